This is an optimization exercise on Yosys and OpenROAD, whose aim is small area, not a production implementation. Where RTL was checked, it was by simulation tests only, not by an equivalence proof against the original. Runs are listed by start time; runs that overlapped did not see each other's results, and the first one shown may already differ from the original design. The series may have gaps, and a smaller design here may also do less where the tests do not look. Only the layout flow was run in run 4; the RTL was not checked for function there. No activity file was given, so power comes from the tool's default toggle rates.

===== flow/config.mk =====
export PLATFORM = sky130hd
export DESIGN_NAME = decode_stage
export DESIGN_NICKNAME = decode_stage
export VERILOG_FILES = /design/flow/design.v
export SDC_FILE = /design/flow/constraint.sdc
export NUM_CORES = 4
export LEC_CHECK = 0
export ABC_CLOCK_PERIOD_IN_PS = 7000
export CAP_MARGIN = 20
export CORE_MARGIN = 2
export CORE_UTILIZATION = 30
export SLEW_MARGIN = 20

===== flow/constraint.sdc =====
create_clock -name core_clock -period 8.5 [get_ports {clk}]
set_input_delay 1.7000 -clock core_clock [delete_from_list [all_inputs] [get_ports {clk}]]
set_output_delay 1.7000 -clock core_clock [all_outputs]
set_load 0.01 [all_outputs]

===== flow/design.v =====
package decode_pkg;
    localparam int word_w     = 32;
    localparam int reg_addr_w = 5;
    localparam int field_w    = 6;     
    localparam int shamt_w    = 5;
    localparam int imm16_w    = 16;
    localparam int reg_count  = 32;
    localparam int opcode_lsb = 26;
    localparam int rs_lsb     = 21;
    localparam int rt_lsb     = 16;
    localparam int rd_lsb     = 11;
    localparam int shamt_lsb  = 6;
    localparam int funct_lsb  = 0;
    localparam int imm16_lsb  = 0;
    typedef logic [word_w-1:0]     word_t;
    typedef logic [reg_addr_w-1:0] reg_addr_t;
    typedef logic [field_w-1:0]    opcode_t;
    typedef logic [field_w-1:0]    funct_t;
    localparam opcode_t op_special = 6'b000000;
    localparam opcode_t op_addi    = 6'b001000;
    localparam opcode_t op_addiu   = 6'b001001;
    localparam opcode_t op_slti    = 6'b001010;
    localparam opcode_t op_sltiu   = 6'b001011;
    localparam opcode_t op_andi    = 6'b001100;
    localparam opcode_t op_ori     = 6'b001101;
    localparam opcode_t op_xori    = 6'b001110;
    localparam opcode_t op_lui     = 6'b001111;
    localparam funct_t fn_sll  = 6'b000000;
    localparam funct_t fn_srl  = 6'b000010;
    localparam funct_t fn_sra  = 6'b000011;
    localparam funct_t fn_sllv = 6'b000100;
    localparam funct_t fn_srlv = 6'b000110;
    localparam funct_t fn_srav = 6'b000111;
    localparam funct_t fn_movz = 6'b001010;
    localparam funct_t fn_movn = 6'b001011;
    localparam funct_t fn_add  = 6'b100000;
    localparam funct_t fn_addu = 6'b100001;
    localparam funct_t fn_sub  = 6'b100010;
    localparam funct_t fn_subu = 6'b100011;
    localparam funct_t fn_and  = 6'b100100;
    localparam funct_t fn_or   = 6'b100101;
    localparam funct_t fn_xor  = 6'b100110;
    localparam funct_t fn_nor  = 6'b100111;
    localparam funct_t fn_slt  = 6'b101010;
    localparam funct_t fn_sltu = 6'b101011;
    typedef enum logic [7:0] {
        aluop_rst   = 8'b0000_0000,     
        aluop_srl   = 8'b0000_0010,
        aluop_sra   = 8'b0000_0011,
        aluop_movz  = 8'b0000_1010,
        aluop_movn  = 8'b0000_1011,
        aluop_add   = 8'b0010_0000,
        aluop_addu  = 8'b0010_0001,
        aluop_sub   = 8'b0010_0010,
        aluop_subu  = 8'b0010_0011,
        aluop_and   = 8'b0010_0100,
        aluop_or    = 8'b0010_0101,
        aluop_xor   = 8'b0010_0110,
        aluop_nor   = 8'b0010_0111,
        aluop_slt   = 8'b0010_1010,
        aluop_sltu  = 8'b0010_1011,
        aluop_addi  = 8'b0101_0101,
        aluop_addiu = 8'b0101_0110,
        aluop_slti  = 8'b0101_0111,
        aluop_sltiu = 8'b0101_1000,
        aluop_sll   = 8'b0111_1100
    } aluop_e;
    localparam aluop_e aluop_nop = aluop_sll;
    typedef enum logic [2:0] {
        alusel_none  = 3'b000,
        alusel_logic = 3'b001,
        alusel_shift = 3'b010,
        alusel_move  = 3'b011,
        alusel_arith = 3'b100
    } alusel_e;
    typedef enum logic [1:0] {
        imm_zext  = 2'd0,
        imm_sext  = 2'd1,
        imm_upper = 2'd2,
        imm_shamt = 2'd3
    } imm_kind_e;
endpackage
module inst_decoder (
    input  logic      rst,
    input  decode_pkg::word_t     inst_i,
    input  decode_pkg::word_t     rt_value_i,      
    output decode_pkg::aluop_e    aluop_o,
    output decode_pkg::alusel_e   alusel_o,
    output logic      wreg_o,
    output decode_pkg::reg_addr_t wd_o,
    output logic      reg1_read_o,
    output decode_pkg::reg_addr_t reg1_addr_o,
    output logic      reg2_read_o,
    output decode_pkg::reg_addr_t reg2_addr_o,
    output decode_pkg::imm_kind_e imm_kind_o
);
    decode_pkg::opcode_t   opcode;
    decode_pkg::funct_t    funct;
    decode_pkg::reg_addr_t rs;
    decode_pkg::reg_addr_t rt;
    decode_pkg::reg_addr_t rd;
    logic      wreg_raw;
    logic      wreg_nz;     
    logic      wreg_z;      
    logic      rt_nonzero;
    assign opcode = inst_i[decode_pkg::opcode_lsb +: decode_pkg::field_w];
    assign funct  = inst_i[decode_pkg::funct_lsb +: decode_pkg::field_w];
    assign rs     = inst_i[decode_pkg::rs_lsb +: decode_pkg::reg_addr_w];
    assign rt     = inst_i[decode_pkg::rt_lsb +: decode_pkg::reg_addr_w];
    assign rd     = inst_i[decode_pkg::rd_lsb +: decode_pkg::reg_addr_w];
    function automatic decode_pkg::aluop_e special_aluop(decode_pkg::funct_t fn);
        case (fn)
            decode_pkg::fn_and:          special_aluop = decode_pkg::aluop_and;
            decode_pkg::fn_or:           special_aluop = decode_pkg::aluop_or;
            decode_pkg::fn_xor:          special_aluop = decode_pkg::aluop_xor;
            decode_pkg::fn_nor:          special_aluop = decode_pkg::aluop_nor;
            decode_pkg::fn_sll, decode_pkg::fn_sllv: special_aluop = decode_pkg::aluop_sll;
            decode_pkg::fn_srl, decode_pkg::fn_srlv: special_aluop = decode_pkg::aluop_srl;
            decode_pkg::fn_sra, decode_pkg::fn_srav: special_aluop = decode_pkg::aluop_sra;
            decode_pkg::fn_movn:         special_aluop = decode_pkg::aluop_movn;
            decode_pkg::fn_movz:         special_aluop = decode_pkg::aluop_movz;
            decode_pkg::fn_add:          special_aluop = decode_pkg::aluop_add;
            decode_pkg::fn_addu:         special_aluop = decode_pkg::aluop_addu;
            decode_pkg::fn_sub:          special_aluop = decode_pkg::aluop_sub;
            decode_pkg::fn_subu:         special_aluop = decode_pkg::aluop_subu;
            decode_pkg::fn_slt:          special_aluop = decode_pkg::aluop_slt;
            decode_pkg::fn_sltu:         special_aluop = decode_pkg::aluop_sltu;
            default:         special_aluop = decode_pkg::aluop_nop;
        endcase
    endfunction
    function automatic decode_pkg::aluop_e imm_aluop(decode_pkg::opcode_t op);
        case (op)
            decode_pkg::op_andi:         imm_aluop = decode_pkg::aluop_and;
            decode_pkg::op_ori, decode_pkg::op_lui:  imm_aluop = decode_pkg::aluop_or;     
            decode_pkg::op_xori:         imm_aluop = decode_pkg::aluop_xor;
            decode_pkg::op_addi:         imm_aluop = decode_pkg::aluop_addi;
            decode_pkg::op_addiu:        imm_aluop = decode_pkg::aluop_addiu;
            decode_pkg::op_slti:         imm_aluop = decode_pkg::aluop_slti;
            decode_pkg::op_sltiu:        imm_aluop = decode_pkg::aluop_sltiu;
            default:         imm_aluop = decode_pkg::aluop_nop;
        endcase
    endfunction
    always_comb begin
        aluop_o     = decode_pkg::aluop_nop;
        alusel_o    = decode_pkg::alusel_none;
        wreg_raw    = 1'b0;
        wreg_nz     = 1'b0;
        wreg_z      = 1'b0;
        wd_o        = rd;
        reg1_read_o = 1'b0;
        reg1_addr_o = rs;
        reg2_read_o = 1'b0;
        reg2_addr_o = rt;
        imm_kind_o  = decode_pkg::imm_zext;
        if (rst) begin
            aluop_o     = decode_pkg::aluop_rst;
            wd_o        = '0;
            reg1_addr_o = '0;
            reg2_addr_o = '0;
        end else begin
            aluop_o = (opcode == decode_pkg::op_special) ? special_aluop(funct) : imm_aluop(opcode);
            case (opcode)
                decode_pkg::op_special: begin
                    case (funct)
                        decode_pkg::fn_and, decode_pkg::fn_or, decode_pkg::fn_xor, decode_pkg::fn_nor: begin
                            alusel_o    = decode_pkg::alusel_logic;
                            wreg_raw    = 1'b1;
                            reg1_read_o = 1'b1;
                            reg2_read_o = 1'b1;
                        end
                        decode_pkg::fn_sll, decode_pkg::fn_srl, decode_pkg::fn_sra: begin
                            alusel_o    = decode_pkg::alusel_shift;
                            wreg_raw    = 1'b1;
                            reg2_read_o = 1'b1;
                            imm_kind_o  = decode_pkg::imm_shamt;     
                        end
                        decode_pkg::fn_sllv, decode_pkg::fn_srlv, decode_pkg::fn_srav: begin
                            alusel_o    = decode_pkg::alusel_shift;
                            wreg_raw    = 1'b1;
                            reg1_read_o = 1'b1;
                            reg2_read_o = 1'b1;
                        end
                        decode_pkg::fn_movn, decode_pkg::fn_movz: begin
                            alusel_o    = decode_pkg::alusel_move;
                            wreg_nz     = (funct == decode_pkg::fn_movn);
                            wreg_z      = (funct == decode_pkg::fn_movz);
                            reg1_read_o = 1'b1;
                            reg2_read_o = 1'b1;
                        end
                        decode_pkg::fn_add, decode_pkg::fn_addu, decode_pkg::fn_sub, decode_pkg::fn_subu, decode_pkg::fn_slt, decode_pkg::fn_sltu: begin
                            alusel_o    = decode_pkg::alusel_arith;
                            wreg_raw    = 1'b1;
                            reg1_read_o = 1'b1;
                            reg2_read_o = 1'b1;
                        end
                        default: begin
                        end
                    endcase
                end
                decode_pkg::op_andi, decode_pkg::op_ori, decode_pkg::op_xori, decode_pkg::op_lui: begin
                    alusel_o    = decode_pkg::alusel_logic;
                    wreg_raw    = 1'b1;
                    wd_o        = rt;
                    reg1_read_o = 1'b1;     
                    imm_kind_o  = (opcode == decode_pkg::op_lui) ? decode_pkg::imm_upper : decode_pkg::imm_zext;
                end
                decode_pkg::op_addi, decode_pkg::op_addiu, decode_pkg::op_slti, decode_pkg::op_sltiu: begin
                    alusel_o    = decode_pkg::alusel_arith;
                    wreg_raw    = 1'b1;
                    wd_o        = rt;
                    reg1_read_o = 1'b1;
                    imm_kind_o  = decode_pkg::imm_sext;
                end
                default: begin
                end
            endcase
        end
    end
    assign rt_nonzero = |rt_value_i;
    assign wreg_o     = wreg_raw | (wreg_nz & rt_nonzero) | (wreg_z & ~rt_nonzero);
endmodule
module imm_gen (
    input  decode_pkg::word_t     inst_i,
    input  decode_pkg::imm_kind_e imm_kind_i,
    output decode_pkg::word_t     imm_o
);
    logic [decode_pkg::imm16_w-1:0] imm16;
    logic [decode_pkg::shamt_w-1:0] shamt;
    assign imm16 = inst_i[decode_pkg::imm16_lsb +: decode_pkg::imm16_w];
    assign shamt = inst_i[decode_pkg::shamt_lsb +: decode_pkg::shamt_w];
    always_comb begin
        case (imm_kind_i)
            decode_pkg::imm_zext: begin
                imm_o = {{(decode_pkg::word_w - decode_pkg::imm16_w){1'b0}}, imm16};
            end
            decode_pkg::imm_sext: begin
                imm_o = {{(decode_pkg::word_w - decode_pkg::imm16_w){imm16[decode_pkg::imm16_w-1]}}, imm16};     
            end
            decode_pkg::imm_upper: begin
                imm_o = {imm16, {(decode_pkg::word_w - decode_pkg::imm16_w){1'b0}}};
            end
            default: begin
                imm_o = {{(decode_pkg::word_w - decode_pkg::shamt_w){1'b0}}, shamt};
            end
        endcase
    end
endmodule
module operand_fwd (
    input  logic      rst,
    input  logic      read_i,
    input  decode_pkg::reg_addr_t addr_i,
    input  decode_pkg::word_t     reg_data_i,
    input  decode_pkg::word_t     imm_i,
    input  logic      ex_wreg_i,
    input  decode_pkg::reg_addr_t ex_wd_i,
    input  decode_pkg::word_t     ex_wdata_i,
    input  logic      mem_wreg_i,
    input  decode_pkg::reg_addr_t mem_wd_i,
    input  decode_pkg::word_t     mem_wdata_i,
    output decode_pkg::word_t     operand_o
);
    logic ex_hit;
    logic mem_hit;
    assign ex_hit  = read_i && ex_wreg_i && (ex_wd_i == addr_i);
    assign mem_hit = read_i && mem_wreg_i && (mem_wd_i == addr_i);
    always_comb begin
        if (rst) begin
            operand_o = '0;
        end else if (ex_hit) begin
            operand_o = ex_wdata_i;     
        end else if (mem_hit) begin
            operand_o = mem_wdata_i;
        end else if (read_i) begin
            operand_o = reg_data_i;
        end else begin
            operand_o = imm_i;
        end
    end
endmodule
module reg_file (
    input  logic      clk,
    input  logic      rst,
    input  decode_pkg::reg_addr_t raddr1_i,
    input  decode_pkg::reg_addr_t raddr2_i,
    output decode_pkg::word_t     rdata1_o,
    output decode_pkg::word_t     rdata2_o,
    input  logic      we_i,
    input  decode_pkg::reg_addr_t waddr_i,
    input  decode_pkg::word_t     wdata_i
);
    logic [decode_pkg::reg_count-1:0][decode_pkg::word_w-1:0] regs;     
    logic  wr_en;
    logic  byp1;
    logic  byp2;
    assign wr_en = we_i && (waddr_i != '0);     
    always_ff @(posedge clk) begin
        if (rst) begin
            for (int i = 0; i < decode_pkg::reg_count; i++) begin
                regs[i] <= '0;
            end
        end else if (wr_en) begin
            regs[waddr_i] <= wdata_i;
        end
    end
    assign byp1 = wr_en && (raddr1_i == waddr_i);
    assign byp2 = wr_en && (raddr2_i == waddr_i);
    assign rdata1_o = (raddr1_i == '0) ? '0 : (byp1 ? wdata_i : regs[raddr1_i]);
    assign rdata2_o = (raddr2_i == '0) ? '0 : (byp2 ? wdata_i : regs[raddr2_i]);
endmodule
module decode_stage (
    input   logic        clk,
    input   logic        rst,
    input   logic [31:0] inst_i,
    input   logic        ex_wreg_i,
    input   logic [4:0]  ex_wd_i,
    input   logic [31:0] ex_wdata_i,
    input   logic        mem_wreg_i,
    input   logic [4:0]  mem_wd_i,
    input   logic [31:0] mem_wdata_i,
    input   logic        wb_we_i,
    input   logic [4:0]  wb_waddr_i,
    input   logic [31:0] wb_wdata_i,
    output  logic [7:0]  aluop_o,
    output  logic [2:0]  alusel_o,
    output  logic        wreg_o,
    output  logic [4:0]  wd_o,
    output  logic [31:0] reg1_o,
    output  logic [31:0] reg2_o
);
    logic reg1_read;
    logic reg2_read;
    logic [4:0] reg1_addr;
    logic [4:0] reg2_addr;
    decode_pkg::imm_kind_e imm_kind;
    logic [31:0] imm;
    logic [31:0] rdata1;
    logic [31:0] rdata2;
    inst_decoder u_decoder (
        .rst         (rst),
        .inst_i      (inst_i),
        .rt_value_i  (reg2_o),     
        .aluop_o     (aluop_o),
        .alusel_o    (alusel_o),
        .wreg_o      (wreg_o),
        .wd_o        (wd_o),
        .reg1_read_o (reg1_read),
        .reg1_addr_o (reg1_addr),
        .reg2_read_o (reg2_read),
        .reg2_addr_o (reg2_addr),
        .imm_kind_o  (imm_kind)
    );
    imm_gen u_imm (
        .inst_i     (inst_i),
        .imm_kind_i (imm_kind),
        .imm_o      (imm)
    );
    reg_file u_regs (
        .clk      (clk),
        .rst      (rst),
        .raddr1_i (reg1_addr),
        .raddr2_i (reg2_addr),
        .rdata1_o (rdata1),
        .rdata2_o (rdata2),
        .we_i     (wb_we_i),
        .waddr_i  (wb_waddr_i),
        .wdata_i  (wb_wdata_i)
    );
    operand_fwd fwd_rs (
        .rst         (rst),
        .read_i      (reg1_read),
        .addr_i      (reg1_addr),
        .reg_data_i  (rdata1),
        .imm_i       (imm),
        .ex_wreg_i   (ex_wreg_i),
        .ex_wd_i     (ex_wd_i),
        .ex_wdata_i  (ex_wdata_i),
        .mem_wreg_i  (mem_wreg_i),
        .mem_wd_i    (mem_wd_i),
        .mem_wdata_i (mem_wdata_i),
        .operand_o   (reg1_o)
    );
    operand_fwd fwd_rt (
        .rst         (rst),
        .read_i      (reg2_read),
        .addr_i      (reg2_addr),
        .reg_data_i  (rdata2),
        .imm_i       (imm),
        .ex_wreg_i   (ex_wreg_i),
        .ex_wd_i     (ex_wd_i),
        .ex_wdata_i  (ex_wdata_i),
        .mem_wreg_i  (mem_wreg_i),
        .mem_wd_i    (mem_wd_i),
        .mem_wdata_i (mem_wdata_i),
        .operand_o   (reg2_o)
    );
endmodule

===== flow/run.sh =====
#!/bin/bash
# synth_recipe.tcl (not shown) runs the flow's synth.tcl, then flattens the netlist and writes it again
# the make line also repeats each setting of config.mk as NAME=value (left out here)
make -C /OpenROAD-flow-scripts/flow DESIGN_CONFIG=/design/flow/config.mk WORK_HOME=/design/flow/orfs CLKGATE_MAP_FILE= SYNTH_SCRIPT=/design/flow/synth_recipe.tcl finish

==> results of run 1 <==
## cell families after synthesis
kind of cell    Yosys count  synth area share, %
simple gates           1871                13.67
fa+ha+maj                 9               0.2000
flops                  1024                36.41
mux                     631                19.55
xor+xnor                 25               0.3889
other cells               1             0.006661
buf+inv                 873                6.060
compound gates         1788                23.72
## stage by stage
stage | util, % | TNS (ps) | instances
after global routing | 35.97 | 0 | 8826
after detailed placement | 33.86 | -352.4 | 8615
final | 35.99 | 0 | 8839
after floorplan | - | 0 | 6222
after global placement | 33.85 | -428.6 | 8614
after CTS | 35.95 | 0 | 8824
## cells in the mapped netlist, types with 61 or more instances
master and instances:
mux4_2 369, nor2b_1 75, dfxtp_1 1024, clkbuf_1 691, nor3_1 61, nor2_1 932
nand2_1 657, o21ai_0 140, a32oi_1 775, a21oi_1 391, o22ai_1 70, mux2i_1 202
## worst register-to-register path, cell delays in order (launching register included)
cell and delay [ps]:
dfxtp_1 340, a32oi_1 200, nor2_1 80
## how the worst max path moves through the flow
stage                              from      to  slack [ps]  cells past startpoint
final                     wb_waddr_i[1]  wreg_o         120                     17
after global routing         inst_i[26]  wreg_o         100                     15
after CTS                    inst_i[27]  wreg_o           2                     14
after detailed placement  wb_waddr_i[1]  wreg_o        -350                     16
after global placement    wb_waddr_i[0]  wreg_o        -380                     16
after floorplan              inst_i[16]  wreg_o        1190                     17
## power breakdown
part           total [mW]  internal [mW]  leakage (nW)  switching, mW
clock network        5.23           3.01          1.91           2.22
logic                1.75          0.521          12.8           1.23
registers            4.87           4.84          8.25         0.0335
total                11.9           8.38          23.0           3.48
## timing repair
item,in CTS,in global routing
pin swaps,0,1
hold endpoints to repair,0,0
resized for setup,4,6
setup endpoints to repair,1,1
## cell type report
cell class,count,area (um2)
Clock buffer,168,3327
Timing Repair Buffer,726,6808
Inverter,45,168.9
Fill cell,18690,119800
Sequential cell,1024,20500
Tap cell,2495,3122
Clock inverter,41,571.8
Multi-Input combinational cell,4325,32830
Antenna cell,15,37.54
## per-layer routing
| layer | share of wire, % | GRT usage, % | wire length (um) | vias up |
|---|---|---|---|---|
| met3 | 16 | 12.06 | 49520 | 1400 |
| met2 | 40 | 42.55 | 123700 | 5782 |
| met1 | 35 | 37.97 | 108700 | 29160 |
| met5 | 0.066 | 0 | 204 | - |
| met4 | 8.4 | 22.10 | 25980 | 28 |
| li1 | - | - | - | 23700 |
==> notes.md, run 1 <==
Die W=437.2 um; Reg2Reg Capture Point=u_regs.regs[972]; Core Box Area=187,200 um2; total wire length=308.1 mm; synth unique cells=84; port bufs=227; worst-margin pin slew=1390 ps; I/O pin count=229; clk buf depth=3; DP Wirelength=190.7 mm; worst clock skew=0 ps; max-cap viol count=0; unrepaired setup endpoints after global routing=false; max reg flops=1,024; PnR worst setup slack=120.0 ps; Seq cells post-synth=1,024; Layout Nets=6,393; Slew Limit Fails=0; dpl ws=-352.4 ps; Clk Latency, worst-skew pair=770 ps; PD cells=176.1 nW/um2; Placed Area=63,390 um2; DRC Markers=0; Clk pin slew, worst setup/hold paths=60 ps; min Tclk post-route=8380 ps; Synth async-reset ratio=0%; relative slew slack=7.331%; Starting Density=30.08%; most frequent CP cell=or4_1; CP top delay family=simple AND/OR/NAND/NOR gates; syn_nets=6,379; die area=191,200 um2; crit path kind=input pin to output port; final worst-path cycle share=98.59%; share of the synthesized area in the top cell type=36.41%; Tot GR Track Use=30.54%; slowest cell on the critical path=or4b_1; leading area contributor after synthesis=dfxtp_1; GPL Wtd Cong=1.036; top post-synthesis cells by area=dfxtp_1 36%, mux4_2 15%, a32oi_1 12%; vias in the first global route=55,170; first-pass GRT wire length=425.0 mm; CTS tree=built; cell breakdown of the critical path=clkdlybuf4s50_1, inv_1, ha_1, and2_1, ha_1, nand2b_1, a211o_2, buf_4, nor3_1, nor4_1, a21o_1, or4_1, or4b_1, or4_1, or4_1, o211ai_1, clkbuf_2; Most flops, register=u_regs.regs; f_max=0.1193 GHz; CP peak stage delay=580 ps; clk sinks=1,024; Cells after Synth=6,222; Area growth, synth to finish=19.65%; Regs by FF count=u_regs.regs x1024; Min-Delay Endpoint=u_regs.regs[642]; Top FF cell, synth=dfxtp_1; P_leak=22.96 nW; hold path start=u_regs.regs[642]; sequential area share after synthesis=36.41%; synthesized area per cell=9.049 um2; Root Driver=clkbuf_16; setup bufs post-CTS=0; antenna violations before repair=26; initial DRC count=11,290; R2R depth=2; hold_ws=466.6 ps; average via count per standard cell=6.796; Rows=159; hold crit path type=flop to flop; global route overflow=0; Final setup violation count=0; via count=60,070; flop2flop setup slack=7730 ps; Synth warnings=4; share of layout cells above drive strength 1=19.24%; CP Capture Type=output port; Post-synth EDFFs=0; commonest cells after routing, fill and taps aside=1,024 x dfxtp_1, 925 x nor2_1, 775 x a32oi_1; crit path launch type=input pin; antenna viol nets, final=0; worst path arrival time=6680 ps; largest net degree at the start of global routing=176; Layout Cell Area excl Fill=67,370 um2; total CTS buffers=114; Reg-to-Reg Start=u_regs.regs[972]; peak supply drop=0.2126 mV; crit path buf inv count=4; Data required, critical path=6800 ps; status=complete, no violations; hold path depth=2; Final Hold Viols=0; Die Y-Extent=437.2 um; Synth Cell Area=56,300 um2; crit-path max FO=4; first-pass detailed-route iteration total=12; commonest non-fill, non-tap cell in the layout=dfxtp_1; H-Tree Depth=3; cts hold-fix bufs=0; WL/cell=34.85 um; Power Total=11.86 mW
==> inputs of run 2 (changes only) <==
==> flow/design.v (replaced) <==
package decode_pkg;
    localparam int opcode_lsb = 26;
    localparam int rs_lsb     = 21;
    localparam int rt_lsb     = 16;
    localparam int rd_lsb     = 11;
    localparam int shamt_lsb  = 6;
endpackage
module inst_decoder (
    input  logic [31:0] inst_i,
    output logic [7:0]  aluop_o,
    output logic [2:0]  alusel_o,
    output logic        wreg_raw_o,    
    output logic        movn_o,
    output logic        movz_o,
    output logic [4:0]  wd_o,
    output logic        rd1_o,         
    output logic        rd2_o,         
    output logic        shamt_o,       
    output logic        sext_o,        
    output logic        upper_o        
);
    logic [5:0] op;
    logic [5:0] fn;
    assign op = inst_i[31:26];
    assign fn = inst_i[5:0];
    always_comb begin
        aluop_o    = 8'h7c;
        alusel_o   = 3'd0;
        wreg_raw_o = 1'b0;
        movn_o     = 1'b0;
        movz_o     = 1'b0;
        wd_o       = inst_i[15:11];
        rd1_o      = 1'b0;
        rd2_o      = 1'b0;
        shamt_o    = 1'b0;
        sext_o     = 1'b0;
        upper_o    = 1'b0;
        case (op)
            6'h00: begin
                case (fn)
                    6'h24, 6'h25, 6'h26, 6'h27: begin
                        aluop_o = {2'b00, fn};
                        alusel_o = 3'd1;
                        wreg_raw_o = 1'b1;
                        rd1_o = 1'b1;
                        rd2_o = 1'b1;
                    end
                    6'h20, 6'h21, 6'h22, 6'h23, 6'h2a, 6'h2b: begin
                        aluop_o = {2'b00, fn};
                        alusel_o = 3'd4;
                        wreg_raw_o = 1'b1;
                        rd1_o = 1'b1;
                        rd2_o = 1'b1;
                    end
                    6'h00, 6'h02, 6'h03: begin
                        aluop_o = (fn == 6'h00) ? 8'h7c : {2'b00, fn};
                        alusel_o = 3'd2;
                        wreg_raw_o = 1'b1;
                        rd2_o = 1'b1;
                        shamt_o = 1'b1;
                    end
                    6'h04, 6'h06, 6'h07: begin
                        aluop_o = (fn == 6'h04) ? 8'h7c : {6'b0, fn[1:0]};
                        alusel_o = 3'd2;
                        wreg_raw_o = 1'b1;
                        rd1_o = 1'b1;
                        rd2_o = 1'b1;
                    end
                    6'h0a, 6'h0b: begin
                        aluop_o = {2'b00, fn};
                        alusel_o = 3'd3;
                        movn_o = fn[0];
                        movz_o = ~fn[0];
                        rd1_o = 1'b1;
                        rd2_o = 1'b1;
                    end
                    default: begin
                    end
                endcase
            end
            6'h0c, 6'h0d, 6'h0e, 6'h0f: begin
                aluop_o = (op == 6'h0c) ? 8'h24 : (op == 6'h0e) ? 8'h26 : 8'h25;
                alusel_o = 3'd1;
                wreg_raw_o = 1'b1;
                wd_o = inst_i[20:16];
                rd1_o = 1'b1;
                upper_o = (op == 6'h0f);
            end
            6'h08, 6'h09, 6'h0a, 6'h0b: begin
                aluop_o = 8'h55 + {6'b0, op[1:0]};
                alusel_o = 3'd4;
                wreg_raw_o = 1'b1;
                wd_o = inst_i[20:16];
                rd1_o = 1'b1;
                sext_o = 1'b1;
            end
            default: begin
            end
        endcase
    end
endmodule
module imm_gen (
    input  logic [31:0] inst_i,
    input  logic        shamt_i,
    input  logic        sext_i,
    input  logic        upper_i,
    output logic [31:0] imm1_o,     
    output logic [31:0] imm2_o      
);
    assign imm1_o = shamt_i ? {27'b0, inst_i[10:6]} : {16'b0, inst_i[15:0]};
    assign imm2_o = upper_i ? {inst_i[15:0], 16'b0}
                            : {{16{sext_i & inst_i[15]}}, inst_i[15:0]};
endmodule
module operand_fwd (
    input  logic              rst,
    input  logic              read_i,
    input  logic [4:0]        addr_i,
    input  logic [31:1][31:0] regs_i,
    input  logic [31:0]       imm_i,
    input  logic              ex_wreg_i,
    input  logic [4:0]        ex_wd_i,
    input  logic [31:0]       ex_wdata_i,
    input  logic              mem_wreg_i,
    input  logic [4:0]        mem_wd_i,
    input  logic [31:0]       mem_wdata_i,
    input  logic              wb_we_i,
    input  logic [4:0]        wb_waddr_i,
    input  logic [31:0]       wb_wdata_i,
    output logic [31:0]       operand_o
);
    logic        rd;
    logic        ex_hit;
    logic        mem_hit;
    logic        wb_hit;
    logic        rf;
    logic        sel_ex;
    logic        sel_mem;
    logic        sel_wb;
    logic        sel_imm;
    logic [31:1] sel_reg;
    assign rd      = read_i & ~rst;
    assign ex_hit  = ex_wreg_i & (ex_wd_i == addr_i);
    assign mem_hit = mem_wreg_i & (mem_wd_i == addr_i);
    assign wb_hit  = wb_we_i & (wb_waddr_i == addr_i);
    assign sel_ex  = rd & ex_hit;
    assign sel_mem = rd & ~ex_hit & mem_hit;
    assign rf      = rd & ~ex_hit & ~mem_hit;
    assign sel_wb  = rf & wb_hit & (addr_i != 5'd0);
    assign sel_imm = ~read_i & ~rst;
    always_comb begin
        for (int k = 1; k < 32; k++) begin
            sel_reg[k] = rf & ~wb_hit & (addr_i == k[4:0]);
        end
    end
    always_comb begin
        operand_o = ({32{sel_ex}} & ex_wdata_i)
                  | ({32{sel_mem}} & mem_wdata_i)
                  | ({32{sel_wb}} & wb_wdata_i)
                  | ({32{sel_imm}} & imm_i);
        for (int k = 1; k < 32; k++) begin
            operand_o = operand_o | ({32{sel_reg[k]}} & regs_i[k]);
        end
    end
endmodule
module reg_file (
    input  logic              clk,
    input  logic              rst,
    input  logic              we_i,
    input  logic [4:0]        waddr_i,
    input  logic [31:0]       wdata_i,
    output logic [31:1][31:0] regs_o
);
    logic [31:1][31:0] regs;
    logic [31:0]       wd;
    assign wd = rst ? 32'b0 : wdata_i;
    always_ff @(posedge clk) begin
        for (int k = 1; k < 32; k++) begin
            if (rst || (we_i && waddr_i == k[4:0])) begin
                regs[k] <= wd;
            end
        end
    end
    assign regs_o = regs;
endmodule
module decode_stage (
    input   logic        clk,
    input   logic        rst,
    input   logic [31:0] inst_i,
    input   logic        ex_wreg_i,
    input   logic [4:0]  ex_wd_i,
    input   logic [31:0] ex_wdata_i,
    input   logic        mem_wreg_i,
    input   logic [4:0]  mem_wd_i,
    input   logic [31:0] mem_wdata_i,
    input   logic        wb_we_i,
    input   logic [4:0]  wb_waddr_i,
    input   logic [31:0] wb_wdata_i,
    output  logic [7:0]  aluop_o,
    output  logic [2:0]  alusel_o,
    output  logic        wreg_o,
    output  logic [4:0]  wd_o,
    output  logic [31:0] reg1_o,
    output  logic [31:0] reg2_o
);
    logic [7:0]        aluop;
    logic [2:0]        alusel;
    logic              wreg_raw;
    logic              movn;
    logic              movz;
    logic [4:0]        wd;
    logic              rd1;
    logic              rd2;
    logic              shamt;
    logic              sext;
    logic              upper;
    logic [31:0]       imm1;
    logic [31:0]       imm2;
    logic [31:1][31:0] regs;
    logic              rt_nonzero;
    inst_decoder u_decoder (
        .inst_i     (inst_i),
        .aluop_o    (aluop),
        .alusel_o   (alusel),
        .wreg_raw_o (wreg_raw),
        .movn_o     (movn),
        .movz_o     (movz),
        .wd_o       (wd),
        .rd1_o      (rd1),
        .rd2_o      (rd2),
        .shamt_o    (shamt),
        .sext_o     (sext),
        .upper_o    (upper)
    );
    imm_gen u_imm (
        .inst_i  (inst_i),
        .shamt_i (shamt),
        .sext_i  (sext),
        .upper_i (upper),
        .imm1_o  (imm1),
        .imm2_o  (imm2)
    );
    reg_file u_regs (
        .clk     (clk),
        .rst     (rst),
        .we_i    (wb_we_i),
        .waddr_i (wb_waddr_i),
        .wdata_i (wb_wdata_i),
        .regs_o  (regs)
    );
    operand_fwd fwd_rs (
        .rst         (rst),
        .read_i      (rd1),
        .addr_i      (inst_i[25:21]),
        .regs_i      (regs),
        .imm_i       (imm1),
        .ex_wreg_i   (ex_wreg_i),
        .ex_wd_i     (ex_wd_i),
        .ex_wdata_i  (ex_wdata_i),
        .mem_wreg_i  (mem_wreg_i),
        .mem_wd_i    (mem_wd_i),
        .mem_wdata_i (mem_wdata_i),
        .wb_we_i     (wb_we_i),
        .wb_waddr_i  (wb_waddr_i),
        .wb_wdata_i  (wb_wdata_i),
        .operand_o   (reg1_o)
    );
    operand_fwd fwd_rt (
        .rst         (rst),
        .read_i      (rd2),
        .addr_i      (inst_i[20:16]),
        .regs_i      (regs),
        .imm_i       (imm2),
        .ex_wreg_i   (ex_wreg_i),
        .ex_wd_i     (ex_wd_i),
        .ex_wdata_i  (ex_wdata_i),
        .mem_wreg_i  (mem_wreg_i),
        .mem_wd_i    (mem_wd_i),
        .mem_wdata_i (mem_wdata_i),
        .wb_we_i     (wb_we_i),
        .wb_waddr_i  (wb_waddr_i),
        .wb_wdata_i  (wb_wdata_i),
        .operand_o   (reg2_o)
    );
    assign rt_nonzero = |reg2_o;
    assign aluop_o  = rst ? 8'h00 : aluop;
    assign alusel_o = rst ? 3'd0 : alusel;
    assign wd_o     = rst ? 5'd0 : wd;
    assign wreg_o   = ~rst & (wreg_raw | (movn & rt_nonzero) | (movz & ~rt_nonzero));
endmodule
==> run 2 against run 1 <==
Now fails the layout checks on negative setup slack. Utilization is 2.5 points higher. Design area is 12% lower. Sequential power is 26% higher. Sequential share of layout area grew 20 points. Clock power is 7.6% lower. Area after synthesis decreased by 17%. First-iteration DRC count rose by 1.4%. Die area fell by 17%. Fmax down 2.7%. Via count fell by 23%. Wire length grew 2.9%. Critical path type unchanged.
==> notes.md, run 2 <==
total CTS buffers=102 (was 114); Top FF cell, synth=edfxtp_1 (was dfxtp_1); commonest cells after routing, fill and taps aside=992 x edfxtp_1, 409 x a22oi_1, 407 x buf_4 (was 1,024 x dfxtp_1, 925 x nor2_1, 775 x a32oi_1); antenna violations before repair=23 (was 26); Tot GR Track Use=38.53% (was 30.54%); max reg flops=992 (was 1,024); Seq pwr share=49.9% (was 41.1%); top post-synthesis cells by area=edfxtp_1 64%, a22oi_1 6.6%, a221oi_1 2.8% (was dfxtp_1 36%, mux4_2 15%, a32oi_1 12%); synthesized area per cell=13.30 um2 (was 9.049 um2); PD cells=207.1 nW/um2 (was 176.1 nW/um2); commonest non-fill, non-tap cell in the layout=edfxtp_1 (was dfxtp_1); Post-synth EDFFs=992 (was 0); relative slew slack=6.470% (was 7.331%); sw frac=27.45% (was 29.38%); die area=159,200 um2 (was 191,200 um2); WL/cell=51.25 um (was 34.85 um); share of the synthesized area in the top cell type=63.63% (was 36.41%); CP peak stage delay=790 ps (was 580 ps); DP Wirelength=206.0 mm (was 190.7 mm); port bufs=227 (unchanged); f_max=0.1161 GHz (was 0.1193 GHz); syn_nets=3,671 (was 6,379); I/O pin count=229 (unchanged); Area growth, synth to finish=27.23% (was 19.65%); largest net degree at the start of global routing=52 (was 176); dpl ws=-599.3 ps (was -352.4 ps); Sw Pwr=3.386 mW (was 3.485 mW); hold crit path type=input pin to flop (was flop to flop); status=complete, but fails checks (was complete, no violations); final worst-path cycle share=101.3% (was 98.59%); H-Tree Depth=3 (unchanged); min Tclk post-route=8612 ps (was 8380 ps); antenna viol nets, final=0 (unchanged); GPL Wtd Cong=1.097 (was 1.036); worst-margin pin slew=1400 ps (was 1390 ps); cts hold-fix bufs=0 (unchanged); synth unique cells=94 (was 84); Die W=399.0 um (was 437.2 um); Cells after Synth=3,519 (was 6,222); crit-path max FO=25 (was 4); Final Hold Viols=0 (unchanged); Fillers=14,620 (was 18,690); leading area contributor after synthesis=edfxtp_1 (was dfxtp_1); DRC Markers=0 (unchanged); crit path launch type=input pin (unchanged); global route overflow=0 (unchanged); share of layout cells above drive strength 1=20.58% (was 19.24%); vias in the first global route=42,550 (was 55,170); Starting Density=30.28% (was 30.08%); peak supply drop=0.1480 mV (was 0.2126 mV); Synth Cell Area=46,820 um2 (was 56,300 um2); Failing Checks=negative setup slack; via count=46,080 (was 60,070); Pint=8.949 mW (was 8.376 mW); cell breakdown of the critical path=clkdlybuf4s50_1, inv_1, ha_1, or3b_4, nor3_2, buf_6, o211ai_4, buf_12, nor4_2, buf_4, a22oi_1, nand2_1, or3_1, or4_1, nor4_2, buf_4, a2111oi_0, a311o_2, buf_4 (was clkdlybuf4s50_1, inv_1, ha_1, and2_1, ha_1, nand2b_1, a211o_2, buf_4, nor3_1, nor4_1, a21o_1, or4_1, or4b_1, or4_1, or4_1, o211ai_1, clkbuf_2); crit path kind=input pin to output port (unchanged); Most flops, register=u_regs.regs (unchanged); clk buf depth=3 (unchanged); first-pass GRT wire length=405.6 mm (was 425.0 mm); clk sinks=992 (was 1,024); most frequent cells after synthesis=992 x edfxtp_1, 409 x a22oi_1, 184 x nand3_1, 183 x clkbuf_1, 159 x nand2_1 (was 1,024 x dfxtp_1, 932 x nor2_1, 775 x a32oi_1, 691 x clkbuf_1, 657 x nand2_1); average via count per standard cell=7.449 (was 6.796); max-cap viol count=0 (unchanged); Synth warnings=3 (was 4); Data required, critical path=6800 ps (about the same); P_leak=19.92 nW (was 22.96 nW); total wire length=317.0 mm (was 308.1 mm); Clk pin slew, worst setup/hold paths=70 ps (was 60 ps); most frequent CP cell=buf_4 (was or4_1); Die Y-Extent=399.0 um (was 437.2 um); Core Box Area=154,600 um2 (was 187,200 um2); CP Capture Type=output port (unchanged); most numerous cell in the Yosys netlist=edfxtp_1 (was dfxtp_1); Placed Cells=5,974 (was 8,615); initial DRC count=11,450 (was 11,290); CTS tree=built (unchanged); clock share of power=39.2% (was 44.1%); Rows=144 (was 159); Non-Filler Instances=6,186 (was 8,839); Synth async-reset ratio=0% (unchanged); first-pass detailed-route iteration total=15 (was 12); worst path arrival time=6910 ps (was 6680 ps); Slew Limit Fails=0 (unchanged); sequential area share after synthesis=63.63% (was 36.41%); area of the multi-input gates=16,410 um2 (was 32,830 um2); slowest cell on the critical path=nor4_2 (was or4b_1); Power Total=12.33 mW (was 11.86 mW); PnR worst setup slack=-111.7 ps (was 120.0 ps); Comb power frac=10.9% (was 14.8%); FF+latch area=29,790 um2 (was 20,500 um2); Regs by FF count=u_regs.regs x992 (was u_regs.regs x1024); unrepaired setup endpoints after global routing=true (was false); Layout Nets=4,195 (was 6,393); hold_ws=1589 ps (was 466.6 ps); Final setup violation count=1 (was 0); Root Driver=clkbuf_16 (unchanged); Seq cells post-synth=992 (was 1,024)
## run 2: power groups by stage
stage,Combinational [mW],Clock (mW),Sequential (mW)
after floorplan,0.463,0,6.11
after global placement,1.23,0,6.24
after detailed placement,1.23,0,6.23
after CTS,1.24,4.78,6.14
after global routing,1.30,4.95,6.18
final,1.34,4.83,6.16
## run 2: worst max-delay path: cells and delay by family
family	cells	cell delay, ps
buffers and inverters	7	1670
AO/OA/AOI/OAI	4	930
adder cells (fa/ha/maj)	1	250
AND/OR/NAND/NOR	7	2320
## run 2: layer usage
layer	up-vias	wire length, um	global-route usage (%)
met2	5936	119100	50.57
met4	26	31590	28.94
met1	22330	106900	47.09
met5	-	371	0.9383
li1	16010	-	-
met3	1773	59100	20.30
## run 2: stage by stage
step | utilization [%] | TNS (ps) | instance area, um2
5_1_grt | 38.50 | -48.31 | 59520
6_report | 38.53 | -111.7 | 59560
3_5_place_dp | 36.14 | -937.1 | 55870
2_1_floorplan | - | 0 | 46820
4_1_cts | 38.44 | 0 | 59420
3_3_place_gp | 36.05 | -3499 | 55730
## run 2: what timing repair did
item | 4_1_cts | 5_1_grt
setup buffers | 2 | 7
gates cloned | 0 | 0
setup endpoints to repair | 11 | 26
gates resized for setup | 12 | 12
pin swaps | 1 | 2
## run 2: path summary, 6_finish.rpt
check	start	end	cells past startpoint
worst max-delay path	inst_i[26]	wreg_o	19
worst min-delay path	rst	u_regs.regs[747]	2
## run 2: cell type report
type                    instances  area share [%]
diodes                         17         0.07142
clock buffers                 112           4.420
clock inverters                74           1.399
inverters                      32          0.2017
multi-input cells            2192           27.54
flip-flops and latches        992           50.01
well taps                    2044           4.294
repair buffers                723           12.06
## run 2: cells by family after synthesis
kind of cell / synth area share (%)
AOI/OAI and AO/OA: 20.75
DFF: 63.63
and+or+nand+nor: 9.317
buffers and inverters: 3.103
muxes: 2.413
xor gates and xnor gates: 0.6735
adders and majority gates: 0.1069
other: 0.008010
==> inputs of run 3 (changes only) <==
--- a/flow/design.v
+++ b/flow/design.v
@@ -87,7 +87,12 @@
                 upper_o = (op == 6'h0f);
             end
             6'h08, 6'h09, 6'h0a, 6'h0b: begin
-                aluop_o = 8'h55 + {6'b0, op[1:0]};
+                case (op[1:0])
+                    2'd0: aluop_o = 8'h55;
+                    2'd1: aluop_o = 8'h56;
+                    2'd2: aluop_o = 8'h57;
+                    default: aluop_o = 8'h58;
+                endcase
                 alusel_o = 3'd4;
                 wreg_raw_o = 1'b1;
                 wd_o = inst_i[20:16];
@@ -116,51 +121,59 @@
     input  logic              read_i,
     input  logic [4:0]        addr_i,
     input  logic [31:1][31:0] regs_i,
+    input  logic              wb_we_i,
+    input  logic [4:0]        wb_waddr_i,
     input  logic [31:0]       imm_i,
+    input  logic              imm_nz_i,     
     input  logic              ex_wreg_i,
     input  logic [4:0]        ex_wd_i,
     input  logic [31:0]       ex_wdata_i,
     input  logic              mem_wreg_i,
     input  logic [4:0]        mem_wd_i,
     input  logic [31:0]       mem_wdata_i,
-    input  logic              wb_we_i,
-    input  logic [4:0]        wb_waddr_i,
     input  logic [31:0]       wb_wdata_i,
-    output logic [31:0]       operand_o
+    output logic [31:0]       operand_o,
+    output logic              nonzero_o     
 );
-    logic        rd;
+    logic [31:1] dec;
+    logic [31:1] sel_reg;
+    logic        wb_hit;
+    logic        sel_wb;
+    logic [31:0] regval;
     logic        ex_hit;
     logic        mem_hit;
-    logic        wb_hit;
-    logic        rf;
     logic        sel_ex;
     logic        sel_mem;
-    logic        sel_wb;
+    logic        sel_rf;
     logic        sel_imm;
-    logic [31:1] sel_reg;
-    assign rd      = read_i & ~rst;
-    assign ex_hit  = ex_wreg_i & (ex_wd_i == addr_i);
-    assign mem_hit = mem_wreg_i & (mem_wd_i == addr_i);
-    assign wb_hit  = wb_we_i & (wb_waddr_i == addr_i);
-    assign sel_ex  = rd & ex_hit;
-    assign sel_mem = rd & ~ex_hit & mem_hit;
-    assign rf      = rd & ~ex_hit & ~mem_hit;
-    assign sel_wb  = rf & wb_hit & (addr_i != 5'd0);
-    assign sel_imm = ~read_i & ~rst;
+    assign wb_hit = wb_we_i & (wb_waddr_i == addr_i);
+    assign sel_wb = wb_hit & (addr_i != 5'd0);
     always_comb begin
         for (int k = 1; k < 32; k++) begin
-            sel_reg[k] = rf & ~wb_hit & (addr_i == k[4:0]);
+            dec[k]     = (addr_i == k[4:0]);
+            sel_reg[k] = dec[k] & ~wb_hit;
         end
     end
     always_comb begin
-        operand_o = ({32{sel_ex}} & ex_wdata_i)
-                  | ({32{sel_mem}} & mem_wdata_i)
-                  | ({32{sel_wb}} & wb_wdata_i)
-                  | ({32{sel_imm}} & imm_i);
+        regval = {32{sel_wb}} & wb_wdata_i;
         for (int k = 1; k < 32; k++) begin
-            operand_o = operand_o | ({32{sel_reg[k]}} & regs_i[k]);
+            regval = regval | ({32{sel_reg[k]}} & regs_i[k]);
         end
     end
+    assign ex_hit  = ex_wreg_i & (ex_wd_i == addr_i);
+    assign mem_hit = mem_wreg_i & (mem_wd_i == addr_i);
+    assign sel_ex  = ~rst & read_i & ex_hit;
+    assign sel_mem = ~rst & read_i & ~ex_hit & mem_hit;
+    assign sel_rf  = ~rst & read_i & ~ex_hit & ~mem_hit;
+    assign sel_imm = ~rst & ~read_i;
+    assign operand_o = ({32{sel_ex}} & ex_wdata_i)
+                     | ({32{sel_mem}} & mem_wdata_i)
+                     | ({32{sel_rf}} & regval)
+                     | ({32{sel_imm}} & imm_i);
+    assign nonzero_o = (sel_ex & (|ex_wdata_i))
+                     | (sel_mem & (|mem_wdata_i))
+                     | (sel_rf & (|regval))
+                     | (sel_imm & imm_nz_i);
 endmodule
 module reg_file (
     input  logic              clk,
@@ -168,14 +181,20 @@
     input  logic              we_i,
     input  logic [4:0]        waddr_i,
     input  logic [31:0]       wdata_i,
+    output logic [31:1]       wen_o,
     output logic [31:1][31:0] regs_o
 );
     logic [31:1][31:0] regs;
     logic [31:0]       wd;
     assign wd = rst ? 32'b0 : wdata_i;
+    always_comb begin
+        for (int k = 1; k < 32; k++) begin
+            wen_o[k] = we_i && (waddr_i == k[4:0]);
+        end
+    end
     always_ff @(posedge clk) begin
         for (int k = 1; k < 32; k++) begin
-            if (rst || (we_i && waddr_i == k[4:0])) begin
+            if (rst || wen_o[k]) begin
                 regs[k] <= wd;
             end
         end
@@ -216,6 +235,10 @@
     logic [31:0]       imm1;
     logic [31:0]       imm2;
     logic [31:1][31:0] regs;
+    logic [31:1]       wen;
+    logic              imm1_nz;
+    logic              imm2_nz;
+    logic              rs_nonzero;
     logic              rt_nonzero;
     inst_decoder u_decoder (
         .inst_i     (inst_i),
@@ -245,6 +268,7 @@
         .we_i    (wb_we_i),
         .waddr_i (wb_waddr_i),
         .wdata_i (wb_wdata_i),
+        .wen_o   (wen),
         .regs_o  (regs)
     );
     operand_fwd fwd_rs (
@@ -252,36 +276,41 @@
         .read_i      (rd1),
         .addr_i      (inst_i[25:21]),
         .regs_i      (regs),
+        .wb_we_i     (wb_we_i),
+        .wb_waddr_i  (wb_waddr_i),
         .imm_i       (imm1),
+        .imm_nz_i    (imm1_nz),
         .ex_wreg_i   (ex_wreg_i),
         .ex_wd_i     (ex_wd_i),
         .ex_wdata_i  (ex_wdata_i),
         .mem_wreg_i  (mem_wreg_i),
         .mem_wd_i    (mem_wd_i),
         .mem_wdata_i (mem_wdata_i),
-        .wb_we_i     (wb_we_i),
-        .wb_waddr_i  (wb_waddr_i),
         .wb_wdata_i  (wb_wdata_i),
-        .operand_o   (reg1_o)
+        .operand_o   (reg1_o),
+        .nonzero_o   (rs_nonzero)
     );
     operand_fwd fwd_rt (
         .rst         (rst),
         .read_i      (rd2),
         .addr_i      (inst_i[20:16]),
         .regs_i      (regs),
+        .wb_we_i     (wb_we_i),
+        .wb_waddr_i  (wb_waddr_i),
         .imm_i       (imm2),
+        .imm_nz_i    (imm2_nz),
         .ex_wreg_i   (ex_wreg_i),
         .ex_wd_i     (ex_wd_i),
         .ex_wdata_i  (ex_wdata_i),
         .mem_wreg_i  (mem_wreg_i),
         .mem_wd_i    (mem_wd_i),
         .mem_wdata_i (mem_wdata_i),
-        .wb_we_i     (wb_we_i),
-        .wb_waddr_i  (wb_waddr_i),
         .wb_wdata_i  (wb_wdata_i),
-        .operand_o   (reg2_o)
+        .operand_o   (reg2_o),
+        .nonzero_o   (rt_nonzero)
     );
-    assign rt_nonzero = |reg2_o;
+    assign imm1_nz = |imm1;
+    assign imm2_nz = |inst_i[15:0];
     assign aluop_o  = rst ? 8'h00 : aluop;
     assign alusel_o = rst ? 3'd0 : alusel;
     assign wd_o     = rst ? 5'd0 : wd;
==> run 3 against run 2 <==
The run now finishes clean. Wire length down 11%. Hold slack gained 380 ps. Worst setup slack gained 150 ps. Critical path depth down 3. Utilization down 0.95 points. Sequential share of layout area up 1.3 points. Non-clock buffer count down 97. Clock power hardly changed. Area after synthesis hardly changed. Critical endpoint is now reg1_o[10]. Largest cell class unchanged.
==> notes.md, run 3 <==
status=complete, no violations (was complete, but fails checks); crit path launch type=input pin (unchanged); Non-Filler Instances=6,089 (was 6,186); synth unique cells=92 (was 94); Data required, critical path=6800 ps (about the same); top post-synthesis cells by area=edfxtp_1 64%, a22oi_1 6.8%, mux2i_1 3.0% (was edfxtp_1 64%, a22oi_1 6.6%, a221oi_1 2.8%); Area growth, synth to finish=24.06% (was 27.23%); f_max=0.1182 GHz (was 0.1161 GHz); sw frac=28.41% (was 27.45%); hold path start=wb_wdata_i[11] (was rst); Layout Nets=4,098 (was 4,195); Seq pwr share=48.6% (was 49.9%); commonest cells after routing, fill and taps aside=992 x edfxtp_1, 426 x a22oi_1, 373 x buf_4 (was 992 x edfxtp_1, 409 x a22oi_1, 407 x buf_4); Pint=9.114 mW (was 8.949 mW); CTS tree=built (unchanged); Cells after Synth=3,506 (was 3,519); crit path buf inv count=6 (was 7); GPL Wtd Cong=1.053 (was 1.097); antenna viol nets, final=0 (unchanged); hold path depth=2 (unchanged); P_leak=19.21 nW (was 19.92 nW); Regs by FF count=u_regs.regs x992 (unchanged); Root Driver=clkbuf_16 (unchanged); GR peak layer=met2 (unchanged); min Tclk post-route=8457 ps (was 8612 ps); DRC Markers=0 (unchanged); hold crit path type=input pin to flop (unchanged); Synth async-reset ratio=0% (unchanged); peak supply drop=0.1701 mV (was 0.1480 mV); leading area contributor after synthesis=edfxtp_1 (unchanged); CP peak stage delay=1050 ps (was 790 ps); total wire length=281.5 mm (was 317.0 mm); worst-margin pin slew=1251 ps (was 1400 ps); GR Util met3=15.05% (was 20.30%); I/O pin count=229 (unchanged); die area=159,100 um2 (was 159,200 um2); Die W=398.9 um (was 399.0 um); Rows=144 (unchanged); Final setup violation count=0 (was 1); Power Total=12.73 mW (was 12.33 mW); Placed Area=54,300 um2 (was 55,870 um2); Final Hold Viols=0 (unchanged); Die Y-Extent=398.9 um (was 399.0 um); Layout Cell Area excl Fill=58,030 um2 (was 59,560 um2); PnR worst setup slack=43.15 ps (was -111.7 ps); dpl ws=-123.8 ps (was -599.3 ps); Top FF cell, synth=edfxtp_1 (unchanged); final worst-path cycle share=99.49% (was 101.3%); global route overflow=0 (unchanged); WL/cell=46.24 um (was 51.25 um); cell breakdown of the critical path=clkdlybuf4s50_1, buf_4, xnor2_1, and4_1, a211o_1, nor2_4, buf_4, buf_4, a22oi_1, nand4_1, nor2_1, nand4_1, nor2_1, o21ai_0, buf_4, clkdlybuf4s50_1 (was clkdlybuf4s50_1, inv_1, ha_1, or3b_4, nor3_2, buf_6, o211ai_4, buf_12, nor4_2, buf_4, a22oi_1, nand2_1, or3_1, or4_1, nor4_2, buf_4, a2111oi_0, a311o_2, buf_4); DP Wirelength=186.5 mm (was 206.0 mm); Comb power frac=13.2% (was 10.9%); Tot GR Track Use=34.02% (was 38.53%); synthesized area per cell=13.34 um2 (was 13.30 um2); Clk pin slew, worst setup/hold paths=60 ps (was 70 ps); average via count per standard cell=7.168 (was 7.449); via count=43,650 (was 46,080); clk buf depth=3 (unchanged); syn_nets=3,659 (was 3,671); Placed Cells=5,878 (was 5,974); most frequent CP cell=buf_4 (unchanged); slowest cell on the critical path=nor2_4 (was nor4_2); initial DRC count=9,635 (was 11,450); total CTS buffers=105 (was 102); hold_ws=1970 ps (was 1589 ps); Most flops, register=u_regs.regs (unchanged); cts hold-fix bufs=0 (unchanged); Post-synth EDFFs=992 (unchanged); CP top delay family=buffers and inverters (was simple AND/OR/NAND/NOR gates); Util after Layout=37.58% (was 38.53%); worst path arrival time=6760 ps (was 6910 ps); share of layout cells above drive strength 1=17.93% (was 20.58%); unrepaired setup endpoints after global routing=false (was true); M1 GR Usage=40.34% (was 47.09%); share of the synthesized area in the top cell type=63.68% (was 63.63%); antenna violations before repair=17 (was 23); max reg flops=992 (unchanged); sequential area share after synthesis=63.68% (was 63.63%); first-pass GRT wire length=366.4 mm (was 405.6 mm); crit-path max FO=12 (was 25); Synth warnings=3 (unchanged); Min-Delay Endpoint=u_regs.regs[139] (was u_regs.regs[747]); Slew Limit Fails=0 (unchanged); GRT met2 Usage=48.34% (was 50.57%); H-Tree Depth=3 (unchanged); max-cap viol count=0 (unchanged); clk sinks=992 (unchanged); commonest non-fill, non-tap cell in the layout=edfxtp_1 (unchanged); Seq cells post-synth=992 (unchanged); vias in the first global route=40,740 (was 42,550); clock share of power=38.2% (was 39.2%); Core Box Area=154,400 um2 (was 154,600 um2); Synth Cell Area=46,770 um2 (was 46,820 um2); CP Capture Type=output port (unchanged); largest net degree at the start of global routing=37 (was 52); Sw Pwr=3.617 mW (was 3.386 mW); most numerous cell in the Yosys netlist=edfxtp_1 (unchanged); PD cells=219.4 nW/um2 (was 207.1 nW/um2); Setup TNS Final=0 ps (was -111.7 ps); relative slew slack=16.23% (was 6.470%); port bufs=227 (unchanged); Starting Density=30.29% (was 30.28%); first-pass detailed-route iteration total=12 (was 15); most frequent cells after synthesis=992 x edfxtp_1, 426 x a22oi_1, 185 x clkbuf_1, 173 x nand2_1, 154 x a22o_1 (was 992 x edfxtp_1, 409 x a22oi_1, 184 x nand3_1, 183 x clkbuf_1, 159 x nand2_1); crit path kind=input pin to output port (unchanged)
run 3: cell count changes after synthesis, moves of 17 or more:
cell,delta
a22oi_1,+17
a222oi_1,-52
nor3_1,-33
inv_1,-20
mux2i_1,+64
a21oi_1,+33
o22ai_1,+51
nor2_1,+27
buf_2,-17
or4_1,-21
o21ai_0,+28
nand4_1,+59
nand3_1,-114
run 3: final cells by class:
type / count / area [um2]
Timing Repair Buffer: 626 / 5669
Multi-Input combinational cell: 2207 / 16390
Antenna cell: 8 / 20.02
Clock buffer: 117 / 2694
Fill cell: 14580 / 96380
Clock inverter: 82 / 862.1
Tap cell: 2044 / 2557
Inverter: 13 / 48.80
Sequential cell: 992 / 29790
run 3: worst max-delay path by stage:
stage | from | endpoint | cells after the start
6_report | wb_waddr_i[3] | reg1_o[10] | 16
5_1_grt | wb_waddr_i[2] | wreg_o | 15
4_1_cts | wb_waddr_i[4] | wreg_o | 15
3_5_place_dp | wb_we_i | wreg_o | 14
3_3_place_gp | wb_waddr_i[4] | wreg_o | 14
2_1_floorplan | inst_i[20] | wreg_o | 15
run 3: per-layer routing:
layer	wire length [um]	up-vias	part of all wire (%)
met5	214	-	0.076
met3	47150	1576	17
met1	94160	21260	33
met4	27050	24	9.6
met2	113000	5074	40
li1	-	15710	-
run 3: power groups by stage:
stage | clock network [mW] | logic, mW | registers, mW
after floorplan | 0 | 0.629 | 6.11
after global placement | 0 | 1.55 | 6.26
after detailed placement | 0 | 1.55 | 6.26
after CTS | 4.82 | 1.56 | 6.16
after global routing | 5.01 | 1.65 | 6.20
final | 4.86 | 1.69 | 6.19
run 3: kinds of logic (layout without fill, tap and decap cells):
kind of cell / count (synthesis) / in the layout / synth area share [%]
mux: 165 / 165 / 3.809
simple gates: 729 / 729 / 8.108
other cells: 1 / 9 / 0.008017
fa+ha+maj: 5 / 5 / 0.1337
buf+inv: 307 / 838 / 2.793
compound gates: 1278 / 1278 / 20.86
flops: 992 / 992 / 63.68
xor+xnor: 29 / 29 / 0.6072
run 3: repair_timing:
item	CTS	global route
cloned	0	0
setup buffers	0	1
setup endpoints to repair	1	1
pin swaps	0	1
gates resized for setup	3	6
==> inputs of run 4 (changes only) <==
--- a/flow/design.v
+++ b/flow/design.v
@@ -136,7 +136,6 @@
     output logic              nonzero_o     
 );
     logic [31:1] dec;
-    logic [31:1] sel_reg;
     logic        wb_hit;
     logic        sel_wb;
     logic [31:0] regval;
@@ -146,32 +145,33 @@
     logic        sel_mem;
     logic        sel_rf;
     logic        sel_imm;
-    assign wb_hit = wb_we_i & (wb_waddr_i == addr_i);
-    assign sel_wb = wb_hit & (addr_i != 5'd0);
     always_comb begin
         for (int k = 1; k < 32; k++) begin
-            dec[k]     = (addr_i == k[4:0]);
-            sel_reg[k] = dec[k] & ~wb_hit;
+            dec[k] = (addr_i == k[4:0]);
         end
     end
     always_comb begin
-        regval = {32{sel_wb}} & wb_wdata_i;
+        regval = '0;
         for (int k = 1; k < 32; k++) begin
-            regval = regval | ({32{sel_reg[k]}} & regs_i[k]);
+            regval = regval | ({32{dec[k]}} & regs_i[k]);
         end
     end
     assign ex_hit  = ex_wreg_i & (ex_wd_i == addr_i);
     assign mem_hit = mem_wreg_i & (mem_wd_i == addr_i);
+    assign wb_hit  = wb_we_i & (wb_waddr_i == addr_i) & (addr_i != 5'd0);
     assign sel_ex  = ~rst & read_i & ex_hit;
     assign sel_mem = ~rst & read_i & ~ex_hit & mem_hit;
-    assign sel_rf  = ~rst & read_i & ~ex_hit & ~mem_hit;
+    assign sel_wb  = ~rst & read_i & ~ex_hit & ~mem_hit & wb_hit;
+    assign sel_rf  = ~rst & read_i & ~ex_hit & ~mem_hit & ~wb_hit;
     assign sel_imm = ~rst & ~read_i;
     assign operand_o = ({32{sel_ex}} & ex_wdata_i)
                      | ({32{sel_mem}} & mem_wdata_i)
+                     | ({32{sel_wb}} & wb_wdata_i)
                      | ({32{sel_rf}} & regval)
                      | ({32{sel_imm}} & imm_i);
     assign nonzero_o = (sel_ex & (|ex_wdata_i))
                      | (sel_mem & (|mem_wdata_i))
+                     | (sel_wb & (|wb_wdata_i))
                      | (sel_rf & (|regval))
                      | (sel_imm & imm_nz_i);
 endmodule
==> flow/flow/run.sh (new file) <==
#!/bin/bash
# Layout flow: the standard ORFS flow (standard.sh) with three changes to
# how the layout is built, not to what it is measured against:
#  - ports are buffered with a plain buffer instead of a delay cell,
#  - clock tree synthesis uses small clock buffers and inserts no dummy loads.
# Synthesis is the standard one. ORFS writes each step's log under orfs/logs;
# make's own output goes to flow_make.log here.
set -euo pipefail
cd "$(dirname "$0")/.."
bash standard.sh finish \
  "BUFFER_PORTS_ARGS=-buffer_cell sky130_fd_sc_hd__buf_2" \
  "CTS_ARGS=-sink_clustering_enable -repair_clock_nets -dont_use_dummy_load -buf_list {sky130_fd_sc_hd__clkbuf_4 sky130_fd_sc_hd__clkbuf_8}" \
  > flow_make.log 2>&1
==> flow/standard.sh (new file) <==
#!/bin/bash
# synth_recipe.tcl (not shown) runs the flow's synth.tcl, then flattens the netlist and writes it again
# the make line also repeats each setting of config.mk as NAME=value (left out here)
make -C /OpenROAD-flow-scripts/flow DESIGN_CONFIG=/design/flow/config.mk WORK_HOME=/design/flow/orfs CLKGATE_MAP_FILE= SYNTH_SCRIPT=/design/flow/synth_recipe.tcl "${@:-finish}"
removed: flow/run.sh
==> run 4 against run 3 <==
The layout now fails its checks (negative setup slack). Die area fell by 0.63%. Critical path depth fell by 2. Fmax fell by 3.2%. Non-clock buffer count fell by 97. Utilization fell by 2.3 points. Worst setup slack got worse by 280 ps. Wire length rose by 3.0%. Sequential share of layout area rose by 3.4 points. Hold slack got worse by 550 ps. Combinational power fell by 11%. Via count barely moved. Area after synthesis fell by 0.64%. Critical path type unchanged. Largest cell class unchanged.
==> notes.md, run 4 <==
top post-synthesis cells by area=edfxtp_1 64%, mux2i_1 4.5%, a22o_1 4.2% (was edfxtp_1 64%, a22oi_1 6.8%, mux2i_1 3.0%); initial DRC count=9,634 (was 9,635); sw frac=29.36% (was 28.41%); final worst-path cycle share=102.7% (was 99.49%); status=complete, but fails checks (was complete, no violations); most numerous cell in the Yosys netlist=edfxtp_1 (unchanged); H-Tree Depth=4 (was 3); commonest cells after routing, fill and taps aside=992 x edfxtp_1, 288 x buf_4, 223 x buf_2 (was 992 x edfxtp_1, 426 x a22oi_1, 373 x buf_4); clock share of power=30.9% (was 38.2%); commonest non-fill, non-tap cell in the layout=edfxtp_1 (unchanged); clk sinks=992 (unchanged); Final Hold Viols=0 (unchanged); Top FF cell, synth=edfxtp_1 (unchanged); total wire length=290.1 mm (was 281.5 mm); Most flops, register=u_regs.regs (unchanged); GPL Wtd Cong=1.090 (was 1.053); share of layout cells above drive strength 1=22.02% (was 17.93%); Cells after Synth=3,425 (was 3,506); Comb power frac=13.5% (was 13.2%); via count=43,680 (was 43,650); max reg flops=992 (unchanged); post-cts gate resize count=0 (was 3); Regs by FF count=u_regs.regs x992 (unchanged); largest net degree at the start of global routing=62 (was 37); first-pass detailed-route iteration total=14 (was 12); crit-path max FO=61 (was 12); Synth async-reset ratio=0% (unchanged); Layout Cell Area excl Fill=54,400 um2 (was 58,030 um2); sequential area share after synthesis=64.09% (was 63.68%); Data required, critical path=6800 ps (about the same); Starting Density=30.17% (was 30.29%); crit path kind=input pin to output port (unchanged); P_leak=18.70 nW (was 19.21 nW); unrepaired setup endpoints after global routing=false (unchanged); peak supply drop=0.1822 mV (was 0.1701 mV); Area growth, synth to finish=17.04% (was 24.06%); Sw Pwr=3.277 mW (was 3.617 mW); worst-margin pin slew=1350 ps (was 1251 ps); cts hold-fix bufs=0 (unchanged); Layout Nets=3,979 (was 4,098); Die Y-Extent=397.6 um (was 398.9 um); Slew Limit Fails=0 (unchanged); DP Wirelength=189.6 mm (was 186.5 mm); Clk pin slew, worst setup/hold paths=50 ps (was 60 ps); average via count per standard cell=7.410 (was 7.168); die area=158,100 um2 (was 159,100 um2); Pint=7.886 mW (was 9.114 mW); Tot GR Track Use=35.35% (was 34.02%); Setup TNS Final=-232.9 ps (was 0 ps); Root Driver=clkbuf_8 (was clkbuf_16); most frequent cells after synthesis=992 x edfxtp_1, 222 x a22o_1, 221 x a22oi_1, 212 x a221oi_1, 207 x mux2i_1 (was 992 x edfxtp_1, 426 x a22oi_1, 185 x clkbuf_1, 173 x nand2_1, 154 x a22o_1); total CTS buffers=159 (was 105); synthesized area per cell=13.57 um2 (was 13.34 um2); Placed Area=52,080 um2 (was 54,300 um2); Synth Cell Area=46,480 um2 (was 46,770 um2); PnR worst setup slack=-232.9 ps (was 43.15 ps); CP Capture Type=output port (unchanged); Final setup violation count=1 (was 0); f_max=0.1145 GHz (was 0.1182 GHz); share of the synthesized area in the top cell type=64.09% (was 63.68%); Core Box Area=154,000 um2 (was 154,400 um2); vias in the first global route=40,170 (was 40,740); clk buf depth=3 (unchanged); Synth warnings=3 (unchanged); Failing Checks=negative setup slack; I/O pin count=229 (unchanged); Post-synth EDFFs=992 (unchanged); DRC Markers=0 (unchanged); antenna violations before repair=39 (was 17); synth unique cells=78 (was 92); Seq pwr share=55.6% (was 48.6%); antenna viol nets, final=0 (unchanged); syn_nets=3,578 (was 3,659); Power Total=11.16 mW (was 12.73 mW); max-cap viol count=0 (unchanged); first-pass GRT wire length=374.0 mm (was 366.4 mm); Rows=144 (unchanged); global route overflow=0 (unchanged); Die W=397.6 um (was 398.9 um); crit path launch type=input pin (unchanged); WL/cell=49.21 um (was 46.24 um); port bufs=227 (unchanged); hold crit path type=input pin to flop (unchanged); PD cells=205.2 nW/um2 (was 219.4 nW/um2); Seq cells post-synth=992 (unchanged); min Tclk post-route=8733 ps (was 8457 ps); worst path arrival time=7030 ps (was 6760 ps); relative slew slack=9.292% (was 16.23%); setup bufs post-CTS=0 (unchanged); CTS tree=built (unchanged); leading area contributor after synthesis=edfxtp_1 (unchanged)
[run 4: cell types whose count changed after synthesis, sizes merged, moves of 26 or more]
cell / delta
a221oi: +70
mux2i: +65
and3: +34
a22oi: -205
nand2: -38
o21ai: -26
a22o: +68
a21oi: -47
[run 4: final timing paths]
path | from | to | depth (start not counted) | slack (ps)
setup / recovery | inst_i[20] | wreg_o | 14 | -230
hold / removal | wb_wdata_i[27] | u_regs.regs[891] | 2 | 1420
[run 4: layer usage]
| metal | GRT usage (%) | vias up | share of wire, % |
|---|---|---|---|
| li1 | - | 15220 | - |
| met1 | 41.62 | 21330 | 33 |
| met2 | 49.53 | 5403 | 40 |
| met3 | 16.88 | 1693 | 17 |
| met4 | 26.75 | 38 | 9.7 |
| met5 | 0.2724 | - | 0.12 |
[run 4: metrics by stage]
stage / cells / hold slack [ps] / util [%] / setup WS [ps]
2_1_floorplan: 3425 / 2244 / - / 1987
4_1_cts: 5867 / 1349 / 35.23 / 142.9
3_5_place_dp: 5708 / 2333 / 33.81 / 132.6
3_3_place_gp: 5705 / 2316 / 33.78 / -157.1
5_1_grt: 5874 / 1416 / 35.28 / 27.38
6_report: 5895 / 1423 / 35.31 / -232.9
[run 4: final cells by class]
class / count / area [um2]
Antenna cell: 27 / 67.56
Clock buffer: 159 / 2188
Fill cell: 14880 / 99650
Inverter: 19 / 71.32
Multi-Input combinational cell: 2125 / 16110
Sequential cell: 992 / 29790
Tap cell: 2044 / 2557
Timing Repair Buffer: 529 / 3608
[run 4: cell families (layout without fill, tap and decap cells)]
family / count (synthesis) / after routing / synth area share (%)
AOI/OAI and AO/OA: 1088 / 1088 / 18.62
DFF: 992 / 992 / 64.09
and+or+nand+nor: 779 / 779 / 8.884
buffers and inverters: 308 / 707 / 2.789
muxes: 224 / 224 / 4.943
xor gates and xnor gates: 28 / 28 / 0.5277
adders and majority gates: 5 / 5 / 0.1346
other: 1 / 28 / 0.008069
[run 4: power by group through the flow]
| stage | combinational [mW] | sequential, mW | clock, mW |
|---|---|---|---|
| floorplan | 0.591 | 6.11 | 0 |
| detailed placement | 1.38 | 6.27 | 0 |
| CTS | 1.39 | 6.17 | 3.42 |
| global route | 1.47 | 6.21 | 3.61 |
| finish | 1.51 | 6.20 | 3.45 |
| global placement | 1.39 | 6.28 | 0 |
[run 4: critical path: stages]
cell       delay [ps]
buf_6             540
or3b_2            500
nor2_2            240
buf_4             280
buf_4             220
a22oi_1           140
nand4_1           110
nor3_1            810
nor4b_1           890
nor4bb_1          400
a311o_2           320
a2111oi_1         100
or3b_1            460
buf_2             210
==> inputs of run 5 (changes only) <==
--- a/flow/design.v
+++ b/flow/design.v
@@ -121,6 +121,7 @@
     input  logic              read_i,
     input  logic [4:0]        addr_i,
     input  logic [31:1][31:0] regs_i,
+    input  logic [31:1]       nz_i,         
     input  logic              wb_we_i,
     input  logic [4:0]        wb_waddr_i,
     input  logic [31:0]       imm_i,
@@ -172,7 +173,7 @@
     assign nonzero_o = (sel_ex & (|ex_wdata_i))
                      | (sel_mem & (|mem_wdata_i))
                      | (sel_wb & (|wb_wdata_i))
-                     | (sel_rf & (|regval))
+                     | (sel_rf & (|(dec & nz_i)))
                      | (sel_imm & imm_nz_i);
 endmodule
 module reg_file (
@@ -181,25 +182,29 @@
     input  logic              we_i,
     input  logic [4:0]        waddr_i,
     input  logic [31:0]       wdata_i,
-    output logic [31:1]       wen_o,
-    output logic [31:1][31:0] regs_o
+    output logic [31:1][31:0] regs_o,
+    output logic [31:1]       nz_o
 );
     logic [31:1][31:0] regs;
+    logic [31:1]       nz;
     logic [31:0]       wd;
+    logic [31:1]       wen;
     assign wd = rst ? 32'b0 : wdata_i;
     always_comb begin
         for (int k = 1; k < 32; k++) begin
-            wen_o[k] = we_i && (waddr_i == k[4:0]);
+            wen[k] = we_i && (waddr_i == k[4:0]);
         end
     end
     always_ff @(posedge clk) begin
         for (int k = 1; k < 32; k++) begin
-            if (rst || wen_o[k]) begin
+            if (rst || wen[k]) begin
                 regs[k] <= wd;
+                nz[k]   <= |wd;
             end
         end
     end
     assign regs_o = regs;
+    assign nz_o   = nz;
 endmodule
 module decode_stage (
     input   logic        clk,
@@ -235,7 +240,7 @@
     logic [31:0]       imm1;
     logic [31:0]       imm2;
     logic [31:1][31:0] regs;
-    logic [31:1]       wen;
+    logic [31:1]       nz;
     logic              imm1_nz;
     logic              imm2_nz;
     logic              rs_nonzero;
@@ -268,14 +273,15 @@
         .we_i    (wb_we_i),
         .waddr_i (wb_waddr_i),
         .wdata_i (wb_wdata_i),
-        .wen_o   (wen),
-        .regs_o  (regs)
+        .regs_o  (regs),
+        .nz_o    (nz)
     );
     operand_fwd fwd_rs (
         .rst         (rst),
         .read_i      (rd1),
         .addr_i      (inst_i[25:21]),
         .regs_i      (regs),
+        .nz_i        (nz),
         .wb_we_i     (wb_we_i),
         .wb_waddr_i  (wb_waddr_i),
         .imm_i       (imm1),
@@ -295,6 +301,7 @@
         .read_i      (rd2),
         .addr_i      (inst_i[20:16]),
         .regs_i      (regs),
+        .nz_i        (nz),
         .wb_we_i     (wb_we_i),
         .wb_waddr_i  (wb_waddr_i),
         .imm_i       (imm2),
==> run 5 against run 4 <==
Total power shrank 1.7%. Sequential power grew 2%. Non-clock buffer count shrank 117. Area after synthesis shrank 1.6%. The run now finishes clean.
==> notes.md, run 5 <==
H-Tree Depth=4 (unchanged); Top FF cell, synth=edfxtp_1 (unchanged); setup bufs post-CTS=0 (unchanged); crit path launch type=input pin (unchanged); Starting Density=30.14% (was 30.17%); Final setup violation count=0 (was 1); port bufs=227 (unchanged); antenna viol nets, final=0 (unchanged); commonest non-fill, non-tap cell in the layout=edfxtp_1 (unchanged); max reg flops=992 (unchanged); peak supply drop=0.1649 mV (was 0.1822 mV); CP peak stage delay=660 ps (was 890 ps); synthesized area per cell=13.23 um2 (was 13.57 um2); Sw Pwr=3.024 mW (was 3.277 mW); Setup TNS Final=0 ps (was -232.9 ps); CTS tree=built (unchanged); share of layout cells above drive strength 1=18.86% (was 22.02%); commonest cells after routing, fill and taps aside=1,023 x edfxtp_1, 920 x a22oi_1, 408 x nand2_1 (was 992 x edfxtp_1, 288 x buf_4, 223 x buf_2); Seq cells post-synth=1,023 (was 992); Die W=394.4 um (was 397.6 um); Most flops, register=u_regs.regs (unchanged); share of the synthesized area in the top cell type=67.19% (was 64.09%); Seq pwr share=57.5% (was 55.6%); Placed Cells=5,642 (was 5,708); Area growth, synth to finish=16.13% (was 17.04%); clock share of power=31.9% (was 30.9%); cell breakdown of the critical path=buf_2, inv_1, ha_1, buf_4, or4b_4, or3_1, o31a_2, nor4_1, nand2b_2, o211ai_1, buf_2 (was buf_6, or3b_2, nor2_2, buf_4, buf_4, a22oi_1, nand4_1, nor3_1, nor4b_1, nor4bb_1, a311o_2, a2111oi_1, or3b_1, buf_2); vias in the first global route=38,070 (was 40,170); DRC Markers=0 (unchanged); f_max=0.1342 GHz (was 0.1145 GHz); worst setup path endpoint=reg1_o[2] (was wreg_o); clk buf depth=3 (unchanged); hold crit path type=input pin to flop (unchanged); Clk pin slew, worst setup/hold paths=60 ps (was 50 ps); max-cap viol count=0 (unchanged); status=complete, no violations (was complete, but fails checks); GPL Wtd Cong=1.046 (was 1.090); Cells after Synth=3,456 (was 3,425); P_leak=18.60 nW (was 18.70 nW); syn_nets=3,609 (was 3,578); Slew Limit Fails=0 (unchanged); Layout Nets=3,931 (was 3,979); Synth warnings=3 (unchanged); WL/cell=44.65 um (was 49.21 um); global route overflow=0 (unchanged); crit-path max FO=19 (was 61); first-pass GRT wire length=338.7 mm (was 374.0 mm); slowest cell on the critical path=nand2b_2 (was nor4b_1); min Tclk post-route=7454 ps (was 8733 ps); I/O pin count=229 (unchanged); leading area contributor after synthesis=edfxtp_1 (unchanged); worst path arrival time=5750 ps (was 7030 ps); worst-margin pin slew=1370 ps (was 1350 ps); unrepaired setup endpoints after global routing=false (unchanged); most numerous cell in the Yosys netlist=edfxtp_1 (unchanged); Rows=143 (was 144); cts hold-fix bufs=0 (unchanged); first-pass detailed-route iteration total=13 (was 14); total wire length=260.1 mm (was 290.1 mm); dpl ws=1382 ps (was 132.6 ps); Pint=7.954 mW (was 7.886 mW); Core Box Area=151,700 um2 (was 154,000 um2); Die Y-Extent=394.4 um (was 397.6 um); PnR worst setup slack=1046 ps (was -232.9 ps); Synth async-reset ratio=0% (unchanged); post-cts gate resize count=0 (unchanged); Tot GR Track Use=31.98% (was 35.35%); Data required, critical path=6800 ps (about the same); sw frac=27.55% (was 29.36%); crit path launch=inst_i[26] (was inst_i[20]); Synth Cell Area=45,720 um2 (was 46,480 um2); Comb power frac=10.6% (was 13.5%); most frequent CP cell=buf_2 (was buf_4); largest net degree at the start of global routing=38 (was 62); Final Hold Viols=0 (unchanged); PD cells=206.8 nW/um2 (was 205.2 nW/um2); sequential area share after synthesis=67.19% (was 64.09%); CP Capture Type=output port (unchanged); DP Wirelength=152.2 mm (was 189.6 mm); final worst-path cycle share=87.70% (was 102.7%); Power Total=10.98 mW (was 11.16 mW); crit path kind=input pin to output port (unchanged); die area=155,500 um2 (was 158,100 um2); via count=41,900 (was 43,680); Regs by FF count=u_regs.regs x992, u_regs.nz x31 (was u_regs.regs x992); initial DRC count=10,890 (was 9,634); Root Driver=clkbuf_8 (unchanged); average via count per standard cell=7.192 (was 7.410); most frequent cells after synthesis=1,023 x edfxtp_1, 920 x a22oi_1, 417 x nand2_1, 243 x clkbuf_1, 116 x nor2_1 (was 992 x edfxtp_1, 222 x a22o_1, 221 x a22oi_1, 212 x a221oi_1, 207 x mux2i_1); top post-synthesis cells by area=edfxtp_1 67%, a22oi_1 15%, nand2_1 3.4% (was edfxtp_1 64%, mux2i_1 4.5%, a22o_1 4.2%); Layout Cell Area excl Fill=53,100 um2 (was 54,400 um2); total CTS buffers=161 (was 159); Post-synth EDFFs=1,023 (was 992); synth unique cells=59 (was 78); antenna violations before repair=25 (was 39); relative slew slack=7.801% (was 9.292%); Non-Filler Instances=5,826 (was 5,895); clk sinks=1,023 (was 992); Placed Area=50,720 um2 (was 52,080 um2)
run 5: cells by family (layout without fill, tap and decap cells):
kind of cell    Yosys count  in the layout  share of synthesized area, %
xor+xnor                 28             28                        0.5363
compound gates         1195           1195                         20.14
simple gates            930            930                         9.567
fa+ha+maj                 5              5                        0.1368
buf+inv                 264            584                         2.206
mux                      10             10                        0.2189
other cells               1             21                      0.008202
flops                  1023           1023                         67.19
run 5: metrics by stage:
stage               hold WS, ps  utilization, %
finish                     1410           35.00
global route               1413           34.97
CTS                        1398           34.89
detailed placement         2273           33.43
global placement           2269           33.37
floorplan                  2244               -
run 5: worst max-delay path, delay by kind of cell:
kind | cells | cell delay (ps)
buffers and inverters | 4 | 660
and+or+nand+nor | 4 | 2070
AOI/OAI and AO/OA | 2 | 1130
adders and majority gates | 1 | 150
run 5: how the worst min path moves through the flow:
stage | from | endpoint | slack [ps] | depth (start not counted)
final | wb_waddr_i[2] | u_regs.nz[17] | 1410 | 2
after global routing | wb_wdata_i[30] | u_regs.regs[318] | 1410 | 2
after CTS | wb_waddr_i[3] | u_regs.nz[17] | 1400 | 2
after detailed placement | wb_waddr_i[3] | u_regs.nz[17] | 2270 | 2
after global placement | wb_waddr_i[3] | u_regs.nz[17] | 2270 | 2
after floorplan | wb_wdata_i[0] | u_regs.regs[0] | 2240 | 1
run 5: cell type report:
class                   count  area (um2)
repair buffers            412        2703
multi-input cells        2169       14830
well taps                2030        2540
flip-flops and latches   1023       30720
inverters                  11       42.54
clock buffers             161        2216
diodes                     20       50.05
fillers                 14690       98630
run 5: metal layers:
| metal | vias up | share of wire, % | global-route usage [%] |
|---|---|---|---|
| met1 | 19960 | 33 | 38.69 |
| met5 | - | 0.19 | 0.8005 |
| met4 | 40 | 8.2 | 18.43 |
| li1 | 14860 | - | - |
| met3 | 1507 | 22 | 21.64 |
| met2 | 5534 | 37 | 41.38 |
run 5: power groups by stage:
stage               logic [mW]  clock network (mW)  registers, mW
floorplan                0.419                   0           6.30
global placement          1.05                   0           6.39
detailed placement        1.05                   0           6.39
CTS                       1.05                3.44           6.29
global route              1.13                3.65           6.34
finish                    1.17                3.50           6.31
==> inputs of run 6 (changes only) <==
--- a/flow/design.v
+++ b/flow/design.v
@@ -139,7 +139,8 @@
     logic [31:1] dec;
     logic        wb_hit;
     logic        sel_wb;
-    logic [31:0] regval;
+    logic [31:1] sel_reg;
+    logic [10:0][31:0] part_n;
     logic        ex_hit;
     logic        mem_hit;
     logic        sel_ex;
@@ -151,12 +152,6 @@
             dec[k] = (addr_i == k[4:0]);
         end
     end
-    always_comb begin
-        regval = '0;
-        for (int k = 1; k < 32; k++) begin
-            regval = regval | ({32{dec[k]}} & regs_i[k]);
-        end
-    end
     assign ex_hit  = ex_wreg_i & (ex_wd_i == addr_i);
     assign mem_hit = mem_wreg_i & (mem_wd_i == addr_i);
     assign wb_hit  = wb_we_i & (wb_waddr_i == addr_i) & (addr_i != 5'd0);
@@ -165,17 +160,53 @@
     assign sel_wb  = ~rst & read_i & ~ex_hit & ~mem_hit & wb_hit;
     assign sel_rf  = ~rst & read_i & ~ex_hit & ~mem_hit & ~wb_hit;
     assign sel_imm = ~rst & ~read_i;
-    assign operand_o = ({32{sel_ex}} & ex_wdata_i)
-                     | ({32{sel_mem}} & mem_wdata_i)
-                     | ({32{sel_wb}} & wb_wdata_i)
-                     | ({32{sel_rf}} & regval)
-                     | ({32{sel_imm}} & imm_i);
+    always_comb begin
+        for (int k = 1; k < 32; k++) begin
+            sel_reg[k] = sel_rf & dec[k];
+        end
+    end
+    for (genvar g = 0; g < 11; g++) begin : g_grp
+        for (genvar i = 0; i < 32; i++) begin : g_bit
+            if (g < 10) begin : g_rf
+                aoi222 u_aoi (
+                    .a1 (sel_reg[3*g+1]), .a2 (regs_i[3*g+1][i]),
+                    .b1 (sel_reg[3*g+2]), .b2 (regs_i[3*g+2][i]),
+                    .c1 (sel_reg[3*g+3]), .c2 (regs_i[3*g+3][i]),
+                    .y  (part_n[g][i])
+                );
+            end else begin : g_fwd
+                aoi222 u_aoi (
+                    .a1 (sel_reg[31]), .a2 (regs_i[31][i]),
+                    .b1 (sel_ex),      .b2 (ex_wdata_i[i]),
+                    .c1 (sel_mem),     .c2 (mem_wdata_i[i]),
+                    .y  (part_n[g][i])
+                );
+            end
+        end
+    end
+    always_comb begin
+        operand_o = ({32{sel_wb}} & wb_wdata_i) | ({32{sel_imm}} & imm_i);
+        for (int g = 0; g < 11; g++) begin
+            operand_o = operand_o | ~part_n[g];
+        end
+    end
     assign nonzero_o = (sel_ex & (|ex_wdata_i))
                      | (sel_mem & (|mem_wdata_i))
                      | (sel_wb & (|wb_wdata_i))
-                     | (sel_rf & (|(dec & nz_i)))
+                     | (|(sel_reg & nz_i))
                      | (sel_imm & imm_nz_i);
 endmodule
+module aoi222 (
+    input  logic a1,
+    input  logic a2,
+    input  logic b1,
+    input  logic b2,
+    input  logic c1,
+    input  logic c2,
+    output logic y
+);
+    assign y = ~((a1 & a2) | (b1 & b2) | (c1 & c2));
+endmodule
 module reg_file (
     input  logic              clk,
     input  logic              rst,
==> flow/flow/run.sh (replaced) <==
#!/bin/bash
# Layout flow: the standard ORFS flow (standard.sh) with changes to how
# the layout is built, not to what it is measured against:
#  - ports are buffered with a plain buffer instead of a delay cell,
#  - clock tree synthesis uses small clock buffers, larger sink clusters and
#    no dummy loads.
# Synthesis is the standard one, except that the aoi222 cells of the register
# read multiplexers are mapped on their own (kept as modules until mapping,
# then flattened as usual), so each becomes one AND-OR-invert gate. ORFS writes each step's log under orfs/logs;
# make's own output goes to flow_make.log here.
set -euo pipefail
cd "$(dirname "$0")/.."
bash standard.sh finish \
  "SYNTH_KEEP_MODULES=aoi222" \
  "BUFFER_PORTS_ARGS=-buffer_cell sky130_fd_sc_hd__buf_2" \
  "CTS_ARGS=-sink_clustering_enable -repair_clock_nets -dont_use_dummy_load -sink_clustering_size 12 -sink_clustering_max_diameter 50 -buf_list {sky130_fd_sc_hd__clkbuf_8}" \
  > flow_make.log 2>&1
==> run 6 against run 5 <==
Count of clock-buffer cells in the layout shrank 57. Combinational power shrank 49%. Total power shrank 13%. Die area shrank 6.4%. Sequential power shrank 1%. Clock power shrank 23%. Sequential share of layout area grew 3.8 points. Design area shrank 6.2%. Non-clock buffer count is the same. Area after synthesis shrank 6.5%.
==> notes.md, run 6 <==
status=complete, no violations (unchanged); CP Capture Type=output port (unchanged); Seq cells post-synth=1,023 (unchanged); Slew Limit Fails=0 (unchanged); PD cells=191.6 nW/um2 (was 206.8 nW/um2); average via count per standard cell=7.108 (was 7.192); Data required, critical path=6800 ps (about the same); min Tclk post-route=8124 ps (was 7454 ps); Most flops, register=u_regs.regs (unchanged); Pint=7.246 mW (was 7.954 mW); synthesized area per cell=16.77 um2 (was 13.23 um2); WL/cell=38.79 um (was 44.65 um); H-Tree Depth=3 (was 4); Root Driver=clkbuf_8 (unchanged); final worst-path cycle share=95.58% (was 87.70%); Layout Nets=3,171 (was 3,931); Power Total=9.546 mW (was 10.98 mW); Fillers=13,460 (was 14,690); first-pass GRT wire length=258.2 mm (was 338.7 mm); post-cts gate resize count=0 (unchanged); crit path kind=input pin to output port (unchanged); Setup TNS Final=0 ps (unchanged); die area=145,500 um2 (was 155,500 um2); worst path arrival time=6420 ps (was 5750 ps); setup bufs post-CTS=0 (unchanged); sw frac=24.09% (was 27.55%); Comb power frac=6.2% (was 10.6%); Area growth, synth to finish=16.53% (was 16.13%); Cells after Synth=2,550 (was 3,456); clock share of power=28.4% (was 31.9%); DRC Markers=0 (unchanged); Synth warnings=3 (unchanged); max reg flops=992 (unchanged); commonest non-fill, non-tap cell in the layout=edfxtp_1 (unchanged); Die W=381.5 um (was 394.4 um); Post-synth EDFFs=1,023 (unchanged); clk sinks=1,023 (unchanged); Regs by FF count=u_regs.regs x992, u_regs.nz x31 (unchanged); vias in the first global route=33,080 (was 38,070); peak supply drop=0.09795 mV (was 0.1649 mV); Layout Cell Area excl Fill=49,820 um2 (was 53,100 um2); Levels on crit path=14 (was 11); via count=34,940 (was 41,900); worst-margin pin slew=1300 ps (was 1370 ps); syn_nets=2,703 (was 3,609); most numerous cell in the Yosys netlist=edfxtp_1 (unchanged); most frequent cells after synthesis=1,023 x edfxtp_1, 704 x a222oi_1, 164 x nand4_1, 118 x nor2_1, 70 x nand3_1 (was 1,023 x edfxtp_1, 920 x a22oi_1, 417 x nand2_1, 243 x clkbuf_1, 116 x nor2_1); Clk pin slew, worst setup/hold paths=90 ps (was 60 ps); GPL Wtd Cong=0.9565 (was 1.046); share of layout cells above drive strength 1=21.05% (was 18.86%); max-cap viol count=0 (unchanged); crit path buf inv count=4 (unchanged); Tot GR Track Use=25.02% (was 31.98%); largest net degree at the start of global routing=37 (was 38); hold path start=wb_wdata_i[23] (was wb_waddr_i[2]); Synth Cell Area=42,750 um2 (was 45,720 um2); Die Y-Extent=381.5 um (was 394.4 um); Placed Area=48,340 um2 (was 50,720 um2); antenna violations before repair=9 (was 25); hold crit path type=input pin to flop (unchanged); antenna viol nets, final=0 (unchanged); Rows=138 (was 143); worst setup path endpoint=reg2_o[17] (was reg1_o[2]); initial DRC count=9,402 (was 10,890); top post-synthesis cells by area=edfxtp_1 72%, a222oi_1 16%, nand4_1 2.4% (was edfxtp_1 67%, a22oi_1 15%, nand2_1 3.4%); Sw Pwr=2.300 mW (was 3.024 mW); DP Wirelength=121.0 mm (was 152.2 mm); first-pass detailed-route iteration total=13 (unchanged); total CTS buffers=104 (was 161); synth unique cells=69 (was 59); total wire length=190.7 mm (was 260.1 mm); leading area contributor after synthesis=edfxtp_1 (unchanged); Final Hold Viols=0 (unchanged); slowest cell on the critical path=nor4_2 (was nand2b_2); hold_ws=1377 ps (was 1410 ps); crit-path max FO=17 (was 19); P_leak=16.02 nW (was 18.60 nW); hold path depth=2 (unchanged); cts hold-fix bufs=0 (unchanged); sequential area share after synthesis=71.85% (was 67.19%); clk buf depth=3 (unchanged); Top FF cell, synth=edfxtp_1 (unchanged); Core Box Area=141,600 um2 (was 151,700 um2); Seq pwr share=65.4% (was 57.5%); port bufs=227 (unchanged); Final setup violation count=0 (unchanged); share of the synthesized area in the top cell type=71.85% (was 67.19%); CP peak stage delay=640 ps (was 660 ps); CP top delay family=simple AND/OR/NAND/NOR gates (unchanged); crit path launch type=input pin (unchanged); crit path launch=inst_i[31] (was inst_i[26]); I/O pin count=229 (unchanged); cell breakdown of the critical path=buf_2, nor2_1, and4b_1, nand3_1, nor4_2, nand3b_1, buf_4, nor2_4, buf_4, a222oi_1, nand4_1, nor3_1, nand3_1, buf_2 (was buf_2, inv_1, ha_1, buf_4, or4b_4, or3_1, o31a_2, nor4_1, nand2b_2, o211ai_1, buf_2); commonest cells after routing, fill and taps aside=1,023 x edfxtp_1, 704 x a222oi_1, 227 x buf_2 (was 1,023 x edfxtp_1, 920 x a22oi_1, 408 x nand2_1); relative slew slack=12.39% (was 7.801%); global route overflow=0 (unchanged); Synth async-reset ratio=0% (unchanged); unrepaired setup endpoints after global routing=false (unchanged); f_max=0.1231 GHz (was 0.1342 GHz); CTS tree=built (unchanged); Starting Density=30.20% (was 30.14%)
-- run 6: cell count changes in the layout (fill, tap and decap cells not counted), sizes merged, moves of 18 or more --
cell	before	now
nand4	46	164
a221o	49	28
nor3	71	35
a222oi	76	704
nor4	81	33
a22o	30	0
clkbuf	161	104
nand2	417	61
nand3	88	70
a22oi	920	2
a21o	31	3
-- run 6: cell type report --
cell class / count / area (um2) / share of cell area [%]
Inverter: 11 / 41.29 / 0.08288
Clock buffer: 104 / 1431 / 2.873
Antenna cell: 9 / 22.52 / 0.04521
Multi-Input combinational cell: 1466 / 12480 / 25.04
Tap cell: 1890 / 2365 / 4.747
Timing Repair Buffer: 412 / 2763 / 5.546
Sequential cell: 1023 / 30720 / 61.66
-- run 6: Yosys stat by module (local to each module, per instance) --
module,flip-flops and latches,cells inside,cell area [um2]
aoi222,0,1,10.01
decode_stage,1023,1846,35710
-- run 6: routing by layer --
| layer | part of all wire (%) | GRT usage [%] | vias to the layer above |
|---|---|---|---|
| li1 | - | - | 13280 |
| met1 | 36 | 33.17 | 17420 |
| met2 | 40 | 34.45 | 3658 |
| met3 | 19 | 11.56 | 564 |
| met4 | 5.1 | 11.56 | 10 |
| met5 | 0.076 | 0.4960 | - |
-- run 6: through the flow --
| step | setup WS, ps | util [%] | std cells |
|---|---|---|---|
| after floorplan | 1198 | - | 2550 |
| after global placement | 775.1 | 34.14 | 4801 |
| after detailed placement | 634.2 | 34.14 | 4801 |
| after CTS | 646.0 | 35.15 | 4905 |
| after global routing | 275.0 | 35.18 | 4909 |
| final | 375.6 | 35.19 | 4915 |
-- run 6: power by group through the flow --
stage	Clock (mW)	Combinational, mW	Sequential, mW
after global routing	2.91	0.607	6.28
after floorplan	0	0.240	6.30
after detailed placement	0	0.571	6.34
after global placement	0	0.565	6.32
final	2.71	0.597	6.24
after CTS	2.71	0.572	6.23
-- run 6: worst min path at each step --
stage / to / slack, ps
final: u_regs.regs[983] / 1380
after global routing: u_regs.regs[983] / 1350
after CTS: u_regs.regs[983] / 1330
after detailed placement: u_regs.regs[983] / 2150
after global placement: u_regs.regs[983] / 2150
after floorplan: u_regs.regs[0] / 2240
-- run 6: cell families after synthesis --
kind of cell | after synthesis | synth area share [%]
DFF | 1023 | 71.85
AOI/OAI and AO/OA | 847 | 19.10
and+or+nand+nor | 570 | 7.232
buffers and inverters | 61 | 0.7024
xor gates and xnor gates | 28 | 0.5736
muxes | 15 | 0.3834
adders and majority gates | 5 | 0.1463
other | 1 | 0.008771
==> inputs of run 7 (changes only) <==
--- a/flow/config.mk
+++ b/flow/config.mk
@@ -8,5 +8,5 @@
 export ABC_CLOCK_PERIOD_IN_PS = 7000
 export CAP_MARGIN = 20
 export CORE_MARGIN = 2
-export CORE_UTILIZATION = 30
+export CORE_UTILIZATION = 38
 export SLEW_MARGIN = 20
==> run 7 against run 6 <==
Still clean. Via count grew 1.5%. Hold slack improved by 69 ps. Fmax up 1.1%. Die area decreased by 21%. Final cell count fell by 7.1%. Clock power rose by 3%. Critical endpoint is now reg1_o[1].
==> notes.md, run 7 <==
Most flops, register=u_regs.regs (unchanged); f_max=0.1244 GHz (was 0.1231 GHz); crit path launch=inst_i[26] (was inst_i[31]); worst-margin pin slew=1256 ps (was 1300 ps); top post-synthesis cells by area=edfxtp_1 72%, a222oi_1 16%, nand4_1 2.4% (unchanged); P_leak=16.32 nW (was 16.02 nW); average via count per standard cell=7.762 (was 7.108); syn_nets=2,703 (unchanged); WL/cell=41.63 um (was 38.79 um); Core Box Area=112,000 um2 (was 141,600 um2); Final Hold Viols=0 (unchanged); crit-path max FO=16 (was 17); Power Total=9.641 mW (was 9.546 mW); commonest non-fill, non-tap cell in the layout=edfxtp_1 (unchanged); Seq cells post-synth=1,023 (unchanged); initial DRC count=9,967 (was 9,402); total CTS buffers=110 (was 104); antenna viol nets, final=0 (unchanged); antenna violations before repair=6 (was 9); cts hold-fix bufs=0 (unchanged); crit path launch type=input pin (unchanged); max-cap viol count=0 (unchanged); unrepaired setup endpoints after global routing=false (unchanged); clk buf depth=3 (unchanged); PnR worst setup slack=462.1 ps (was 375.6 ps); clk sinks=1,023 (unchanged); Rows=123 (was 138); relative slew slack=16.04% (was 12.39%); Layout Nets=3,221 (was 3,171); vias in the first global route=34,590 (was 33,080); CTS tree=built (unchanged); Regs by FF count=u_regs.regs x992, u_regs.nz x31 (unchanged); hold_ws=1446 ps (was 1377 ps); Data required, critical path=6800 ps (about the same); DP Wirelength=127.5 mm (was 121.0 mm); peak supply drop=0.1162 mV (was 0.09795 mV); Clk pin slew, worst setup/hold paths=80 ps (was 90 ps); post-cts gate resize count=0 (unchanged); min Tclk post-route=8038 ps (was 8124 ps); sequential area share after synthesis=71.85% (unchanged); Cells after Synth=2,550 (unchanged); I/O pin count=229 (unchanged); most frequent cells after synthesis=1,023 x edfxtp_1, 704 x a222oi_1, 164 x nand4_1, 118 x nor2_1, 70 x nand3_1 (unchanged); commonest cells after routing, fill and taps aside=1,023 x edfxtp_1, 704 x a222oi_1, 227 x buf_2 (unchanged); final worst-path cycle share=94.56% (was 95.58%); hold crit path type=input pin to flop (unchanged); setup bufs post-CTS=0 (unchanged); Post-synth EDFFs=1,023 (unchanged); Final setup violation count=0 (unchanged); synthesized area per cell=16.77 um2 (unchanged); GPL Wtd Cong=0.9939 (was 0.9565); Synth Cell Area=42,750 um2 (unchanged); Top FF cell, synth=edfxtp_1 (unchanged); Starting Density=38.16% (was 30.20%); worst path arrival time=6340 ps (was 6420 ps); global route overflow=0 (unchanged); Synth async-reset ratio=0% (unchanged); H-Tree Depth=3 (unchanged); Synth warnings=3 (unchanged); share of the synthesized area in the top cell type=71.85% (unchanged); largest net degree at the start of global routing=34 (was 37); dpl ws=747.5 ps (was 634.2 ps); Fillers=9,892 (was 13,460); via count=35,450 (was 34,940); share of layout cells above drive strength 1=22.57% (was 21.05%); first-pass detailed-route iteration total=17 (was 13); Area growth, synth to finish=16.28% (was 16.53%); total wire length=190.1 mm (was 190.7 mm); Root Driver=clkbuf_8 (unchanged); crit path kind=input pin to output port (unchanged); worst setup path endpoint=reg1_o[1] (was reg2_o[17]); Util after Layout=44.37% (was 35.19%); max reg flops=992 (unchanged); most numerous cell in the Yosys netlist=edfxtp_1 (unchanged); synth unique cells=69 (unchanged); die area=115,200 um2 (was 145,500 um2); port bufs=227 (unchanged); Die Y-Extent=339.4 um (was 381.5 um); Die W=339.4 um (was 381.5 um); leading area contributor after synthesis=edfxtp_1 (unchanged); first-pass GRT wire length=259.6 mm (was 258.2 mm); Tot GR Track Use=31.71% (was 25.02%); PD cells=193.9 nW/um2 (was 191.6 nW/um2); CP Capture Type=output port (unchanged); Setup TNS Final=0 ps (unchanged); DRC Markers=0 (unchanged); Slew Limit Fails=0 (unchanged); status=complete, no violations (unchanged)
## run 7: cell types whose count changed in the layout (fill, tap and decap cells not counted), sizes merged
cell    delta
buf       +44
clkbuf     +6
diode      -8
## run 7: critical path, cell delays in order
cell	delay, ps
buf_2	130
inv_1	80
ha_1	240
or4_1	520
and3_1	380
a31oi_4	340
or4_4	240
nor3_1	80
nand2_1	300
nor2_4	50
buf_4	260
a222oi_1	730
nand4_1	400
nor3_1	510
o211ai_1	180
buf_2	180
## run 7: per-layer routing
metal  vias up  global-route usage [%]  routed length [um]
met5         -                       0                  13
met4         2                   18.69               12930
met3       739                   13.90               36100
met2      3866                   46.31               80210
met1     17470                   38.90               60850
li1      13370                       -                   -
## run 7: worst min path at each step
stage,from,to,slack [ps],cells past startpoint
after detailed placement,wb_wdata_i[28],u_regs.regs[156],2250,2
after global routing,wb_wdata_i[28],u_regs.regs[156],1420,2
after floorplan,wb_wdata_i[0],u_regs.regs[0],2240,1
after global placement,wb_wdata_i[28],u_regs.regs[124],2240,2
after CTS,wb_wdata_i[28],u_regs.regs[156],1390,2
final,wb_wdata_i[28],u_regs.regs[156],1450,2
## run 7: cells by family after synthesis
group | after synthesis | synth area share (%)
AO/OA/AOI/OAI | 847 | 19.10
XOR/XNOR | 28 | 0.5736
adder cells (fa/ha/maj) | 5 | 0.1463
buffers and inverters | 61 | 0.7024
flip-flops | 1023 | 71.85
multiplexers | 15 | 0.3834
other | 1 | 0.008771
AND/OR/NAND/NOR | 570 | 7.232
## run 7: through the flow
| stage | instance area (um2) | std cells |
|---|---|---|
| after global placement | 48110 | 4453 |
| after detailed placement | 48160 | 4454 |
| after floorplan | 42750 | 2550 |
| final | 49710 | 4567 |
| after global routing | 49710 | 4566 |
| after CTS | 49670 | 4564 |
## run 7: where the power goes
| group | total, mW | switching, mW | leakage (nW) | internal, mW |
|---|---|---|---|---|
| clock network | 2.79 | 1.65 | 0.791 | 1.14 |
| registers | 6.26 | 0.223 | 9.89 | 6.04 |
| logic | 0.593 | 0.463 | 5.63 | 0.131 |
| total | 9.64 | 2.33 | 16.3 | 7.31 |
## run 7: per-module statistics from Yosys (local to each module, per instance)
| module | cells | times used |
|---|---|---|
| decode_stage | 1846 | 1 |
| aoi222 | 1 | 704 |
## run 7: layout make-up
class	count	area (um2)	area share [%]
Multi-Input combinational cell	1466	12530	25.20
Timing Repair Buffer	456	3029	6.094
Antenna cell	1	2.502	0.005034
Tap cell	1500	1877	3.775
Sequential cell	1023	30720	61.80
Clock buffer	110	1514	3.046
Inverter	11	41.29	0.08306
==> inputs of run 8 (changes only) <==
--- a/flow/flow/run.sh
+++ b/flow/flow/run.sh
@@ -12,6 +12,6 @@
 cd "$(dirname "$0")/.."
 bash standard.sh finish \
   "SYNTH_KEEP_MODULES=aoi222" \
-  "BUFFER_PORTS_ARGS=-buffer_cell sky130_fd_sc_hd__buf_2" \
+  "BUFFER_PORTS_ARGS=-buffer_cell sky130_fd_sc_hd__buf_1" \
   "CTS_ARGS=-sink_clustering_enable -repair_clock_nets -dont_use_dummy_load -sink_clustering_size 12 -sink_clustering_max_diameter 50 -buf_list {sky130_fd_sc_hd__clkbuf_8}" \
   > flow_make.log 2>&1
--- a/flow/config.mk
+++ b/flow/config.mk
@@ -6,7 +6,7 @@
 export NUM_CORES = 4
 export LEC_CHECK = 0
 export ABC_CLOCK_PERIOD_IN_PS = 7000
-export CAP_MARGIN = 20
+export CAP_MARGIN = 5
 export CORE_MARGIN = 2
-export CORE_UTILIZATION = 38
-export SLEW_MARGIN = 20
+export CORE_UTILIZATION = 30
+export SLEW_MARGIN = 5
==> run 8 against run 7 <==
Still clean on timing, DRC and antenna. Area after synthesis unchanged. Combinational power about the same. Design area decreased by 0.45%.
==> notes.md, run 8 <==
Data required, critical path=6800 ps (about the same); Synth warnings=3 (unchanged); final worst-path cycle share=95.29% (was 94.56%); share of layout cells above drive strength 1=13.86% (was 22.57%); Final setup violation count=0 (unchanged); syn_nets=2,703 (unchanged); Top FF cell, synth=edfxtp_1 (unchanged); Area growth, synth to finish=15.75% (was 16.28%); Setup TNS Final=0 ps (unchanged); Rows=138 (was 123); synthesized area per cell=16.77 um2 (unchanged); CP top delay family=simple AND/OR/NAND/NOR gates (unchanged); cts hold-fix bufs=0 (unchanged); status=complete, no violations (unchanged); crit path launch=wb_waddr_i[3] (was inst_i[26]); total CTS buffers=104 (was 110); total wire length=194.0 mm (was 190.1 mm); Most flops, register=u_regs.regs (unchanged); Final Hold Viols=0 (unchanged); most numerous cell in the Yosys netlist=edfxtp_1 (unchanged); most frequent cells after synthesis=1,023 x edfxtp_1, 704 x a222oi_1, 164 x nand4_1, 118 x nor2_1, 70 x nand3_1 (unchanged); average via count per standard cell=7.146 (was 7.762); P_leak=15.32 nW (was 16.32 nW); via count=35,130 (was 35,450); crit-path max FO=16 (unchanged); Cells after Synth=2,550 (unchanged); CTS tree=built (unchanged); hold crit path type=input pin to flop (unchanged); worst setup path endpoint=reg2_o[18] (was reg1_o[1]); peak supply drop=0.1093 mV (was 0.1162 mV); Layout Nets=3,179 (was 3,221); Die W=381.5 um (was 339.4 um); first-pass GRT wire length=259.0 mm (was 259.6 mm); Slew Limit Fails=0 (unchanged); DRC Markers=0 (unchanged); relative slew slack=12.12% (was 16.04%); Non-Filler Instances=4,916 (was 4,567); max-cap viol count=0 (unchanged); vias in the first global route=32,800 (was 34,590); crit path buf inv count=3 (was 4); Post-synth EDFFs=1,023 (unchanged); PD cells=192.9 nW/um2 (was 193.9 nW/um2); die area=145,500 um2 (was 115,200 um2); Core Box Area=141,600 um2 (was 112,000 um2); Util after Layout=34.95% (was 44.37%); largest net degree at the start of global routing=37 (was 34); DP Wirelength=122.6 mm (was 127.5 mm); global route overflow=0 (unchanged); max reg flops=992 (unchanged); worst path arrival time=6400 ps (was 6340 ps); Seq cells post-synth=1,023 (unchanged); synth unique cells=69 (unchanged); leading area contributor after synthesis=edfxtp_1 (unchanged); port bufs=227 (unchanged); GPL Wtd Cong=0.9512 (was 0.9939); Root Driver=clkbuf_8 (unchanged); Power Total=9.548 mW (was 9.641 mW); share of the synthesized area in the top cell type=71.85% (unchanged); min Tclk post-route=8100 ps (was 8038 ps); antenna violations before repair=13 (was 6); initial DRC count=9,783 (was 9,967); CP peak stage delay=1010 ps (was 730 ps); slowest cell on the critical path=a222oi_1 (unchanged); f_max=0.1235 GHz (was 0.1244 GHz); hold_ws=1568 ps (was 1446 ps); I/O pin count=229 (unchanged); unrepaired setup endpoints after global routing=false (unchanged); WL/cell=39.47 um (was 41.63 um); commonest non-fill, non-tap cell in the layout=edfxtp_1 (unchanged); Clk pin slew, worst setup/hold paths=70 ps (was 80 ps); crit path kind=input pin to output port (unchanged); commonest cells after routing, fill and taps aside=1,023 x edfxtp_1, 704 x a222oi_1, 226 x buf_1 (was 1,023 x edfxtp_1, 704 x a222oi_1, 227 x buf_2); Fillers=13,540 (was 9,892); Tot GR Track Use=25.31% (was 31.71%); Die Y-Extent=381.5 um (was 339.4 um); CP Capture Type=output port (unchanged); post-cts gate resize count=0 (unchanged); top post-synthesis cells by area=edfxtp_1 72%, a222oi_1 16%, nand4_1 2.4% (unchanged); Synth async-reset ratio=0% (unchanged); crit path launch type=input pin (unchanged); Levels on crit path=13 (was 16); Synth Cell Area=42,750 um2 (unchanged); sequential area share after synthesis=71.85% (unchanged); clk buf depth=3 (unchanged); H-Tree Depth=3 (unchanged); Starting Density=30.20% (was 38.16%); clk sinks=1,023 (unchanged); cell breakdown of the critical path=buf_1, xnor2_1, nand3_1, a211oi_2, nor4_2, nand3b_1, buf_4, nor2_4, a222oi_1, nand4_1, nor3_1, nand3_1, buf_1 (was buf_2, inv_1, ha_1, or4_1, and3_1, a31oi_4, or4_4, nor3_1, nand2_1, nor2_4, buf_4, a222oi_1, nand4_1, nor3_1, o211ai_1, buf_2); Regs by FF count=u_regs.regs x992, u_regs.nz x31 (unchanged); worst-margin pin slew=1304 ps (was 1256 ps); Placed Cells=4,809 (was 4,454); antenna viol nets, final=0 (unchanged); first-pass detailed-route iteration total=17 (unchanged); setup bufs post-CTS=0 (unchanged)
-- run 8: changes by cell type in the layout (fill, tap and decap cells not counted), sizes merged --
cell | before | now
buf | 456 | 420
clkbuf | 110 | 104
diode | 1 | 2
-- run 8: through the flow --
stage	worst slack [ps]	cell area [um2]
final	400.4	49490
after detailed placement	677.3	48030
after floorplan	1198	42750
after global routing	318.6	49480
after CTS	663.4	49460
after global placement	796.0	48030
-- run 8: cells by family after synthesis --
family	Yosys count	synth area share (%)
AO/OA/AOI/OAI	847	19.10
XOR/XNOR	28	0.5736
adder cells (fa/ha/maj)	5	0.1463
buffers and inverters	61	0.7024
flip-flops	1023	71.85
multiplexers	15	0.3834
other	1	0.008771
AND/OR/NAND/NOR	570	7.232
-- run 8: layout make-up --
class                           count  area [um2]  share of cell area (%)
Timing Repair Buffer              420        2447                   4.946
Antenna cell                        2       5.005                 0.01011
Clock buffer                      104        1431                   2.893
Tap cell                         1890        2365                   4.779
Inverter                           11       41.29                 0.08344
Multi-Input combinational cell   1466       12480                   25.21
Sequential cell                  1023       30720                   62.08
-- run 8: routing by layer --
metal	GRT usage (%)	routed length, um	up-vias
met3	11.68	37180	575
li1	-	-	13280
met4	11.88	10430	16
met5	0.6283	200	-
met2	35.02	78010	3639
met1	33.32	68230	17620
-- run 8: worst min path at each step --
| stage | from | end | slack, ps | depth (start not counted) |
|---|---|---|---|---|
| finish | wb_wdata_i[16] | u_regs.regs[976] | 1570 | 2 |
| detailed placement | wb_wdata_i[16] | u_regs.regs[976] | 2320 | 2 |
| floorplan | wb_wdata_i[0] | u_regs.regs[0] | 2240 | 1 |
| global route | wb_wdata_i[21] | u_regs.regs[789] | 1540 | 2 |
| global placement | wb_waddr_i[2] | u_regs.nz[19] | 2310 | 3 |
| CTS | wb_wdata_i[16] | u_regs.regs[976] | 1510 | 2 |
-- run 8: modules after synthesis, one instance, submodules excluded --
module | cell area, um2 | cells
decode_stage | 35710 | 1846
aoi222 | 10.01 | 1
-- run 8: report_power, final --
group / switching, mW / total (mW) / internal, mW
clock: 1.63 / 2.71 / 1.08
combinational: 0.471 / 0.592 / 0.121
sequential: 0.210 / 6.24 / 6.03
==> inputs of run 9 (changes only) <==
--- a/flow/config.mk
+++ b/flow/config.mk
@@ -6,7 +6,7 @@
 export NUM_CORES = 4
 export LEC_CHECK = 0
 export ABC_CLOCK_PERIOD_IN_PS = 7000
-export CAP_MARGIN = 5
+export CAP_MARGIN = 20
 export CORE_MARGIN = 2
 export CORE_UTILIZATION = 30
-export SLEW_MARGIN = 5
+export SLEW_MARGIN = 20
==> run 9 against run 8 <==
Via count up 0.54%. Clock power about the same. Synthesized cell count stayed put. Hold slack better by 6.3 ps. First-iteration DRC count grew 3.0%. Largest cell class unchanged. Sequential share of layout area about the same. Critical path type unchanged. Die area stayed put. Total power barely moved. Global-route usage about the same. Count of clock-buffer cells in the layout down 1.
==> notes.md, run 9 <==
antenna viol nets, final=0 (unchanged); Rows=138 (unchanged); FF+latch area=30,720 um2 (unchanged); via count=35,320 (was 35,130); max reg flops=992 (unchanged); Cells after Synth=2,550 (unchanged); post-cts gate resize count=0 (unchanged); cts hold-fix bufs=0 (unchanged); P_leak=15.32 nW (about the same); Regs by FF count=u_regs.regs x992, u_regs.nz x31 (unchanged); I/O pin count=229 (unchanged); setup bufs post-CTS=0 (unchanged); unrepaired setup endpoints after global routing=false (unchanged); CP Capture Type=output port (unchanged); Tot GR Track Use=25.34% (was 25.31%); hold_ws=1575 ps (was 1568 ps); Placed Cells=4,810 (was 4,809); PD cells=192.8 nW/um2 (was 192.9 nW/um2); most numerous cell in the Yosys netlist=edfxtp_1 (unchanged); Core Box Area=141,600 um2 (unchanged); Synth async-reset ratio=0% (unchanged); syn_nets=2,703 (unchanged); worst path arrival time=6450 ps (was 6400 ps); Area growth, synth to finish=15.79% (was 15.75%); Fillers=13,510 (was 13,540); share of the synthesized area in the top cell type=71.85% (unchanged); Final setup violation count=0 (unchanged); hold path depth=3 (was 2); Top FF cell, synth=edfxtp_1 (unchanged); commonest cells after routing, fill and taps aside=1,023 x edfxtp_1, 704 x a222oi_1, 226 x buf_1 (unchanged); most frequent cells after synthesis=1,023 x edfxtp_1, 704 x a222oi_1, 164 x nand4_1, 118 x nor2_1, 70 x nand3_1 (unchanged); Synth warnings=3 (unchanged); Most flops, register=u_regs.regs (unchanged); dpl ws=718.9 ps (was 677.3 ps); first-pass detailed-route iteration total=17 (unchanged); DP Wirelength=122.5 mm (was 122.6 mm); leading area contributor after synthesis=edfxtp_1 (unchanged); status=complete, no violations (unchanged); crit path kind=input pin to output port (unchanged); f_max=0.1227 GHz (was 0.1235 GHz); Power Total=9.544 mW (was 9.548 mW); DRC Markers=0 (unchanged); Clk pin slew, worst setup/hold paths=90 ps (was 70 ps); synthesized area per cell=16.77 um2 (unchanged); Die W=381.5 um (unchanged); Final Hold Viols=0 (unchanged); Slew Limit Fails=0 (unchanged); average via count per standard cell=7.179 (was 7.146); synth unique cells=69 (unchanged); GPL Wtd Cong=0.9512 (unchanged); crit-path max FO=16 (unchanged); share of layout cells above drive strength 1=13.83% (was 13.86%); first-pass GRT wire length=260.0 mm (was 259.0 mm); WL/cell=39.47 um (about the same); peak supply drop=0.09877 mV (was 0.1093 mV); max-cap viol count=0 (unchanged); largest net degree at the start of global routing=37 (unchanged); worst-margin pin slew=1213 ps (was 1304 ps); relative slew slack=18.30% (was 12.12%); hold path start=wb_waddr_i[2] (was wb_wdata_i[16]); clk buf depth=3 (unchanged); PnR worst setup slack=347.6 ps (was 400.4 ps); Synth Cell Area=42,750 um2 (unchanged); min Tclk post-route=8152 ps (was 8100 ps); sequential area share after synthesis=71.85% (unchanged); commonest non-fill, non-tap cell in the layout=edfxtp_1 (unchanged); port bufs=227 (unchanged); antenna violations before repair=17 (was 13); clk sinks=1,023 (unchanged); Root Driver=clkbuf_8 (unchanged); H-Tree Depth=3 (unchanged); hold crit path type=input pin to flop (unchanged); CTS tree=built (unchanged); global route overflow=0 (unchanged); final worst-path cycle share=95.91% (was 95.29%); Non-Filler Instances=4,920 (was 4,916); crit path launch type=input pin (unchanged); vias in the first global route=32,840 (was 32,800); Layout Nets=3,178 (was 3,179); Setup TNS Final=0 ps (unchanged); Starting Density=30.20% (unchanged); Die Y-Extent=381.5 um (unchanged); die area=145,500 um2 (unchanged); Seq cells post-synth=1,023 (unchanged); total wire length=194.2 mm (was 194.0 mm); Data required, critical path=6800 ps (about the same); Min-Delay Endpoint=u_regs.nz[19] (was u_regs.regs[976]); area of the multi-input gates=12,500 um2 (was 12,480 um2); Post-synth EDFFs=1,023 (unchanged); top post-synthesis cells by area=edfxtp_1 72%, a222oi_1 16%, nand4_1 2.4% (unchanged); total CTS buffers=103 (was 104); initial DRC count=10,080 (was 9,783)
run 9: changes by cell type in the layout (fill, tap and decap cells not counted), sizes merged:
| cell | before | now |
|---|---|---|
| clkbuf | 104 | 103 |
| diode | 2 | 7 |
run 9: per-layer routing:
metal / wire (um) / GRT usage [%]
met1: 68690 / 33.39
met5: 181 / 0.2646
met2: 78730 / 35.28
met3: 36800 / 11.76
met4: 9795 / 11.37
run 9: per-module statistics from Yosys, one instance, submodules excluded:
module / area [um2] / flops+latches
aoi222: 10.01 / 0
decode_stage: 35710 / 1023
run 9: logic make-up (layout without fill, tap and decap cells):
group / count (synthesis) / in the layout / synth area share, %
other: 1 / 8 / 0.008771
XOR/XNOR: 28 / 28 / 0.5736
AO/OA/AOI/OAI: 847 / 847 / 19.10
buffers and inverters: 61 / 534 / 0.7024
flip-flops: 1023 / 1023 / 71.85
adder cells (fa/ha/maj): 5 / 5 / 0.1463
multiplexers: 15 / 15 / 0.3834
AND/OR/NAND/NOR: 570 / 570 / 7.232
run 9: worst max path at each step:
stage                        startpoint          to  slack [ps]  cells past startpoint
final                     wb_waddr_i[3]  reg2_o[18]         350                     13
after global routing         inst_i[26]  reg2_o[12]         320                     16
after CTS                    inst_i[26]  reg2_o[12]         710                     15
after detailed placement     inst_i[26]  reg2_o[12]         720                     15
after global placement       inst_i[26]  reg2_o[12]         800                     15
after floorplan              inst_i[26]  reg1_o[10]        1200                     14
run 9: layout make-up:
class,count,area share [%]
multi-input combinational,1466,25.26
tap,1890,4.777
clock buffer,103,2.864
sequential,1023,62.05
inverter,11,0.08341
antenna,7,0.03538
timing repair buffer,420,4.929
run 9: critical path, stage by stage:
cell	delay [ps]
buf_1	590
xnor2_1	200
nand3_1	120
a211oi_2	450
nor4_2	170
nand3b_1	410
buf_4	270
nor2_4	180
a222oi_1	1030
nand4_1	230
nor3_1	500
nand3_1	330
buf_1	240
run 9: where the power goes:
| group | internal (mW) | switching [mW] |
|---|---|---|
| clock | 1.07 | 1.64 |
| sequential | 6.03 | 0.211 |
| combinational | 0.121 | 0.471 |
| total | 7.23 | 2.32 |
run 9: metrics by stage:
| step | cell area [um2] | util [%] |
|---|---|---|
| after detailed placement | 48050 | 33.93 |
| after floorplan | 42750 | - |
| after CTS | 49460 | 34.94 |
| final | 49500 | 34.96 |
| after global placement | 48030 | 33.93 |
| after global routing | 49490 | 34.95 |
==> inputs of run 10 (changes only) <==
--- a/flow/flow/run.sh
+++ b/flow/flow/run.sh
@@ -13,5 +13,5 @@
 bash standard.sh finish \
   "SYNTH_KEEP_MODULES=aoi222" \
   "BUFFER_PORTS_ARGS=-buffer_cell sky130_fd_sc_hd__buf_1" \
-  "CTS_ARGS=-sink_clustering_enable -repair_clock_nets -dont_use_dummy_load -sink_clustering_size 12 -sink_clustering_max_diameter 50 -buf_list {sky130_fd_sc_hd__clkbuf_8}" \
+  "CTS_ARGS=-sink_clustering_enable -repair_clock_nets -dont_use_dummy_load -sink_clustering_size 15 -sink_clustering_max_diameter 50 -buf_list {sky130_fd_sc_hd__clkbuf_8}" \
   > flow_make.log 2>&1
--- a/flow/config.mk
+++ b/flow/config.mk
@@ -6,7 +6,7 @@
 export NUM_CORES = 4
 export LEC_CHECK = 0
 export ABC_CLOCK_PERIOD_IN_PS = 7000
-export CAP_MARGIN = 20
+export CAP_MARGIN = 5
 export CORE_MARGIN = 2
 export CORE_UTILIZATION = 30
-export SLEW_MARGIN = 20
+export SLEW_MARGIN = 5
==> run 10 against run 9 <==
First-iteration DRC count down 2.1%. Hold slack improved by 2.0 ps. Final cell count decreased by 0.26%. Critical path depth is 1 higher. Synthesized cell count did not move. Utilization fell by 0.11 points. Global-route usage shrank 0.062 points. Sequential power barely moved.
==> notes.md, run 10 <==
status=complete, no violations (unchanged); total wire length=193.7 mm (was 194.2 mm); hold path depth=3 (unchanged); synth unique cells=69 (unchanged); total CTS buffers=94 (was 103); H-Tree Depth=3 (unchanged); CTS tree=built (unchanged); most numerous cell in the Yosys netlist=edfxtp_1 (unchanged); worst-margin pin slew=1280 ps (was 1213 ps); DRC Markers=0 (unchanged); clk buf depth=3 (unchanged); Regs by FF count=u_regs.regs x992, u_regs.nz x31 (unchanged); Synth Cell Area=42,750 um2 (unchanged); largest net degree at the start of global routing=37 (unchanged); share of layout cells above drive strength 1=13.57% (was 13.83%); Root Driver=clkbuf_8 (unchanged); antenna viol nets, final=0 (unchanged); dpl ws=677.3 ps (was 718.9 ps); CP Capture Type=output port (unchanged); share of the synthesized area in the top cell type=71.85% (unchanged); PnR worst setup slack=451.3 ps (was 347.6 ps); max-cap viol count=0 (unchanged); global route overflow=0 (unchanged); Top FF cell, synth=edfxtp_1 (unchanged); sequential area share after synthesis=71.85% (unchanged); most frequent cells after synthesis=1,023 x edfxtp_1, 704 x a222oi_1, 164 x nand4_1, 118 x nor2_1, 70 x nand3_1 (unchanged); die area=145,500 um2 (unchanged); Tot GR Track Use=25.28% (was 25.34%); crit-path max FO=17 (was 16); first-pass GRT wire length=258.8 mm (was 260.0 mm); hold path start=wb_waddr_i[2] (unchanged); port bufs=227 (unchanged); Fillers=13,540 (was 13,510); Core Box Area=141,600 um2 (unchanged); Placed Cells=4,809 (was 4,810); Starting Density=30.20% (unchanged); clk sinks=1,023 (unchanged); Final Hold Viols=0 (unchanged); Non-Filler Instances=4,907 (was 4,920); synthesized area per cell=16.77 um2 (unchanged); first-pass detailed-route iteration total=13 (was 17); hold crit path type=input pin to flop (unchanged); initial DRC count=9,864 (was 10,080); Clk pin slew, worst setup/hold paths=100 ps (was 90 ps); Layout Cell Area excl Fill=49,350 um2 (was 49,500 um2); via count=35,060 (was 35,320); Post-synth EDFFs=1,023 (unchanged); Rows=138 (unchanged); hold_ws=1577 ps (was 1575 ps); commonest cells after routing, fill and taps aside=1,023 x edfxtp_1, 704 x a222oi_1, 226 x buf_1 (unchanged); Setup TNS Final=0 ps (unchanged); DP Wirelength=122.6 mm (was 122.5 mm); GPL Wtd Cong=0.9512 (unchanged); PD cells=190.9 nW/um2 (was 192.8 nW/um2); crit path launch type=input pin (unchanged); crit path kind=input pin to output port (unchanged); leading area contributor after synthesis=edfxtp_1 (unchanged); Synth async-reset ratio=0% (unchanged); Die Y-Extent=381.5 um (unchanged); unrepaired setup endpoints after global routing=false (unchanged); commonest non-fill, non-tap cell in the layout=edfxtp_1 (unchanged); cts hold-fix bufs=0 (unchanged); Die W=381.5 um (unchanged); max reg flops=992 (unchanged); Area growth, synth to finish=15.43% (was 15.79%); average via count per standard cell=7.144 (was 7.179); worst path arrival time=6350 ps (was 6450 ps); f_max=0.1242 GHz (was 0.1227 GHz); relative slew slack=13.78% (was 18.30%); Placed Area=48,030 um2 (was 48,050 um2); Data required, critical path=6800 ps (about the same); Cells after Synth=2,550 (unchanged); Slew Limit Fails=0 (unchanged); Min-Delay Endpoint=u_regs.nz[19] (unchanged); syn_nets=2,703 (unchanged); post-cts gate resize count=0 (unchanged); Seq cells post-synth=1,023 (unchanged); peak supply drop=0.08789 mV (was 0.09877 mV); Layout Nets=3,169 (was 3,178); antenna violations before repair=12 (was 17); Final setup violation count=0 (unchanged); vias in the first global route=32,750 (was 32,840); final worst-path cycle share=94.69% (was 95.91%); setup bufs post-CTS=0 (unchanged); P_leak=15.25 nW (was 15.32 nW); top post-synthesis cells by area=edfxtp_1 72%, a222oi_1 16%, nand4_1 2.4% (unchanged); min Tclk post-route=8049 ps (was 8152 ps); Most flops, register=u_regs.regs (unchanged); WL/cell=39.47 um (about the same); Synth warnings=3 (unchanged); I/O pin count=229 (unchanged)
==> run 10: cell counts after synthesis <==
Identical to the previous run, type by type.
==> run 10: cell type report <==
class | instances | area, um2 | area share [%]
multi-input combinational | 1466 | 12480 | 25.28
tap | 1890 | 2365 | 4.792
antenna | 3 | 7.507 | 0.01521
timing repair buffer | 420 | 2447 | 4.959
inverter | 11 | 41.29 | 0.08367
clock buffer | 94 | 1294 | 2.622
sequential | 1023 | 30720 | 62.25
==> run 10: modules after synthesis, one instance, submodules excluded <==
module        cells  flip-flops and latches  copies in the design
decode_stage   1846                    1023                     1
aoi222            1                       0                   704
==> run 10: logic make-up (layout without fill, tap and decap cells) <==
| family | count (synthesis) | count (layout) | synth area share [%] |
|---|---|---|---|
| flops | 1023 | 1023 | 71.85 |
| compound gates | 847 | 847 | 19.10 |
| simple gates | 570 | 570 | 7.232 |
| buf+inv | 61 | 525 | 0.7024 |
| xor+xnor | 28 | 28 | 0.5736 |
| mux | 15 | 15 | 0.3834 |
| fa+ha+maj | 5 | 5 | 0.1463 |
| other cells | 1 | 4 | 0.008771 |
==> run 10: routing by layer <==
layer | global-route usage, % | wire, um | up-vias
li1 | - | - | 13250
met3 | 11.79 | 37130 | 580
met5 | 0.5291 | 157 | -
met4 | 12.17 | 10550 | 12
met1 | 33.17 | 67890 | 17520
met2 | 34.90 | 77960 | 3693
==> run 10: worst max-delay path: stages <==
cell	delay (ps)
buf_1	70
nor2_1	320
and4b_1	500
nand3_1	310
nor4_2	600
nand2_1	570
nor2_4	890
buf_4	460
a222oi_1	170
nand4_1	210
nor2_1	100
nand4_1	110
a221o_1	110
buf_1	170
==> run 10: report_power, final <==
group	total (mW)	internal [mW]	switching (mW)	leakage [nW]
clock network	2.59	0.982	1.61	0.676
logic	0.590	0.121	0.469	4.68
registers	6.24	6.03	0.210	9.89
==> run 10: how the worst max path moves through the flow <==
stage,from,end,cells after the start
2_1_floorplan,inst_i[26],reg1_o[10],14
3_3_place_gp,inst_i[26],reg2_o[12],15
3_5_place_dp,inst_i[26],reg2_o[12],15
4_1_cts,inst_i[26],reg2_o[12],15
5_1_grt,inst_i[26],reg2_o[12],15
6_report,inst_i[31],reg2_o[10],14
==> run 10: stage by stage <==
step | util (%) | power (mW)
after CTS | 34.84 | 9.372
final | 34.86 | 9.421
after floorplan | - | 6.535
after global placement | 33.93 | 6.877
after global routing | 34.85 | 9.623
after detailed placement | 33.93 | 6.908
==> inputs of run 11 (changes only) <==
==> flow/flow/run.sh (replaced) <==
#!/bin/bash
# Layout flow: the standard ORFS flow (standard.sh) with changes to how
# the layout is built, not to what it is measured against:
#  - ports are buffered with a plain buf_1 instead of a delay cell,
#  - clock tree synthesis uses clkbuf_8 buffers only, in sink clusters of at
#    most 15 flip-flops, and inserts no dummy loads.
# Synthesis is the standard one, except that the aoi222 module of the register
# read multiplexers is kept until mapping (then flattened as usual), so each
# instance becomes one AND-OR-invert gate.
# ORFS writes each step's full log under orfs/logs; make's own output goes to
# flow_make.log here.
set -euo pipefail
cd "$(dirname "$0")/.."
bash standard.sh finish \
  "SYNTH_KEEP_MODULES=aoi222" \
  "BUFFER_PORTS_ARGS=-buffer_cell sky130_fd_sc_hd__buf_1" \
  "CTS_ARGS=-sink_clustering_enable -repair_clock_nets -dont_use_dummy_load -sink_clustering_size 15 -sink_clustering_max_diameter 50 -buf_list {sky130_fd_sc_hd__clkbuf_8}" \
  > flow_make.log 2>&1
==> run 11 against run 10 <==
Non-clock buffer count unchanged. Global-route usage unchanged. Largest cell class unchanged. Synthesized cell count unchanged. Via count unchanged. Critical endpoint unchanged. Wire length unchanged. Die area unchanged. Clock power about the same. Area after synthesis unchanged. Fmax unchanged. Hold slack unchanged. Largest power group unchanged. Worst setup slack unchanged.
==> notes.md, run 11 <==
cts hold-fix bufs=0 (unchanged); status=complete, no violations (unchanged); Final setup violation count=0 (unchanged); Die Y-Extent=381.5 um (unchanged); syn_nets=2,703 (unchanged); via count=35,060 (unchanged); total wire length=193.7 mm (unchanged); commonest cells after routing, fill and taps aside=1,023 x edfxtp_1, 704 x a222oi_1, 226 x buf_1 (unchanged); most frequent cells after synthesis=1,023 x edfxtp_1, 704 x a222oi_1, 164 x nand4_1, 118 x nor2_1, 70 x nand3_1 (unchanged); Seq pwr share=66.3% (about the same); share of the synthesized area in the top cell type=71.85% (unchanged); worst path arrival time=6350 ps (about the same); port bufs=227 (unchanged); max-cap viol count=0 (unchanged); relative slew slack=13.78% (unchanged); CP Capture Type=output port (unchanged); cell breakdown of the critical path=buf_1, nor2_1, and4b_1, nand3_1, nor4_2, nand2_1, nor2_4, buf_4, a222oi_1, nand4_1, nor2_1, nand4_1, a221o_1, buf_1 (unchanged); I/O pin count=229 (unchanged); Most flops, register=u_regs.regs (unchanged); P_leak=15.25 nW (unchanged); sw frac=24.26% (unchanged); Root Driver=clkbuf_8 (unchanged); worst-margin pin slew=1280 ps (unchanged); DP Wirelength=122.6 mm (unchanged); H-Tree Depth=3 (unchanged); leading area contributor after synthesis=edfxtp_1 (unchanged); Clk pin slew, worst setup/hold paths=100 ps (about the same); max reg flops=992 (unchanged); slowest cell on the critical path=nor2_4 (unchanged); post-cts gate resize count=0 (unchanged); clock share of power=27.5% (about the same); crit-path max FO=17 (unchanged); most numerous cell in the Yosys netlist=edfxtp_1 (unchanged); initial DRC count=9,864 (unchanged); Tot GR Track Use=25.28% (unchanged); total CTS buffers=94 (unchanged); WL/cell=39.47 um (unchanged); dpl ws=677.3 ps (unchanged); vias in the first global route=32,750 (unchanged); antenna viol nets, final=0 (unchanged); Comb power frac=6.3% (about the same); hold_ws=1577 ps (unchanged); clk sinks=1,023 (unchanged); crit path launch type=input pin (unchanged); area of the multi-input gates=12,480 um2 (unchanged); Starting Density=30.20% (unchanged); Synth async-reset ratio=0% (unchanged); Placed Area=48,030 um2 (unchanged); f_max=0.1242 GHz (unchanged); clk buf depth=3 (unchanged); final worst-path cycle share=94.69% (unchanged); first-pass GRT wire length=258.8 mm (unchanged); first-pass detailed-route iteration total=13 (unchanged); Fillers=13,540 (unchanged); Util after Layout=34.86% (unchanged); peak supply drop=0.08789 mV (unchanged); Top FF cell, synth=edfxtp_1 (unchanged); Layout Nets=3,169 (unchanged); Setup TNS Final=0 ps (unchanged); top post-synthesis cells by area=edfxtp_1 72%, a222oi_1 16%, nand4_1 2.4% (unchanged); FF+latch area=30,720 um2 (unchanged); hold crit path type=input pin to flop (unchanged); antenna violations before repair=12 (unchanged); largest net degree at the start of global routing=37 (unchanged); Core Box Area=141,600 um2 (unchanged); CTS tree=built (unchanged); unrepaired setup endpoints after global routing=false (unchanged); crit path kind=input pin to output port (unchanged); sequential area share after synthesis=71.85% (unchanged); Synth warnings=3 (unchanged); GPL Wtd Cong=0.9512 (unchanged); synth unique cells=69 (unchanged); die area=145,500 um2 (unchanged); Regs by FF count=u_regs.regs x992, u_regs.nz x31 (unchanged); Pint=7.136 mW (unchanged); Layout Cell Area excl Fill=49,350 um2 (unchanged); share of layout cells above drive strength 1=13.57% (unchanged); min Tclk post-route=8049 ps (unchanged); synthesized area per cell=16.77 um2 (unchanged); average via count per standard cell=7.144 (unchanged); CP peak stage delay=890 ps (about the same); Sw Pwr=2.286 mW (unchanged); DRC Markers=0 (unchanged); Rows=138 (unchanged); Final Hold Viols=0 (unchanged); Data required, critical path=6800 ps (about the same); Area growth, synth to finish=15.43% (unchanged); Synth Cell Area=42,750 um2 (unchanged); Slew Limit Fails=0 (unchanged); PnR worst setup slack=451.3 ps (unchanged); commonest non-fill, non-tap cell in the layout=edfxtp_1 (unchanged); Cells after Synth=2,550 (unchanged); global route overflow=0 (unchanged); hold path start=wb_waddr_i[2] (unchanged); PD cells=190.9 nW/um2 (unchanged); Post-synth EDFFs=1,023 (unchanged); crit path launch=inst_i[31] (unchanged); Seq cells post-synth=1,023 (unchanged); Die W=381.5 um (unchanged); setup bufs post-CTS=0 (unchanged)
-- run 11: metal layers --
| metal | GRT usage, % | part of all wire, % | wire, um |
|---|---|---|---|
| met5 | 0.5291 | 0.081 | 157 |
| met4 | 12.17 | 5.4 | 10550 |
| met3 | 11.79 | 19 | 37130 |
| met2 | 34.90 | 40 | 77960 |
| met1 | 33.17 | 35 | 67890 |
-- run 11: cells by family after synthesis --
kind of cell               after synthesis  share of synthesized area (%)
DFF                                   1023                          71.85
AOI/OAI and AO/OA                      847                          19.10
and+or+nand+nor                        570                          7.232
buffers and inverters                   61                         0.7024
xor gates and xnor gates                28                         0.5736
muxes                                   15                         0.3834
adders and majority gates                5                         0.1463
other                                    1                       0.008771
-- run 11: final timing paths --
kind / end / cells after the start / slack, ps
max: reg2_o[10] / 14 / 450
min: u_regs.nz[19] / 3 / 1580
-- run 11: critical path, delay by kind of cell --
family / cells / cell delay, ps
AOI/OAI and AO/OA: 2 / 280
buffers and inverters: 3 / 700
and+or+nand+nor: 9 / 3610
-- run 11: power groups by stage --
stage / combinational (mW) / clock, mW / sequential, mW
after floorplan: 0.240 / 0 / 6.30
after CTS: 0.566 / 2.58 / 6.23
after global routing: 0.599 / 2.74 / 6.28
final: 0.590 / 2.59 / 6.24
after detailed placement: 0.565 / 0 / 6.34
after global placement: 0.558 / 0 / 6.32
-- run 11: per-module statistics from Yosys (local to each module, per instance) --
| module | cells | cell area [um2] | flops+latches |
|---|---|---|---|
| decode_stage | 1846 | 35710 | 1023 |
| aoi222 | 1 | 10.01 | 0 |
-- run 11: final cells by class --
cell class / instances / share of cell area, %
multi-input combinational: 1466 / 25.28
clock buffer: 94 / 2.622
sequential: 1023 / 62.25
antenna: 3 / 0.01521
inverter: 11 / 0.08367
timing repair buffer: 420 / 4.959
tap: 1890 / 4.792
-- run 11: stage by stage --
step	cells	total power, mW
after floorplan	2550	6.535
after global placement	4809	6.877
after detailed placement	4809	6.908
after CTS	4903	9.372
after global routing	4905	9.623
final	4907	9.421

==> re-timing with driven ports <==
How much do the figures lean on ideal ports? The routed layouts below were timed once more, with nothing changed but the port constraints.
Step 1, drivers: a clkbuf_16 drives clk and a buf_2 each remaining input, both assumed.
Step 2, shift: input delay + t, output delay - t, t = (earliest + latest rising clock arrival at the registers) / 2. This alone moves slack from input paths to output paths.
Slacks: ideal ports / drivers / drivers and shift; pairs: ideal ports / drivers.
run	shift t [ns]	setup WS [ns]	latest minus earliest clock arrival (ns)
run 1	0.828	0.120 / 0.087 / 0.087	0.058 / 0.057
run 2	0.840	-0.112 / -0.139 / -0.139	0.046 / 0.046
run 3	0.803	0.043 / 0.014 / 0.014	0.035 / 0.035
run 4	0.956	-0.233 / -0.372 / -0.372	0.125 / 0.125
run 5	0.916	1.046 / 1.026 / 1.026	0.084 / 0.084
run 6	0.811	0.376 / 0.351 / 0.351	0.094 / 0.094
run 7	0.820	0.462 / 0.417 / 0.417	0.109 / 0.109
run 8	0.824	0.400 / 0.349 / 0.349	0.114 / 0.114
run 9	0.806	0.348 / 0.297 / 0.297	0.099 / 0.099
run 10	0.806	0.451 / 0.432 / 0.432	0.105 / 0.106
run 11	0.806	0.451 / 0.432 / 0.432	0.105 / 0.106
For run 4, which loses most, drivers alone change the setup slack by -0.139 ns; drivers and shift together by -0.139 ns.
